Background: an optimization exercise with open tools, aiming at small area. Do not read the settings as production practice. Where RTL was checked, it was by simulation tests only, not by an equivalence proof against the original. Order is by start time. A run may have started before the one above it ended, and the first run may already hold edits. Not every run is shown, and edits may drop behaviour that the tests do not exercise. No functional check of the RTL was part of runs 2 and 8. Power figures rest on the tool's default switching activity, not on a simulated workload.

==> design.v <==
package fifo_bridge_pkg;
   localparam int data_width = 64;    
   localparam int addr_width = 13;    
   localparam logic [addr_width-1:0] addr_ctrl  = 13'd0;    
   localparam logic [addr_width-1:0] addr_burst = 13'd1;    
   typedef enum logic [1:0] {
      mode_idle  = 2'd0,    
      mode_loop  = 2'd1,    
      mode_burst = 2'd2     
   } mode_t;
   typedef enum logic [1:0] {
      st_idle  = 2'd0,
      st_loop  = 2'd1,
      st_burst = 2'd2,
      st_done  = 2'd3       
   } ctrl_state_t;
   typedef union packed {
      struct packed {
         logic [54:0] reserved_hi;    
         logic        start;          
         logic [1:0]  reserved_lo;    
         mode_t       mode;           
         logic [3:0]  led;            
      } ctrl;
      struct packed {
         logic [15:0] reserved;       
         logic [15:0] length;         
         logic [31:0] seed;           
      } burst;
   } pio_word_t;
endpackage
module pio_regs
(
   input  logic                                  clock,
   input  logic                                  rst,
   input  logic                                  pio_valid,
   input  logic [fifo_bridge_pkg::addr_width-1:0] pio_address,
   input  fifo_bridge_pkg::pio_word_t            pio_data,
   output logic [3:0]                            led,
   output fifo_bridge_pkg::mode_t                mode,
   output logic                                  start,
   output logic [31:0]                           seed,
   output logic [15:0]                           length
);
   logic ctrl_write;     
   logic burst_write;    
   assign ctrl_write  = pio_valid && (pio_address == fifo_bridge_pkg::addr_ctrl);
   assign burst_write = pio_valid && (pio_address == fifo_bridge_pkg::addr_burst);
   always_ff @(posedge clock)
   begin
      if (rst)
      begin
         led   <= 4'h5;         
         mode  <= fifo_bridge_pkg::mode_idle;
         start <= 1'b0;
      end
      else
      begin
         start <= 1'b0;         
         if (ctrl_write)
         begin
            led   <= pio_data.ctrl.led;
            mode  <= pio_data.ctrl.mode;
            start <= pio_data.ctrl.start;
         end
      end
   end
   always_ff @(posedge clock)
   begin
      if (rst)
      begin
         seed   <= 32'd0;
         length <= 16'd0;       
      end
      else if (burst_write)
      begin
         seed   <= pio_data.burst.seed;
         length <= pio_data.burst.length;
      end
   end
endmodule
module stream_fifo
#(
   parameter int rx_depth = 16
)
(
   input  logic                                  clock,
   input  logic                                  rst,
   input  logic                                  rx_valid,
   input  logic [fifo_bridge_pkg::data_width-1:0] rx_data,
   input  logic                                  fifo_read,
   output logic [fifo_bridge_pkg::data_width-1:0] fifo_data,
   output logic                                  fifo_empty,
   output logic                                  rx_credit
);
   localparam int aw = $clog2(rx_depth);    
   logic [fifo_bridge_pkg::data_width-1:0] mem [rx_depth];
   logic [aw:0]           wr_ptr;           
   logic [aw:0]           rd_ptr;
   logic                  full;
   logic                  do_write;
   logic                  do_read;
   assign full       = (wr_ptr[aw] != rd_ptr[aw]) && (wr_ptr[aw-1:0] == rd_ptr[aw-1:0]);
   assign fifo_empty = (wr_ptr == rd_ptr);
   assign do_write   = rx_valid && !full;
   assign do_read    = fifo_read && !fifo_empty;
   assign fifo_data = mem[rd_ptr[aw-1:0]];
   always_ff @(posedge clock)
   begin
      if (do_write)
      begin
         mem[wr_ptr[aw-1:0]] <= rx_data;
      end
   end
   always_ff @(posedge clock)
   begin
      if (rst)
      begin
         wr_ptr    <= '0;
         rd_ptr    <= '0;
         rx_credit <= 1'b0;
      end
      else
      begin
         if (do_write)
         begin
            wr_ptr <= wr_ptr + 1'b1;
         end
         if (do_read)
         begin
            rd_ptr <= rd_ptr + 1'b1;
         end
         rx_credit <= do_read;    
      end
   end
endmodule
module word_counter
(
   input  logic                                  clock,
   input  logic                                  rst,
   input  logic                                  load,
   input  logic [31:0]                           seed,
   input  logic [15:0]                           length,
   input  logic                                  step,
   output logic [fifo_bridge_pkg::data_width-1:0] count_value,
   output logic                                  count_last
);
   logic [31:0] value;        
   logic [15:0] remaining;    
   assign count_value = {{(fifo_bridge_pkg::data_width-32){1'b0}}, value};
   assign count_last  = (remaining == 16'd1);
   always_ff @(posedge clock)
   begin
      if (load)
      begin
         value <= seed;
      end
      else if (step)
      begin
         value <= value + 32'd1;    
      end
   end
   always_ff @(posedge clock)
   begin
      if (rst)
      begin
         remaining <= 16'd0;
      end
      else if (load)
      begin
         remaining <= length;
      end
      else if (step && (remaining != 16'd0))
      begin
         remaining <= remaining - 16'd1;
      end
   end
endmodule
module stream_ctrl
#(
   parameter int tx_credits = 8
)
(
   input  logic                                  clock,
   input  logic                                  rst,
   input  fifo_bridge_pkg::mode_t                mode,
   input  logic                                  start,
   input  logic [15:0]                           length,
   input  logic [fifo_bridge_pkg::data_width-1:0] fifo_data,
   input  logic                                  fifo_empty,
   input  logic [fifo_bridge_pkg::data_width-1:0] count_value,
   input  logic                                  count_last,
   input  logic                                  tx_credit,
   output logic                                  fifo_read,
   output logic                                  load,
   output logic                                  step,
   output logic                                  tx_valid,
   output logic [fifo_bridge_pkg::data_width-1:0] tx_data,
   output logic                                  interrupt
);
   localparam int cw = $clog2(tx_credits + 1);    
   fifo_bridge_pkg::ctrl_state_t state;
   fifo_bridge_pkg::ctrl_state_t state_next;
   logic [cw-1:0] credits;    
   logic          credit_ok;
   logic          send;
   assign credit_ok = (credits != '0) || tx_credit;
   assign fifo_read = (state == fifo_bridge_pkg::st_loop) && credit_ok && !fifo_empty;
   assign step      = (state == fifo_bridge_pkg::st_burst) && credit_ok;
   assign send      = fifo_read || step;
   assign load      = (state == fifo_bridge_pkg::st_idle) && start &&
                      (mode == fifo_bridge_pkg::mode_burst) && (length != 16'd0);
   always_comb
   begin
      state_next = state;
      case (state)
         fifo_bridge_pkg::st_idle:
         begin
            if (mode == fifo_bridge_pkg::mode_loop)
               state_next = fifo_bridge_pkg::st_loop;
            else if (load)
               state_next = fifo_bridge_pkg::st_burst;
         end
         fifo_bridge_pkg::st_loop:
         begin
            if (mode != fifo_bridge_pkg::mode_loop)
               state_next = fifo_bridge_pkg::st_idle;    
         end
         fifo_bridge_pkg::st_burst:
         begin
            if (step && count_last)
               state_next = fifo_bridge_pkg::st_done;
         end
         fifo_bridge_pkg::st_done:
            state_next = fifo_bridge_pkg::st_idle;
         default:
            state_next = fifo_bridge_pkg::st_idle;
      endcase
   end
   always_ff @(posedge clock)
   begin
      if (rst)
      begin
         state     <= fifo_bridge_pkg::st_idle;
         credits   <= cw'(tx_credits);
         tx_valid  <= 1'b0;
         interrupt <= 1'b0;
      end
      else
      begin
         state     <= state_next;
         tx_valid  <= send;
         interrupt <= (state == fifo_bridge_pkg::st_done);    
         case ({tx_credit, send})
            2'b10:   credits <= credits + 1'b1;
            2'b01:   credits <= credits - 1'b1;
            default: credits <= credits;    
         endcase
      end
   end
   always_ff @(posedge clock)
   begin
      if (fifo_read)
         tx_data <= fifo_data;
      else if (step)
         tx_data <= count_value;
   end
endmodule
module fifo_bridge_top
#(
   parameter int rx_depth   = 16,    
   parameter int tx_credits = 8      
)
(
   input  logic                                  clock,
   input  logic                                  rst,
   input  logic                                  pio_valid,
   input  logic [fifo_bridge_pkg::addr_width-1:0] pio_address,
   input  logic [fifo_bridge_pkg::data_width-1:0] pio_data,
   input  logic                                  rx_valid,
   input  logic [fifo_bridge_pkg::data_width-1:0] rx_data,
   output logic                                  rx_credit,
   output logic                                  tx_valid,
   output logic [fifo_bridge_pkg::data_width-1:0] tx_data,
   input  logic                                  tx_credit,
   output logic                                  interrupt,
   output logic [3:0]                            led
);
   fifo_bridge_pkg::mode_t                 mode;
   logic                  start;
   logic [31:0]           seed;
   logic [15:0]           length;
   logic [fifo_bridge_pkg::data_width-1:0] fifo_data;
   logic                  fifo_empty;
   logic                  fifo_read;
   logic [fifo_bridge_pkg::data_width-1:0] count_value;
   logic                  count_last;
   logic                  load;
   logic                  step;
   pio_regs pio_regs_inst
   (
      .clock       (clock),
      .rst         (rst),
      .pio_valid   (pio_valid),
      .pio_address (pio_address),
      .pio_data    (fifo_bridge_pkg::pio_word_t'(pio_data)),    
      .led         (led),
      .mode        (mode),
      .start       (start),
      .seed        (seed),
      .length      (length)
   );
   stream_fifo #(
      .rx_depth (rx_depth)
   ) stream_fifo_inst
   (
      .clock      (clock),
      .rst        (rst),
      .rx_valid   (rx_valid),
      .rx_data    (rx_data),
      .fifo_read  (fifo_read),
      .fifo_data  (fifo_data),
      .fifo_empty (fifo_empty),
      .rx_credit  (rx_credit)
   );
   word_counter word_counter_inst
   (
      .clock       (clock),
      .rst         (rst),
      .load        (load),
      .seed        (seed),
      .length      (length),
      .step        (step),
      .count_value (count_value),
      .count_last  (count_last)
   );
   stream_ctrl #(
      .tx_credits (tx_credits)
   ) stream_ctrl_inst
   (
      .clock       (clock),
      .rst         (rst),
      .mode        (mode),
      .start       (start),
      .length      (length),
      .fifo_data   (fifo_data),
      .fifo_empty  (fifo_empty),
      .count_value (count_value),
      .count_last  (count_last),
      .tx_credit   (tx_credit),
      .fifo_read   (fifo_read),
      .load        (load),
      .step        (step),
      .tx_valid    (tx_valid),
      .tx_data     (tx_data),
      .interrupt   (interrupt)
   );
endmodule
==> run.sh <==
#!/bin/bash
# synth_recipe.tcl (not shown) runs the flow's synth.tcl, then flattens the netlist and writes it again
# the make line also repeats each setting of config.mk as NAME=value (left out here)
make -C /OpenROAD-flow-scripts/flow DESIGN_CONFIG=/design/flow/config.mk WORK_HOME=/design/flow/orfs CLKGATE_MAP_FILE= SYNTH_SCRIPT=/design/flow/synth_recipe.tcl finish
==> config.mk <==
export PLATFORM = sky130hd
export DESIGN_NAME = fifo_bridge_top
export DESIGN_NICKNAME = fifo_bridge_top
export VERILOG_FILES = /design/flow/design.v
export SDC_FILE = /design/flow/constraint.sdc
export NUM_CORES = 4
export LEC_CHECK = 0
export CAP_MARGIN = 20
export CORE_MARGIN = 2
export CORE_UTILIZATION = 40
export PLACE_DENSITY = 0.6
export SLEW_MARGIN = 20
==> constraint.sdc <==
create_clock -name core_clock -period 5.0 [get_ports {clock}]
set_input_delay 1.0000 -clock core_clock [delete_from_list [all_inputs] [get_ports {clock}]]
set_output_delay 1.0000 -clock core_clock [all_outputs]
set_load 0.01 [all_outputs]
==> metrics.md, run 1 <==
| Metric | Value |
|---|---|
| Root buf cell | `clkbuf_16` |
| Cells after DPL | `3,982` |
| Peak VDD IR | `256.7 uV` |
| I/O pin cnt | `217` |
| Hold Vio Cnt, Final | `0` |
| Yosys cell types | `59` |
| Max-cap violations | `0` |
| Top-count cell post-synth | `edfxtp_1` |
| Synth top area share | `71.91%` |
| Largest net degree at the start of global routing | `107` |
| Synth Cell Area | `0.04677 mm^2` |
| Top post-synthesis cells by area | `edfxtp_1 72%, mux4_2 14%, dfxtp_1 4.0%` |
| Synth Flop Type | `edfxtp_1` |
| Final worst-path cycle share | `68.86%` |
| Overall Power | `20.07 mW` |
| Antenna viol nets, final | `0` |
| CTS tree | `done` |
| CORE AREA | `0.1160 mm^2` |
| Routed wire length | `108,200 um` |
| Area Growth Syn to Fin | `16.70%` |
| Die ar. | `0.1197 mm^2` |
| Ys async rst share | `0%` |
| Initial Util | `40.30%` |
| Syn_nets | `2,481` |
| # hold bufs at CTS | `0` |
| Critical Path AT | `4.04 ns` |
| Leading area contributor after synthesis | `edfxtp_1` |
| DR DRC count | `0` |
| Placement Rows | `125` |
| 1st-pass router iterations | `5` |
| Max Clock Freq | `290.4 MHz` |
| Setup total negative slack | `0 ns` |
| Gr ovfl total | `0` |
| Startpoint Class | `input pin` |
| Seq/Total Area, Yosys | `75.93%` |
| RePlAce Congestion | `0.7734` |
| DP HPWL | `59,350 um` |
| Hold Slack | `0.4620 ns` |
| Pins Over Slew Limit | `0` |
| Initial DRC Count | `2,207` |
| Number of synthesized flops with an enable pin | `1,120` |
| Fraction of layout cells with a size suffix above 1 | `20.50%` |
| Setup Skew | `0.01791 ns` |
| Final setup violation count | `0` |
| CP Capture Type | `register` |
| Overall Global Routing Usage | `17.97%` |
| Nets | `2,734` |
| Rel. slew slack | `34.64%` |
| CP cell instances | `clkdlybuf4s50_1 -> or4_1 -> o2111ai_4 -> nand2_4 -> ha_1 -> xor2_1 -> ha_1 -> a21oi_1 -> xor2_1 -> or3_1 -> a21oi_1` |
| Top delay family on crit path | `simple AND/OR/NAND/NOR gates` |
| P per Cell Area | `367.6 mW/mm^2` |
| Synth warn | `4` |
| RSZ-0062 raised after global routing | `false` |
| Top cells by count, synth | `1,120 x edfxtp_1, 288 x mux4_2, 160 x nand2_1` |
| First-pass GRT wire length | `159,800 um` |
| Worst path required time | `5.60 ns` |
| CTS max path bufs | `3` |
| Post-CTS setup buffers | `0` |
| Syn Area/Cell | `20.13 um^2` |
| Die height | `346.0 um` |
| Crit Path Class | `input pin to register` |
| Post-route minimum period | `3.443 ns` |
| Status | `no timing/DRC/antenna violations` |
| Clock sinks | `1,214` |
| CP max FO | `28` |
| Yosys reg bits | `1,214` |
| Via count | `23,155` |
| Clk slew on worst S/H paths | `0.06 ns` |
| Die X | `346.0 um` |
| Cts repair resizes | `0` |
| Post-route insts no fill | `4,185` |
| Buffers and inverters on the worst path | `1` |
| Latest clock arrival within the worst-skew pair | `0.69 ns` |
| Routed WL per cell | `25.85 um` |
| Hold crit path type | `register to register` |
| Initial antenna violation count | `16` |
| Worst-Margin Slew | `0.9781 ns` |
| Leak | `16.61 nW` |
| Max stage delay on crit path | `0.56 ns` |
| Input/output buffers | `200` |
| Vias in the first global route | `24,156` |
| Vias per cell | `5.533` |
| Clock buffer count from CTS | `116` |
| Gate Count Post-Synth | `2,323` |
| # H-tree levels | `3` |
| Critical Path Slowest Stage Cell | `or4_1` |
==> layout make-up <==
class	count	area [um^2]
multi-input combinational	964	10690
sequential	1214	35530
fill	9634	61460
clock inverter	62	536.8
inverter	20	75.07
antenna	2	5.005
tap	1524	1907
clock buffer	139	3073
timing repair buffer	260	2773
==> tightest hold or removal path, stage by stage, from the launching register on <==
cell and delay (ns):
dfxtp_1 0.31, nand2_1 0.05, a21oi_1 0.05
==> cell families after synthesis <==
logic type / after synthesis / share of synthesized area [%]
AOI/OAI and AO/OA: 265 / 3.625
DFF: 1214 / 75.93
xor gates and xnor gates: 46 / 0.8614
buffers and inverters: 145 / 1.613
muxes: 302 / 14.17
adders and majority gates: 12 / 0.3210
and+or+nand+nor: 339 / 3.480
==> state kept, by name (all words and copies together), names as in the netlist, named ones only <==
name / count
stream_fifo_inst.rx_credit: 1
stream_ctrl_inst.tx_data: 64
pio_regs_inst.mode: 2
pio_regs_inst.seed: 32
stream_fifo_inst.wr_ptr: 5
pio_regs_inst.start: 1
word_counter_inst.remaining: 16
word_counter_inst.value: 32
pio_regs_inst.length: 16
pio_regs_inst.led: 4
stream_ctrl_inst.credits: 4
stream_fifo_inst.rd_ptr: 5
stream_ctrl_inst.state: 2
stream_ctrl_inst.tx_valid: 1
stream_fifo_inst.mem: 1024
stream_ctrl_inst.interrupt: 1
==> layer usage <==
metal | global-route usage (%) | wire (um) | vias to the layer above
li1 | - | - | 9996
met1 | 24.84 | 46230 | 12196
met2 | 29.67 | 52680 | 772
met3 | 3.540 | 7255 | 167
met4 | 3.841 | 1858 | 24
met5 | 0 | 153 | -
==> worst paths after layout <==
check	startpoint	end	slack, ns	cells past startpoint
min	pio_regs_inst.seed[24]	pio_regs_inst.seed[24]	0.46	2
max	tx_credit	stream_ctrl_inst.credits[2]	1.56	11
min reg2reg	pio_regs_inst.seed[24]	pio_regs_inst.seed[24]	0.46	2
max reg2reg	stream_fifo_inst.wr_ptr[2]	stream_ctrl_inst.credits[2]	1.61	11
==> metrics by stage <==
step	instance area, um^2	utilization [%]	setup WS, ns
after floorplan	46790	-	0.1345
after global placement	50970	43.92	0.7902
after detailed placement	50970	43.92	0.8215
after CTS	54580	47.03	1.495
after global routing	54580	47.03	1.299
final	54580	47.04	1.557
==> power breakdown <==
| group | total [mW] | leakage [nW] | internal [mW] | switching (mW) |
|---|---|---|---|---|
| Clock | 8.41 | 1.76 | 4.76 | 3.65 |
| Sequential | 11.2 | 10.9 | 11.2 | 0.0272 |
| Combinational | 0.453 | 3.93 | 0.186 | 0.267 |
| Total | 20.1 | 16.6 | 16.1 | 3.94 |
==> layout by cell type (no fill, tap or decap), types with 13 or more instances in the layout <==
cell,instances
edfxtp_1,1120
mux4_2,288
clkdlybuf4s50_1,199
nand2_1,159
clkbuf_16,119
a21oi_1,101
dfxtp_1,90
a22oi_1,65
nor2b_1,34
a21o_1,34
buf_4,34
nor2_1,33
xor2_1,26
clkinv_1,26
buf_12,26
o21ai_0,25
xnor2_1,20
inv_1,19
clkbuf_1,18
nand3_1,16
clkinv_2,16
nor2_4,14
nand4_1,13
mux2i_1,13
==> inputs of run 2 (changes only) <==
==> design.v (replaced) <==
package fifo_bridge_pkg;
   localparam int data_width = 64;    
   localparam int addr_width = 13;    
   localparam logic [addr_width-1:0] addr_ctrl  = 13'd0;    
   localparam logic [addr_width-1:0] addr_burst = 13'd1;    
   typedef enum logic [1:0] {
      mode_idle  = 2'd0,    
      mode_loop  = 2'd1,    
      mode_burst = 2'd2     
   } mode_t;
   typedef enum logic [1:0] {
      st_idle  = 2'd0,
      st_loop  = 2'd1,
      st_burst = 2'd2,
      st_done  = 2'd3       
   } ctrl_state_t;
   typedef union packed {
      struct packed {
         logic [54:0] reserved_hi;    
         logic        start;          
         logic [1:0]  reserved_lo;    
         mode_t       mode;           
         logic [3:0]  led;            
      } ctrl;
      struct packed {
         logic [15:0] reserved;       
         logic [15:0] length;         
         logic [31:0] seed;           
      } burst;
   } pio_word_t;
endpackage
module fifo_bridge_top
#(
   parameter int rx_depth   = 16,    
   parameter int tx_credits = 8      
)
(
   input  logic                                  clock,
   input  logic                                  rst,
   input  logic                                  pio_valid,
   input  logic [fifo_bridge_pkg::addr_width-1:0] pio_address,
   input  logic [fifo_bridge_pkg::data_width-1:0] pio_data,
   input  logic                                  rx_valid,
   input  logic [fifo_bridge_pkg::data_width-1:0] rx_data,
   output logic                                  rx_credit,
   output logic                                  tx_valid,
   output logic [fifo_bridge_pkg::data_width-1:0] tx_data,
   input  logic                                  tx_credit,
   output logic                                  interrupt,
   output logic [3:0]                            led
);
   localparam int dw = fifo_bridge_pkg::data_width;
   localparam int aw = $clog2(rx_depth);
   localparam int cw = $clog2(tx_credits + 1);
   logic        ctrl_write;
   logic        burst_write;
   logic        mode_loop;      
   logic        mode_burst;     
   logic        start;
   logic [31:0] seed;           
   logic [15:0] length;         
   logic        length_nz;      
   assign ctrl_write  = pio_valid && (pio_address == fifo_bridge_pkg::addr_ctrl);
   assign burst_write = pio_valid && (pio_address == fifo_bridge_pkg::addr_burst);
   always_ff @(posedge clock)
   begin
      if (rst)
      begin
         led        <= 4'h5;
         mode_loop  <= 1'b0;
         mode_burst <= 1'b0;
         start      <= 1'b0;
         length_nz  <= 1'b0;
      end
      else
      begin
         start <= ctrl_write && pio_data[8];
         if (ctrl_write)
         begin
            led        <= pio_data[3:0];
            mode_loop  <= (pio_data[5:4] == 2'd1);
            mode_burst <= (pio_data[5:4] == 2'd2);
         end
         if (burst_write)
            length_nz <= (pio_data[47:32] != 16'd0);
      end
   end
   always_ff @(posedge clock)
   begin
      if (burst_write)
      begin
         seed   <= pio_data[31:0];
         length <= pio_data[47:32];
      end
   end
   logic [rx_depth-1:0][dw-1:0] mem;
   logic [aw:0]   wr_ptr;
   logic [aw:0]   rd_ptr;
   logic          fifo_empty;
   logic          fifo_read;
   assign fifo_empty = (wr_ptr == rd_ptr);
   for (genvar k = 0; k < rx_depth; k++)
   begin : g_mem
      always_ff @(posedge clock)
      begin
         if (rx_valid && (wr_ptr[aw-1:0] == aw'(k)))
            mem[k] <= rx_data;
      end
   end
   always_ff @(posedge clock)
   begin
      if (rst)
      begin
         wr_ptr <= '0;
         rd_ptr <= '0;
      end
      else
      begin
         if (rx_valid)
            wr_ptr <= wr_ptr + 1'b1;
         if (fifo_read)
            rd_ptr <= rd_ptr + 1'b1;
      end
   end
   localparam logic [1:0] st_idle  = 2'd0;
   localparam logic [1:0] st_loop  = 2'd1;
   localparam logic [1:0] st_burst = 2'd2;
   localparam logic [1:0] st_done  = 2'd3;
   logic [1:0]    state;
   logic [1:0]    state_next;
   logic [cw-1:0] credits;
   logic          credit_ok;
   logic          step;
   logic          send;
   logic          load;
   logic [31:0]   value;        
   logic          first;        
   logic [15:0]   remaining;    
   assign credit_ok = (credits != '0) || tx_credit;
   assign fifo_read = (state == st_loop) && credit_ok && !fifo_empty;
   assign step      = (state == st_burst) && credit_ok;
   assign send      = fifo_read || step;
   assign load      = (state == st_idle) && start && mode_burst && length_nz;
   always_comb
   begin
      state_next = state;
      case (state)
         st_idle:
            if (mode_loop)
               state_next = st_loop;
            else if (load)
               state_next = st_burst;
         st_loop:
            if (!mode_loop)
               state_next = st_idle;
         st_burst:
            if (step && (remaining == 16'd1))
               state_next = st_done;
         default:
            state_next = st_idle;
      endcase
   end
   always_ff @(posedge clock)
   begin
      if (rst)
      begin
         state     <= st_idle;
         credits   <= cw'(tx_credits);
         tx_valid  <= 1'b0;
         interrupt <= 1'b0;
      end
      else
      begin
         state     <= state_next;
         tx_valid  <= send;
         interrupt <= (state == st_done);
         case ({tx_credit, send})
            2'b10:   credits <= credits + 1'b1;
            2'b01:   credits <= credits - 1'b1;
            default: credits <= credits;
         endcase
      end
   end
   always_ff @(posedge clock)
   begin
      if (load)
      begin
         value     <= seed;
         first     <= 1'b1;
         remaining <= length;
      end
      else if (step)
      begin
         if (!first)
            value <= value + 32'd1;
         first     <= 1'b0;
         remaining <= remaining - 16'd1;
      end
   end
   logic [rx_depth-1:0] sel;
   always_comb
   begin
      for (int k = 0; k < rx_depth; k++)
         sel[k] = !state[1] && (rd_ptr[aw-1:0] == aw'(k + 1));
   end
   tx_select #(
      .n  (rx_depth),
      .dw (dw)
   ) tx_select_inst
   (
      .sel   (sel),
      .mem   (mem),
      .bsel  (state[1]),
      .value (value),
      .out   (tx_data)
   );
   assign rx_credit = tx_valid && !state[1];
endmodule
module tx_select
#(
   parameter int n  = 16,
   parameter int dw = 64
)
(
   input  logic [n-1:0]  sel,
   input  logic [n-1:0][dw-1:0] mem,
   input  logic          bsel,
   input  logic [31:0]   value,
   output logic [dw-1:0] out
);
   always_comb
   begin
      out = '0;
      for (int k = 0; k < n; k++)
         out = out | ({dw{sel[k]}} & mem[k]);
      out[31:0] = out[31:0] | ({32{bsel}} & value);
   end
endmodule
--- a/config.mk
+++ b/config.mk
@@ -10,3 +10,4 @@
 export CORE_UTILIZATION = 40
 export PLACE_DENSITY = 0.6
 export SLEW_MARGIN = 20
+export SYNTH_HIERARCHICAL = 1
==> run 2 against run 1 <==
Effect of this change: worst hold slack better by 0.0056 ns; first-iteration DRC count rose by 34%; final cell count is 3.2% lower; utilization grew 0.55 points; sequential cell count shrank 67; die area down 9.1%; critical path depth shrank 3; clock-buffer cell count rose by 4; critical path type is now register to output port; largest power group unchanged.
==> metrics.md, run 2 <==
| Metric | Value |
|---|---|
| # hold bufs at CTS | `0 (unchanged)` |
| Pins Over Slew Limit | `0 (unchanged)` |
| Register area | `0.03417 mm^2 (-3.8%)` |
| RR Startpoint | `state[1]` |
| CP cell instances | `nor3b_1 -> and2_2 -> buf_12 -> buf_12 -> a22oi_1 -> and3_1 -> nand3_1 -> clkdlybuf4s50_1` |
| Syn_nets | `2,467 (-0.56%)` |
| Most frequent cells in the layout | `1,120 x edfxtp_1, 200 x clkdlybuf4s50_1, 160 x a22o_1, 160 x a221oi_1, 126 x a22oi_1` |
| Synth Flop Type | `edfxtp_1` |
| Die ar. | `0.1088 mm^2 (-9.1%)` |
| Max-cap violations | `0 (unchanged)` |
| Antenna viol nets, final | `0 (unchanged)` |
| # H-tree levels | `3 (unchanged)` |
| P per Cell Area | `381.8 mW/mm^2 (+3.8%)` |
| Reg2reg end | `credits[3]` |
| Synth Cell Area | `0.04248 mm^2 (-9.2%)` |
| Clock sinks | `1,147 (-5.5%)` |
| Top cells by count, synth | `1,120 x edfxtp_1, 160 x a221oi_1, 160 x a22o_1` |
| Clk slew on worst S/H paths | `0.06 ns (about the same)` |
| Largest net degree at the start of global routing | `99 (-7.5%)` |
| Overall Global Routing Usage | `20.91% (+2.9 points)` |
| CTS max path bufs | `3 (unchanged)` |
| Gate Count Post-Synth | `2,306 (-0.73%)` |
| Top sig layer | `met5` |
| Setup Skew | `0.04622 ns (+0.02831 ns)` |
| Yosys reg bits | `1,147 (-5.5%)` |
| Worst R2R Setup Slack | `1.28 ns (-0.33 ns)` |
| Multi-input logic area | `0.007646 mm^2 (-28%)` |
| Max reg flops | `1,024 (unchanged)` |
| Max stage delay on crit path | `0.59 ns (+0.03 ns)` |
| Most used cell, CP | `buf_12` |
| Post-route minimum period | `4.868 ns (+1.425 ns)` |
| Hold Vio Cnt, Final | `0 (unchanged)` |
| Die height | `329.9 um (-4.6%)` |
| WL met2 | `53,570 um (+1.7%)` |
| Critical Path Slowest Stage Cell | `and2_2` |
| Final setup violation count | `0 (unchanged)` |
| Initial antenna violation count | `12 (-4)` |
| I/O pin cnt | `217 (unchanged)` |
| RePlAce Congestion | `0.8036 (+3.9%)` |
| Synth warn | `8 (+4)` |
| Hold crit path type | `register to register` |
| Peak VDD IR | `281.2 uV (+9.5%)` |
| Leading area contributor after synthesis | `edfxtp_1` |
| Yosys cell types | `51 (-14%)` |
| First-pass GRT wire length | `165,000 um (+3.2%)` |
| R2R depth | `13 (+2)` |
| Nets | `2,724 (-0.37%)` |
| Top post-synthesis cells by area | `edfxtp_1 79%, a221oi_1 3.3%, a22o_1 3.3%` |
| Commonest non-fill, non-tap cell in the layout | `edfxtp_1` |
| Gr ovfl total | `0 (unchanged)` |
| Leak | `15.90 nW (-4.3%)` |
| Fraction of layout cells with a size suffix above 1 | `12.22% (-8.3 points)` |
| Worst-Margin Slew | `1.067 ns (+0.08914 ns)` |
| Placement Rows | `119 (-4.8%)` |
| Vias per cell | `5.931 (+7.2%)` |
| Via count | `24,032 (+3.8%)` |
| CTS tree | `done` |
| Layout fillers | `8,663 (-10%)` |
| CP Launch Point | `state[1]` |
| Die X | `329.9 um (-4.6%)` |
| DR DRC count | `0 (unchanged)` |
| Ys async rst share | `0% (unchanged)` |
| Cts repair resizes | `0 (unchanged)` |
| CORE AREA | `0.1053 mm^2 (-9.3%)` |
| 1st-pass router iterations | `6 (+1)` |
| Clock buffer count from CTS | `112 (-3.4%)` |
| Seq/Total Area, Yosys | `80.44% (+4.5 points)` |
| Area Growth Syn to Fin | `17.92%` |
| Number of synthesized flops with an enable pin | `1,120 (unchanged)` |
| Startpoint Class | `register` |
| Critical Path AT | `3.87 ns (-0.17 ns)` |
| Post-CTS setup buffers | `0 (unchanged)` |
| Syn Area/Cell | `18.42 um^2 (-8.5%)` |
| Overall Power | `19.13 mW (-4.7%)` |
| Worst path required time | `4.00 ns (-1.60 ns)` |
| Top-count cell post-synth | `edfxtp_1` |
| Routed wire length | `115,200 um (+6.5%)` |
| Initial DRC Count | `2,956 (+34%)` |
| Crit Path Class | `register to output port` |
| Final worst-path cycle share | `97.36% (+28 points)` |
| Metal1 wirelength | `49,310 um (+6.7%)` |
| Rel. slew slack | `28.20% (-6.4 points)` |
| Status | `no timing/DRC/antenna violations` |
| Met3 WL | `9722 um (+34%)` |
| Root buf cell | `clkbuf_16` |
| Vias in the first global route | `23,915 (-1.0%)` |
| Max Clock Freq | `205.4 MHz (-29%)` |
| Synth top area share | `79.17% (+7.3 points)` |
| DP HPWL | `64,450 um (+8.6%)` |
| CP Capture Type | `output port` |
| Latest clock arrival within the worst-skew pair | `0.71 ns (+0.02 ns)` |
| Setup total negative slack | `0 ns (unchanged)` |
| Input/output buffers | `200 (unchanged)` |
| CP max FO | `19 (-32%)` |
| RSZ-0062 raised after global routing | `false` |
| Crit path capture | `tx_data[31]` |
| Routed WL per cell | `28.44 um (+10%)` |
| Initial Util | `40.36% (+0.052 points)` |
run 2: final cells by class:
cell class,instances,area share [%]
well taps,1391,3.474
diodes,1,0.004995
repair buffers,277,5.825
clock buffers,143,6.014
clock inverters,68,1.094
multi-input cells,1011,15.26
flip-flops and latches,1147,68.22
inverters,14,0.1049
run 2: logic make-up after synthesis:
group | Yosys count | synth area share, %
xor+xnor | 55 | 1.134
simple gates | 353 | 4.386
flops | 1147 | 80.44
compound gates | 580 | 11.62
fa+ha+maj | 15 | 0.4595
mux | 8 | 0.2003
buf+inv | 148 | 1.761
run 2: how the worst min path moves through the flow:
stage / from / cells after the start / to / slack [ns]
detailed placement: first / 2 / first / 0.46
finish: first / 2 / first / 0.47
floorplan: first / 2 / first / 0.42
global placement: first / 2 / first / 0.45
global route: first / 2 / first / 0.48
CTS: first / 2 / first / 0.47
run 2: worst max-delay path: cells and delay by family, from the launching register on:
kind / cells / cell delay (ns)
and+or+nand+nor: 4 / 1.49
AOI/OAI and AO/OA: 1 / 0.10
buffers and inverters: 3 / 1.09
DFF: 1 / 0.48
run 2: routing by layer:
metal / track usage [%] / vias up
li1: - / 10204
met1: 30.00 / 12517
met2: 33.12 / 1102
met3: 4.114 / 189
met4: 4.733 / 20
met5: 0 / -
run 2: through the flow:
stage | utilization [%] | area [um^2] | hold WS (ns) | cells | setup WS, ns
after floorplan | - | 42480 | 0.4186 | 2306 | 0.7446
after global placement | 44.20 | 46530 | 0.4457 | 3840 | 0.4902
after detailed placement | 44.20 | 46530 | 0.4577 | 3840 | 0.6280
after CTS | 47.59 | 50090 | 0.4672 | 4051 | 0.1747
after global routing | 47.59 | 50090 | 0.4835 | 4051 | 0.04044
final | 47.59 | 50090 | 0.4676 | 4052 | 0.1322
run 2: power breakdown:
group / leakage [nW] / internal, mW / switching [mW]
clock: 1.72 / 4.53 / 3.58
sequential: 10.3 / 10.7 / 0.0297
combinational: 3.84 / 0.110 / 0.222
==> inputs of run 3 (changes only) <==
--- a/design.v
+++ b/design.v
@@ -228,11 +228,80 @@
    input  logic [31:0]   value,
    output logic [dw-1:0] out
 );
-   always_comb
-   begin
-      out = '0;
-      for (int k = 0; k < n; k++)
-         out = out | ({dw{sel[k]}} & mem[k]);
-      out[31:0] = out[31:0] | ({32{bsel}} & value);
-   end
-endmodule
+   for (genvar b = 0; b < dw; b++)
+   begin : g_bit
+      logic [5:0] t;    
+      logic       p;
+      for (genvar g = 0; g < 5; g++)
+      begin : g_aoi
+         aoi222 u_aoi (
+            .a0 (sel[3*g]),   .b0 (mem[3*g][b]),
+            .a1 (sel[3*g+1]), .b1 (mem[3*g+1][b]),
+            .a2 (sel[3*g+2]), .b2 (mem[3*g+2][b]),
+            .y  (t[g])
+         );
+      end
+      nand2c u_last (
+         .a (sel[15]), .b (mem[15][b]),
+         .y (t[5])
+      );
+      if (b < 32)
+      begin : g_lo
+         logic tv;
+         nand2c u_val (
+            .a (bsel), .b (value[b]),
+            .y (tv)
+         );
+         and4c u_and (
+            .a (t[0]), .b (t[1]), .c (t[2]), .d (tv),
+            .y (p)
+         );
+      end
+      else
+      begin : g_hi
+         and3c u_and (
+            .a (t[0]), .b (t[1]), .c (t[2]),
+            .y (p)
+         );
+      end
+      nand4c u_out (
+         .a (p), .b (t[3]), .c (t[4]), .d (t[5]),
+         .y (out[b])
+      );
+   end
+endmodule
+module aoi222
+(
+   input  logic a0, b0, a1, b1, a2, b2,
+   output logic y
+);
+   assign y = !((a0 && b0) || (a1 && b1) || (a2 && b2));
+endmodule
+module and4c
+(
+   input  logic a, b, c, d,
+   output logic y
+);
+   assign y = a && b && c && d;
+endmodule
+module nand2c
+(
+   input  logic a, b,
+   output logic y
+);
+   assign y = !(a && b);
+endmodule
+module and3c
+(
+   input  logic a, b, c,
+   output logic y
+);
+   assign y = a && b && c;
+endmodule
+module nand4c
+(
+   input  logic a, b, c, d,
+   output logic y
+);
+   assign y = !(a && b && c && d);
+endmodule
==> flow/run.sh (new file) <==
#!/bin/bash
# standard layout with small port buffers and a clock tree of small buffers
# without dummy loads; make's full output goes to make.log here.
set -euo pipefail
bash standard.sh \
   'BUFFER_PORTS_ARGS=-buffer_cell sky130_fd_sc_hd__buf_1' \
   'CTS_ARGS=-sink_clustering_enable -repair_clock_nets -buf_list {sky130_fd_sc_hd__clkbuf_4 sky130_fd_sc_hd__clkbuf_8} -dont_use_dummy_load' \
   finish > make.log 2>&1
==> standard.sh (new file) <==
#!/bin/bash
# synth_recipe.tcl (not shown) runs the flow's synth.tcl, then flattens the netlist and writes it again
# the make line also repeats each setting of config.mk as NAME=value (left out here)
make -C /OpenROAD-flow-scripts/flow DESIGN_CONFIG=/design/flow/config.mk WORK_HOME=/design/flow/orfs CLKGATE_MAP_FILE= SYNTH_SCRIPT=/design/flow/synth_recipe.tcl "${@:-finish}"
removed: run.sh
==> run 3 against run 2 <==
Effect of this change: highest routed layer unchanged; utilization decreased by 1.8 points; critical path depth decreased by 1; clock power decreased by 23%; sequential cell count unchanged; sequential power about the same; critical endpoint is now tx_data[18]; largest cell class unchanged; worst hold slack got worse by 0.10 ns; still clean; clock skew increased by 0.011 ns; largest power group unchanged.
==> metrics.md, run 3 <==
| Metric | Value |
|---|---|
| Status | `no timing/DRC/antenna violations` |
| Clock buffer count from CTS | `178 (+59%)` |
| Vias in the first global route | `23,747 (-0.70%)` |
| Die X | `324.5 um (-1.6%)` |
| Peak VDD IR | `246.0 uV (-13%)` |
| Critical Path Slowest Stage Cell | `and3_2` |
| Placement Rows | `117 (-1.7%)` |
| Cts repair resizes | `0 (unchanged)` |
| Hold Vio Cnt, Final | `0 (unchanged)` |
| Ys async rst share | `0% (unchanged)` |
| Post-route minimum period | `4.773 ns (-0.09434 ns)` |
| Worst R2R Setup Slack | `1.81 ns (+0.53 ns)` |
| DR DRC count | `0 (unchanged)` |
| Max Clock Freq | `209.5 MHz (+2.0%)` |
| Final Util | `45.80% (-1.8 points)` |
| Worst-Margin Slew | `1.060 ns (-0.007453 ns)` |
| Synth Flop Type | `edfxtp_1` |
| Latest clock arrival within the worst-skew pair | `0.81 ns (+0.10 ns)` |
| Antenna viol nets, final | `0 (unchanged)` |
| Critical Path AT | `3.77 ns (-0.10 ns)` |
| P per Cell Area | `368.8 mW/mm^2 (-3.4%)` |
| Hold Path Depth | `1 (-1)` |
| Top cells by count, synth | `1,120 x edfxtp_1, 320 x a222oi_1, 113 x nand2_1` |
| R2R depth | `13 (unchanged)` |
| Number of synthesized flops with an enable pin | `1,120 (unchanged)` |
| Clk slew on worst S/H paths | `0.06 ns (about the same)` |
| Die height | `324.5 um (-1.6%)` |
| Synth top area share | `81.86% (+2.7 points)` |
| Top-count cell post-synth | `edfxtp_1` |
| Initial antenna violation count | `13 (+1)` |
| Synth Cell Area | `0.04108 mm^2 (-3.3%)` |
| Most frequent cells in the layout | `1,120 x edfxtp_1, 320 x a222oi_1, 200 x buf_1` |
| Yosys reg bits | `1,147 (unchanged)` |
| Synth warn | `7 (-1)` |
| Overall Global Routing Usage | `20.72% (-0.19 points)` |
| Cells after DPL | `3,713 (-3.3%)` |
| WL met2 | `52,670 um (-1.7%)` |
| Final setup violation count | `0 (unchanged)` |
| Final worst-path cycle share | `95.47% (-1.9 points)` |
| Reg2reg end | `credits[3]` |
| Yosys cell types | `43 (-16%)` |
| DP HPWL | `62,260 um (-3.4%)` |
| Rel. slew slack | `29.35% (+1.2 points)` |
| Largest net degree at the start of global routing | `100 (+1.0%)` |
| Placement Setup Slack | `1.135 ns (+0.5065 ns)` |
| RePlAce Congestion | `0.7769 (-3.3%)` |
| Leak | `14.12 nW (-11%)` |
| Initial DRC Count | `3,800 (+29%)` |
| Syn Area/Cell | `19.56 um^2 (+6.2%)` |
| Worst path required time | `4.00 ns (about the same)` |
| Min-delay src | `pio_data[17]` |
| DP Area | `0.04420 mm^2 (-5.0%)` |
| Max reg flops | `1,024 (unchanged)` |
| Root buf cell | `clkbuf_8` |
| Max stage delay on crit path | `0.88 ns (+0.29 ns)` |
| Post-route insts no fill | `3,898 (-3.8%)` |
| Fraction of layout cells with a size suffix above 1 | `11.49% (-0.72 points)` |
| I/O pin cnt | `217 (unchanged)` |
| CP cell instances | `ha_1 -> and3_2 -> buf_4 -> a222oi_1 -> and4_1 -> nand4_1 -> buf_1` |
| Fin area | `0.04666 mm^2 (-6.8%)` |
| Initial Util | `40.32% (about the same)` |
| Gr ovfl total | `0 (unchanged)` |
| RSZ-0062 raised after global routing | `false` |
| Top sig layer | `met5` |
| Clock sinks | `1,147 (unchanged)` |
| Area Growth Syn to Fin | `13.58%` |
| Seq/Total Area, Yosys | `83.18% (+2.7 points)` |
| Met3 WL | `11,250 um (+16%)` |
| Buffers and inverters on the worst path | `2 (-1)` |
| Crit Path Class | `register to output port` |
| Metal1 wirelength | `44,770 um (-9.2%)` |
| CTS max path bufs | `3 (unchanged)` |
| Setup Skew | `0.05703 ns (+0.01081 ns)` |
| Post-CTS setup buffers | `0 (unchanged)` |
| PnR worst setup slack | `0.2266 ns (+0.09434 ns)` |
| CTS tree | `done` |
| Vias per cell | `6.045 (+1.9%)` |
| RR Startpoint | `state[1]` |
| CP Capture Type | `output port` |
| # hold bufs at CTS | `0 (unchanged)` |
| Gate Count Post-Synth | `2,100 (-8.9%)` |
| Top delay family on crit path | `simple AND/OR/NAND/NOR gates` |
| First-pass GRT wire length | `159,400 um (-3.4%)` |
| Routed wire length | `111,700 um (-3.0%)` |
| CORE AREA | `0.1019 mm^2 (-3.2%)` |
| Nets | `2,686 (-1.4%)` |
| Hold endpoint | `seed[17]` |
| Via count | `23,562 (-2.0%)` |
| # H-tree levels | `4 (+1)` |
| Routed WL per cell | `28.66 um (+0.79%)` |
| CP max FO | `31 (+12)` |
| Die ar. | `0.1053 mm^2 (-3.2%)` |
| Top post-synthesis cells by area | `edfxtp_1 82%, a222oi_1 7.8%, dfxtp_1 1.3%` |
| Leading area contributor after synthesis | `edfxtp_1` |
| Pins Over Slew Limit | `0 (unchanged)` |
| Hold crit path type | `input pin to register` |
| 1st-pass router iterations | `6 (unchanged)` |
| Startpoint Class | `register` |
| Commonest non-fill, non-tap cell in the layout | `edfxtp_1` |
| Setup total negative slack | `0 ns (unchanged)` |
| Max-cap violations | `0 (unchanged)` |
| Syn_nets | `2,261 (-8.4%)` |
| Input/output buffers | `200 (unchanged)` |
-- run 3: changes by cell type after synthesis, moves of 30 or more --
cell,delta
a222oi_1,+288
a221oi_2,-32
a221oi_1,-160
nand2_1,+62
buf_2,-67
a22oi_1,-126
a22o_1,-160
and4_1,+36
nand3_1,-30
-- run 3: kinds of logic after synthesis --
logic type | Yosys count | synth area share, %
AO/OA/AOI/OAI | 387 | 8.664
XOR/XNOR | 55 | 1.172
adder cells (fa/ha/maj) | 15 | 0.4751
buffers and inverters | 37 | 0.3380
flip-flops | 1147 | 83.18
multiplexers | 8 | 0.2040
AND/OR/NAND/NOR | 451 | 5.969
-- run 3: per-layer routing --
metal  track usage [%]  vias up
li1                  -     9996
met1             27.57    12127
met2             33.01     1228
met3             5.691      203
met4             6.874        8
met5                 0        -
-- run 3: how the worst max path moves through the flow --
stage | slack, ns | end | depth (start not counted) | startpoint
6_report | 0.23 | tx_data[18] | 7 | rd_ptr[0]
5_1_grt | 0.05 | tx_data[18] | 7 | rd_ptr[2]
4_1_cts | 0.23 | tx_data[18] | 7 | rd_ptr[0]
3_5_place_dp | 1.13 | tx_data[18] | 7 | rd_ptr[0]
3_3_place_gp | 1.18 | tx_data[18] | 7 | rd_ptr[2]
2_1_floorplan | 0.97 | length[0] | 3 | pio_address[6]
-- run 3: per-stage QoR --
step,hold slack (ns),power [mW]
global route,0.3152,17.75
floorplan,0.4226,10.95
global placement,0.4661,11.13
detailed placement,0.4803,11.16
finish,0.3671,17.21
CTS,0.2841,17.34
-- run 3: where the power goes --
| group | total (mW) | switching (mW) | internal (mW) |
|---|---|---|---|
| clock | 6.25 | 3.13 | 3.12 |
| sequential | 10.7 | 0.0287 | 10.7 |
| combinational | 0.266 | 0.222 | 0.0435 |
| total | 17.2 | 3.38 | 13.8 |
-- run 3: area by class of cell --
| class | instances | area (um^2) |
|---|---|---|
| fill | 8730 | 55220 |
| sequential | 1147 | 34170 |
| multi-input combinational | 916 | 6859 |
| clock buffer | 178 | 2450 |
| tap | 1368 | 1712 |
| timing repair buffer | 268 | 1399 |
| inverter | 14 | 52.55 |
| antenna | 7 | 17.52 |
-- run 3: Yosys stat by module, one instance, submodules excluded, a selection --
module           cell area, um^2  times used
aoi222                     10.01         320
and4c                      8.758          32
fifo_bridge_top            36640           1
and3c                      6.256          32
nand4c                     6.256          64
nand2c                     3.754          96
==> inputs of run 4 (changes only) <==
==> run.sh (new file) <==
#!/bin/bash
# synth_recipe.tcl (not shown) runs the flow's synth.tcl, then flattens the netlist and writes it again
# the make line also repeats each setting of config.mk as NAME=value (left out here)
make -C /OpenROAD-flow-scripts/flow DESIGN_CONFIG=/design/flow/config.mk WORK_HOME=/design/flow/orfs CLKGATE_MAP_FILE= SYNTH_SCRIPT=/design/flow/synth_recipe.tcl finish
--- a/config.mk
+++ b/config.mk
@@ -8,6 +8,7 @@
 export CAP_MARGIN = 20
 export CORE_MARGIN = 2
 export CORE_UTILIZATION = 40
+export CTS_BUF_LIST = sky130_fd_sc_hd__clkbuf_4 sky130_fd_sc_hd__clkbuf_8
 export PLACE_DENSITY = 0.6
 export SLEW_MARGIN = 20
 export SYNTH_HIERARCHICAL = 1
removed: flow/run.sh
removed: standard.sh
==> run 4 against run 3 <==
Effect of this change: highest routed layer unchanged; sequential cell count unchanged; utilization up 2.4 points; via count up 0.62%; critical endpoint is now tx_data[29].
==> metrics.md, run 4 <==
| Metric | Value |
|---|---|
| Status | `no timing/DRC/antenna violations` |
| Number of synthesized flops with an enable pin | `1,120 (unchanged)` |
| Setup Skew | `0.03313 ns (-0.02390 ns)` |
| Final setup violation count | `0 (unchanged)` |
| Fraction of layout cells with a size suffix above 1 | `14.84% (+3.3 points)` |
| CP max FO | `14 (-55%)` |
| Syn Area/Cell | `19.56 um^2 (unchanged)` |
| CORE AREA | `0.1019 mm^2 (unchanged)` |
| Die X | `324.5 um (unchanged)` |
| Initial DRC Count | `3,543 (-6.8%)` |
| Synth Flop Type | `edfxtp_1` |
| CTS tree | `done` |
| Pins Over Slew Limit | `0 (unchanged)` |
| Most frequent cells in the layout | `1,120 x edfxtp_1, 320 x a222oi_1, 200 x clkdlybuf4s50_1` |
| Routed WL per cell | `27.49 um (-4.1%)` |
| Critical Path AT | `3.88 ns (+0.11 ns)` |
| CP cell instances | `nor3b_4 -> and2_4 -> buf_4 -> a222oi_1 -> and4_1 -> nand4_1 -> clkdlybuf4s50_1` |
| I/O pin cnt | `217 (unchanged)` |
| Worst-Margin Slew | `1.047 ns (-0.01249 ns)` |
| Die ar. | `0.1053 mm^2 (unchanged)` |
| First-pass GRT wire length | `157,200 um (-1.4%)` |
| Largest net degree at the start of global routing | `100 (unchanged)` |
| Post-route minimum period | `4.877 ns (+0.1031 ns)` |
| Crit Path Class | `register to output port` |
| Vias per cell | `5.868 (-2.9%)` |
| P per Cell Area | `380.7 mW/mm^2 (+3.2%)` |
| Ys async rst share | `0% (unchanged)` |
| Yosys cell types | `43 (unchanged)` |
| Worst R2R Setup Slack | `1.61 ns (-0.20 ns)` |
| R2R depth | `13 (unchanged)` |
| Synth Cell Area | `0.04108 mm^2 (unchanged)` |
| Commonest non-fill, non-tap cell in the layout | `edfxtp_1` |
| Final worst-path cycle share | `97.53% (+2.1 points)` |
| RePlAce Congestion | `0.7443 (-4.2%)` |
| PnR worst setup slack | `0.1234 ns (-0.1031 ns)` |
| Max Clock Freq | `205.1 MHz (-2.1%)` |
| Peak VDD IR | `199.6 uV (-19%)` |
| Hold Vio Cnt, Final | `0 (unchanged)` |
| Critical Path Slowest Stage Cell | `clkdlybuf4s50_1` |
| Syn_nets | `2,261 (unchanged)` |
| DP HPWL | `60,000 um (-3.6%)` |
| Input/output buffers | `200 (unchanged)` |
| Root buf cell | `clkbuf_8` |
| # H-tree levels | `4 (unchanged)` |
| Initial antenna violation count | `15 (+2)` |
| Gate Count Post-Synth | `2,100 (unchanged)` |
| Max stage delay on crit path | `0.59 ns (-0.29 ns)` |
| Clock sinks | `1,147 (unchanged)` |
| Overall Global Routing Usage | `20.31% (-0.41 points)` |
| Leading area contributor after synthesis | `edfxtp_1` |
| Clock buffer count from CTS | `178 (unchanged)` |
| Rel. slew slack | `29.92% (+0.57 points)` |
| Antenna viol nets, final | `0 (unchanged)` |
| Overall Power | `18.69 mW (+8.6%)` |
| Vias in the first global route | `23,923 (+0.74%)` |
| Clk slew on worst S/H paths | `0.06 ns (about the same)` |
| Placement Setup Slack | `0.7289 ns (-0.4056 ns)` |
| Startpoint Class | `register` |
| Max reg flops | `1,024 (unchanged)` |
| 1st-pass router iterations | `9 (+3)` |
| Initial Util | `40.32% (unchanged)` |
| Top-count cell post-synth | `edfxtp_1` |
| Seq/Total Area, Yosys | `83.18% (unchanged)` |
| Gr ovfl total | `0 (unchanged)` |
| RR Startpoint | `state[1]` |
| Worst path required time | `4.00 ns (about the same)` |
| CP Capture Type | `output port` |
| Synth top area share | `81.86% (unchanged)` |
| Top cells by count, synth | `1,120 x edfxtp_1, 320 x a222oi_1, 113 x nand2_1` |
| Reg2reg end | `credits[3]` |
| Hold crit path type | `register to register` |
| RSZ-0062 raised after global routing | `false` |
| Setup total negative slack | `0 ns (unchanged)` |
| Cells after DPL | `3,707 (-0.16%)` |
| Area Growth Syn to Fin | `19.50%` |
| Max-cap violations | `0 (unchanged)` |
| Nets | `2,689 (+0.11%)` |
| Synth warn | `7 (unchanged)` |
| Leak | `15.27 nW (+8.1%)` |
| Crit path capture | `tx_data[29]` |
| Post-CTS setup buffers | `0 (unchanged)` |
| Top post-synthesis cells by area | `edfxtp_1 82%, a222oi_1 7.8%, dfxtp_1 1.3%` |
| Routed wire length | `111,100 um (-0.59%)` |
| CP Launch Point | `rd_ptr[2]` |
| Latest clock arrival within the worst-skew pair | `0.83 ns (+0.02 ns)` |
| Via count | `23,707 (+0.62%)` |
| Post-route insts no fill | `4,040 (+3.6%)` |
| Min-delay src | `first` |
| Placement Rows | `117 (unchanged)` |
| CTS max path bufs | `3 (unchanged)` |
| Yosys reg bits | `1,147 (unchanged)` |
| Die height | `324.5 um (unchanged)` |
| DR DRC count | `0 (unchanged)` |
==> run 4: cell counts after synthesis <==
No cell type changed its count.
==> run 4: what timing repair did <==
action / CTS / global route
setup endpoints to repair: 0 / 36
resized for setup: 0 / 6
hold buffers: 0 / 0
==> run 4: worst max-delay path: cells and delay by family, from the launching register on <==
family	cells	cell delay [ns]
and+or+nand+nor	4	1.41
buffers and inverters	2	0.92
DFF	1	0.56
AOI/OAI and AO/OA	1	0.15
==> run 4: cells by family (layout without fill, tap and decap cells) <==
logic type | Yosys count | in the layout | share of synthesized area (%)
DFF | 1147 | 1147 | 83.18
other | 0 | 3 | 0
AOI/OAI and AO/OA | 387 | 387 | 8.664
xor gates and xnor gates | 55 | 55 | 1.172
buffers and inverters | 37 | 597 | 0.3380
adders and majority gates | 15 | 15 | 0.4751
muxes | 8 | 8 | 0.2040
and+or+nand+nor | 451 | 460 | 5.969
==> run 4: through the flow <==
stage / hold slack [ns] / utilization [%] / cell area (um^2)
floorplan: 0.4226 / - / 41080
global placement: 0.4659 / 44.65 / 45490
detailed placement: 0.4729 / 44.65 / 45490
CTS: 0.4822 / 48.09 / 48990
global route: 0.5203 / 48.19 / 49090
finish: 0.4821 / 48.19 / 49090
==> run 4: area by class of cell <==
class	count	area [um^2]
fill	8454	52790
sequential	1147	34180
timing repair buffer	262	2668
clock buffer	237	2924
antenna	3	7.507
inverter	14	52.55
multi-input combinational	925	6982
clock inverter	84	574.3
tap	1368	1712
==> run 4: per-module statistics from Yosys (local to each module, per instance), a selection <==
module	times used	flops+latches	area [um^2]
aoi222	320	0	10.01
nand2c	96	0	3.754
and3c	32	0	6.256
and4c	32	0	8.758
nand4c	64	0	6.256
fifo_bridge_top	1	1147	36640
==> run 4: routing by layer <==
layer,part of all wire (%),vias to the layer above,GRT usage (%)
li1,-,10164,-
met5,0.085,-,0
met1,40,12141,26.46
met3,9.7,203,5.074
met4,2.4,14,6.220
met2,48,1185,33.61
==> run 4: worst min-delay path by stage <==
| stage | end | cells after the start |
|---|---|---|
| after floorplan | first | 2 |
| after global placement | first | 2 |
| after detailed placement | first | 2 |
| after CTS | first | 2 |
| after global routing | length_nz | 2 |
| final | first | 2 |
==> run 4: power by group <==
part,internal [mW],leakage [nW],switching (mW)
combinational,0.113,3.09,0.224
clock,4.08,1.85,3.58
sequential,10.7,10.3,0.0279
==> inputs of run 5 (changes only) <==
==> flow/run.sh (new file) <==
#!/bin/bash
# standard layout with small port buffers and a clock tree of larger sink
# clusters without dummy loads; make's full output goes to make.log here.
set -euo pipefail
bash standard.sh \
   'BUFFER_PORTS_ARGS=-buffer_cell sky130_fd_sc_hd__buf_1' \
   'CTS_ARGS=-sink_clustering_enable -repair_clock_nets -buf_list {sky130_fd_sc_hd__clkbuf_8} -sink_clustering_size 16 -sink_clustering_max_diameter 60 -dont_use_dummy_load' \
   finish > make.log 2>&1
==> standard.sh (new file) <==
#!/bin/bash
# synth_recipe.tcl (not shown) runs the flow's synth.tcl, then flattens the netlist and writes it again
# the make line also repeats each setting of config.mk as NAME=value (left out here)
make -C /OpenROAD-flow-scripts/flow DESIGN_CONFIG=/design/flow/config.mk WORK_HOME=/design/flow/orfs CLKGATE_MAP_FILE= SYNTH_SCRIPT=/design/flow/synth_recipe.tcl "${@:-finish}"
--- a/config.mk
+++ b/config.mk
@@ -7,8 +7,7 @@
 export LEC_CHECK = 0
 export CAP_MARGIN = 20
 export CORE_MARGIN = 2
-export CORE_UTILIZATION = 40
-export CTS_BUF_LIST = sky130_fd_sc_hd__clkbuf_4 sky130_fd_sc_hd__clkbuf_8
-export PLACE_DENSITY = 0.6
+export CORE_UTILIZATION = 60
+export PLACE_DENSITY = 0.75
 export SLEW_MARGIN = 20
 export SYNTH_HIERARCHICAL = 1
removed: run.sh
==> run 5 against run 4 <==
Effect of this change: area after synthesis unchanged; combinational power decreased by 22%; clock-buffer cell count down 155; global-route usage up 8.5 points; sequential power about the same; clock power is 46% lower; largest power group unchanged; highest routed layer unchanged.
==> metrics.md, run 5 <==
| Metric | Value |
|---|---|
| Most frequent cells in the layout | `1,120 x edfxtp_1, 320 x a222oi_1, 200 x buf_1` |
| Clock buffer count from CTS | `82 (-54%)` |
| Final worst-path cycle share | `92.92% (-4.6 points)` |
| Seq/Total Area, Yosys | `83.18% (unchanged)` |
| # H-tree levels | `3 (-1)` |
| Worst path required time | `4.00 ns (about the same)` |
| Final Util | `66.17% (+18 points)` |
| 1st-pass router iterations | `11 (+2)` |
| Max Clock Freq | `215.2 MHz (+5.0%)` |
| Via count | `23,523 (-0.78%)` |
| First-pass GRT wire length | `147,400 um (-6.2%)` |
| Pins Over Slew Limit | `0 (unchanged)` |
| Initial DRC Count | `4,751 (+34%)` |
| Number of synthesized flops with an enable pin | `1,120 (unchanged)` |
| Yosys cell types | `43 (unchanged)` |
| DR DRC count | `0 (unchanged)` |
| Clock sinks | `1,147 (unchanged)` |
| CTS max path bufs | `3 (unchanged)` |
| Largest net degree at the start of global routing | `100 (unchanged)` |
| Cts repair resizes | `0 (unchanged)` |
| Setup Skew | `0.05063 ns (+0.01750 ns)` |
| I/O pin cnt | `217 (unchanged)` |
| Clk slew on worst S/H paths | `0.11 ns (+0.05 ns)` |
| Synth top area share | `81.86% (unchanged)` |
| Peak VDD IR | `198.5 uV (-0.54%)` |
| Crit Path Class | `register to output port` |
| Synth Cell Area | `0.04108 mm^2 (unchanged)` |
| Ys async rst share | `0% (unchanged)` |
| Post-CTS setup buffers | `0 (unchanged)` |
| Synth Flop Type | `edfxtp_1` |
| Rel. slew slack | `15.63% (-14 points)` |
| CORE AREA | `0.06751 mm^2 (-34%)` |
| RSZ-0062 raised after global routing | `false` |
| Fraction of layout cells with a size suffix above 1 | `7.689% (-7.1 points)` |
| Die ar. | `0.07058 mm^2 (-33%)` |
| Max reg flops | `1,024 (unchanged)` |
| CP max FO | `24 (+10)` |
| Top cells by count, synth | `1,120 x edfxtp_1, 320 x a222oi_1, 113 x nand2_1` |
| Hold Vio Cnt, Final | `0 (unchanged)` |
| Syn Area/Cell | `19.56 um^2 (unchanged)` |
| Routed WL per cell | `31.12 um (+13%)` |
| CP Capture Type | `output port` |
| Max-cap violations | `0 (unchanged)` |
| Vias in the first global route | `23,258 (-2.8%)` |
| CTS tree | `done` |
| Nets | `2,582 (-4.0%)` |
| Overall Global Routing Usage | `28.76% (+8.5 points)` |
| Input/output buffers | `200 (unchanged)` |
| Die height | `265.7 um (-18%)` |
| DP HPWL | `55,990 um (-6.7%)` |
| Startpoint Class | `register` |
| Root buf cell | `clkbuf_8` |
| Gate Count Post-Synth | `2,100 (unchanged)` |
| Setup total negative slack | `0 ns (unchanged)` |
| Latest clock arrival within the worst-skew pair | `0.69 ns (-0.14 ns)` |
| Synth warn | `7 (unchanged)` |
| Routed wire length | `102,500 um (-7.7%)` |
| Leading area contributor after synthesis | `edfxtp_1` |
| RePlAce Congestion | `0.8130 (+9.2%)` |
| Gr ovfl total | `0 (unchanged)` |
| Area Growth Syn to Fin | `8.734%` |
| Initial Util | `60.85% (+21 points)` |
| Yosys reg bits | `1,147 (unchanged)` |
| Final setup violation count | `0 (unchanged)` |
| Top-count cell post-synth | `edfxtp_1` |
| P per Cell Area | `338.0 mW/mm^2 (-11%)` |
| Hold crit path type | `input pin to register` |
| Top post-synthesis cells by area | `edfxtp_1 82%, a222oi_1 7.8%, dfxtp_1 1.3%` |
| Placement Rows | `95 (-19%)` |
| Antenna viol nets, final | `0 (unchanged)` |
| Die X | `265.7 um (-18%)` |
| Syn_nets | `2,261 (unchanged)` |
| Hold Path Depth | `1 (-1)` |
| Leak | `13.40 nW (-12%)` |
| Vias per cell | `7.139 (+22%)` |
| R2R depth | `12 (-1)` |
| Commonest non-fill, non-tap cell in the layout | `edfxtp_1` |
| Worst-Margin Slew | `1.266 ns (+0.2183 ns)` |
| # hold bufs at CTS | `0 (unchanged)` |
| Critical Path AT | `3.65 ns (-0.23 ns)` |
| Post-route minimum period | `4.646 ns (-0.2308 ns)` |
| Initial antenna violation count | `6 (-9)` |
| Status | `no timing/DRC/antenna violations` |
-- run 5: cell counts after synthesis --
No cell type changed its count.
-- run 5: layout make-up --
class | instances | area (um^2)
flip-flops and latches | 1147 | 34170
fillers | 4374 | 22840
multi-input cells | 916 | 6859
repair buffers | 260 | 1359
clock buffers | 82 | 1129
well taps | 873 | 1092
inverters | 14 | 52.55
diodes | 3 | 7.507
-- run 5: per-layer routing --
layer  share of wire (%)  global-route usage [%]  vias up
met5               0.025                       0        -
met4                 3.1                   9.308        4
met3                  14                   6.906      183
met2                  47                   45.79     1787
met1                  36                   39.87    11768
li1                    -                       -     9781
-- run 5: path summary, 6_finish.rpt --
path / from / to / slack (ns)
worst max-delay path: rd_ptr[2] / tx_data[5] / 0.35
worst max register to register: rd_ptr[3] / credits[3] / 1.92
worst min-delay path: pio_data[17] / seed[17] / 0.46
worst min register to register: first / first / 0.49
-- run 5: cells by family (layout without fill, tap and decap cells) --
group / Yosys count / after routing / share of synthesized area (%)
DFF: 1147 / 1147 / 83.18
other: 0 / 3 / 0
muxes: 8 / 8 / 0.2040
AOI/OAI and AO/OA: 387 / 387 / 8.664
xor gates and xnor gates: 55 / 55 / 1.172
adders and majority gates: 15 / 15 / 0.4751
buffers and inverters: 37 / 356 / 0.3380
and+or+nand+nor: 451 / 451 / 5.969
-- run 5: critical path, cell delays in order, from the launching register on --
cell      delay [ns]
dfxtp_1         0.54
nor3b_1         0.39
and2_2          0.67
buf_4           0.50
a222oi_1        0.15
and4_1          0.18
nand4_1         0.28
buf_1           0.20
-- run 5: through the flow --
stage / power (mW) / setup WS (ns) / instances / cell area, um^2 / hold WS, ns
global placement: 11.12 / 1.332 / 3209 / 43510 / 0.4670
global route: 15.47 / 0.2447 / 3295 / 44670 / 0.4482
CTS: 15.13 / 0.4489 / 3291 / 44640 / 0.4270
finish: 15.10 / 0.3542 / 3295 / 44670 / 0.4569
detailed placement: 11.15 / 1.221 / 3209 / 43510 / 0.4725
floorplan: 10.95 / 0.9714 / 2100 / 41080 / 0.4226
-- run 5: power breakdown --
part           switching (mW)  internal [mW]  total [mW]
registers              0.0300           10.6        10.7
logic                   0.218         0.0439       0.262
clock network            2.69           1.48        4.17
total                    2.94           12.2        15.1
-- run 5: Yosys stat by module (local to each module, per instance), excerpt --
module / flops+latches / area, um^2 / copies in the design / cells
nand2c: 0 / 3.754 / 96 / 1
fifo_bridge_top: 1147 / 36640 / 1 / 1556
nand4c: 0 / 6.256 / 64 / 1
and4c: 0 / 8.758 / 32 / 1
aoi222: 0 / 10.01 / 320 / 1
and3c: 0 / 6.256 / 32 / 1
==> inputs of run 6 (changes only) <==
==> flow/run.sh (replaced) <==
#!/bin/bash
# standard layout with small port buffers and a clock tree of larger sink
# clusters without dummy loads; make's full output goes to make.log here.
set -euo pipefail
bash standard.sh \
   'BUFFER_PORTS_ARGS=-buffer_cell sky130_fd_sc_hd__buf_1' \
   'CTS_ARGS=-sink_clustering_enable -repair_clock_nets -buf_list {sky130_fd_sc_hd__clkbuf_16} -sink_clustering_size 24 -sink_clustering_max_diameter 80 -dont_use_dummy_load' \
   finish > make.log 2>&1
--- a/config.mk
+++ b/config.mk
@@ -7,7 +7,7 @@
 export LEC_CHECK = 0
 export CAP_MARGIN = 20
 export CORE_MARGIN = 2
-export CORE_UTILIZATION = 60
-export PLACE_DENSITY = 0.75
+export CORE_UTILIZATION = 40
+export PLACE_DENSITY = 0.6
 export SLEW_MARGIN = 20
 export SYNTH_HIERARCHICAL = 1
==> run 6 against run 5 <==
Effect of this change: area after synthesis unchanged; final cell count is 14% higher; sequential power about the same; clock power increased by 13%; clock skew shrank 0.00070 ns; critical path type unchanged.
==> metrics.md, run 6 <==
| Metric | Value |
|---|---|
| Die height | `324.5 um (+22%)` |
| Leading area contributor after synthesis | `edfxtp_1` |
| Cts repair resizes | `0 (unchanged)` |
| Worst R2R Setup Slack | `1.77 ns (-0.15 ns)` |
| Commonest non-fill, non-tap cell in the layout | `edfxtp_1` |
| Reg2reg end | `credits[3]` |
| Post-route minimum period | `4.609 ns (-0.03650 ns)` |
| Initial DRC Count | `3,829 (-19%)` |
| Initial Util | `40.32% (-21 points)` |
| First-pass GRT wire length | `156,100 um (+5.9%)` |
| Die X | `324.5 um (+22%)` |
| Crit Path Class | `register to output port` |
| CORE AREA | `0.1019 mm^2 (+51%)` |
| Min-delay src | `length_nz` |
| Buffers and inverters on the worst path | `2 (unchanged)` |
| Synth warn | `7 (unchanged)` |
| Routed wire length | `109,800 um (+7.1%)` |
| Largest net degree at the start of global routing | `100 (unchanged)` |
| 1st-pass router iterations | `9 (-2)` |
| CP max FO | `31 (+29%)` |
| Worst-Margin Slew | `1.074 ns (-0.1912 ns)` |
| Hold endpoint | `length_nz` |
| CP Capture Type | `output port` |
| Clock buffer count from CTS | `55 (-33%)` |
| Setup Skew | `0.04993 ns (-0.0006981 ns)` |
| Ys async rst share | `0% (unchanged)` |
| Hold Vio Cnt, Final | `0 (unchanged)` |
| Input/output buffers | `200 (unchanged)` |
| # hold bufs at CTS | `0 (unchanged)` |
| Via count | `22,808 (-3.0%)` |
| Top post-synthesis cells by area | `edfxtp_1 82%, a222oi_1 7.8%, dfxtp_1 1.3%` |
| CTS max path bufs | `3 (unchanged)` |
| Startpoint Class | `register` |
| Hold crit path type | `register to register` |
| Final setup violation count | `0 (unchanged)` |
| Leak | `13.52 nW (+0.95%)` |
| Area Growth Syn to Fin | `10.95%` |
| Max Clock Freq | `217.0 MHz (+0.79%)` |
| Top delay family on crit path | `simple AND/OR/NAND/NOR gates` |
| Final worst-path cycle share | `92.19% (-0.73 points)` |
| RePlAce Congestion | `0.7769 (-4.4%)` |
| Multi-input logic area | `0.006859 mm^2 (unchanged)` |
| Critical Path Slowest Stage Cell | `and3_2` |
| Fraction of layout cells with a size suffix above 1 | `6.958% (-0.73 points)` |
| # H-tree levels | `2 (-1)` |
| Routed WL per cell | `29.11 um (-6.4%)` |
| Clock sinks | `1,147 (unchanged)` |
| R2R depth | `13 (+1)` |
| Initial antenna violation count | `13 (+7)` |
| Synth Cell Area | `0.04108 mm^2 (unchanged)` |
| Top cells by count, synth | `1,120 x edfxtp_1, 320 x a222oi_1, 113 x nand2_1` |
| Layout fillers | `8,802 (+100%)` |
| Hold Path Depth | `2 (+1)` |
| CTS tree | `done` |
| Overall Power | `15.65 mW (+3.6%)` |
| Vias per cell | `6.047 (-15%)` |
| Gate Count Post-Synth | `2,100 (unchanged)` |
| Status | `no timing/DRC/antenna violations` |
| I/O pin cnt | `217 (unchanged)` |
| P per Cell Area | `343.3 mW/mm^2 (+1.6%)` |
| Top-count cell post-synth | `edfxtp_1` |
| Yosys cell types | `43 (unchanged)` |
| Yosys reg bits | `1,147 (unchanged)` |
| Pins Over Slew Limit | `0 (unchanged)` |
| Worst path required time | `4.00 ns (about the same)` |
| Rel. slew slack | `28.38% (+13 points)` |
| Die ar. | `0.1053 mm^2 (+49%)` |
| RSZ-0062 raised after global routing | `false` |
| Nets | `2,563 (-0.74%)` |
| Peak VDD IR | `253.6 uV (+28%)` |
| Hold Slack | `0.4900 ns (+0.03314 ns)` |
| Max reg flops | `1,024 (unchanged)` |
| Setup total negative slack | `0 ns (unchanged)` |
| Syn_nets | `2,261 (unchanged)` |
| Gr ovfl total | `0 (unchanged)` |
| Latest clock arrival within the worst-skew pair | `0.67 ns (-0.02 ns)` |
| RR Startpoint | `state[1]` |
| Seq/Total Area, Yosys | `83.18% (unchanged)` |
| DP HPWL | `62,260 um (+11%)` |
| DR DRC count | `0 (unchanged)` |
| Syn Area/Cell | `19.56 um^2 (unchanged)` |
| Overall Global Routing Usage | `20.22% (-8.5 points)` |
| Critical Path AT | `3.61 ns (-0.04 ns)` |
| Max stage delay on crit path | `0.89 ns (+0.22 ns)` |
| Vias in the first global route | `22,652 (-2.6%)` |
| Synth Flop Type | `edfxtp_1` |
| Root buf cell | `clkbuf_16` |
| Synth top area share | `81.86% (unchanged)` |
| Levels on crit path | `7 (unchanged)` |
| Number of synthesized flops with an enable pin | `1,120 (unchanged)` |
| Clk slew on worst S/H paths | `0.09 ns (-0.02 ns)` |
| Register area | `0.03417 mm^2 (unchanged)` |
| Post-CTS setup buffers | `0 (unchanged)` |
| Antenna viol nets, final | `0 (unchanged)` |
| Most frequent cells in the layout | `1,120 x edfxtp_1, 320 x a222oi_1, 200 x buf_1` |
| CP cell instances | `ha_1 -> and3_2 -> buf_4 -> a222oi_1 -> and4_1 -> nand4_1 -> buf_1` |
| Max-cap violations | `0 (unchanged)` |
| Placement Rows | `117 (+23%)` |
## run 6: cell counts after synthesis
No cell type changed its count.
## run 6: through the flow
stage | util (%) | cells | instance area (um^2) | setup WS, ns
floorplan | - | 2100 | 41080 | 0.9714
global placement | 43.38 | 3713 | 44200 | 1.184
finish | 44.74 | 3772 | 45580 | 0.3907
CTS | 44.73 | 3768 | 45570 | 0.4026
global route | 44.73 | 3769 | 45580 | 0.2042
detailed placement | 43.38 | 3713 | 44200 | 1.135
## run 6: final cells by class
type	instances	area share, %
repair buffers	268	3.069
inverters	14	0.1153
well taps	1368	3.755
clock buffers	55	3.019
multi-input cells	916	15.05
flip-flops and latches	1147	74.97
diodes	4	0.02196
## run 6: routing by layer
| metal | up-vias | track usage, % | part of all wire [%] |
|---|---|---|---|
| li1 | 9762 | - | - |
| met1 | 11693 | 27.62 | 39 |
| met2 | 1191 | 32.87 | 48 |
| met3 | 152 | 4.433 | 11 |
| met4 | 10 | 5.415 | 2.4 |
| met5 | - | 0 | 0.063 |
## run 6: how the worst max path moves through the flow
| stage | from | endpoint | slack [ns] |
|---|---|---|---|
| 2_1_floorplan | pio_address[6] | length[0] | 0.97 |
| 3_3_place_gp | rd_ptr[2] | tx_data[18] | 1.18 |
| 3_5_place_dp | rd_ptr[0] | tx_data[18] | 1.13 |
| 4_1_cts | rd_ptr[0] | tx_data[18] | 0.40 |
| 5_1_grt | rd_ptr[2] | tx_data[18] | 0.20 |
| 6_report | rd_ptr[0] | tx_data[18] | 0.39 |
## run 6: tightest hold or removal path: stages, from the launching register on
cell and delay [ns]:
dfxtp_1 0.32, o21ai_1 0.07, a21oi_1 0.06
## run 6: kinds of logic after synthesis
kind of cell	count (synthesis)	synth area share, %
and+or+nand+nor	451	5.969
adders and majority gates	15	0.4751
buffers and inverters	37	0.3380
xor gates and xnor gates	55	1.172
AOI/OAI and AO/OA	387	8.664
DFF	1147	83.18
muxes	8	0.2040
## run 6: modules after synthesis, one instance, submodules excluded, a selection
module           copies in the design  cell area [um^2]
and3c                              32             6.256
and4c                              32             8.758
aoi222                            320             10.01
fifo_bridge_top                     1             36640
nand2c                             96             3.754
nand4c                             64             6.256
## run 6: power breakdown
group,internal [mW],switching (mW),total [mW],leakage [nW]
registers,10.6,0.0284,10.7,10.3
logic,0.0435,0.221,0.265,2.51
clock network,1.96,2.76,4.71,0.678
==> inputs of run 7 (changes only) <==
--- a/design.v
+++ b/design.v
@@ -181,6 +181,10 @@
          endcase
       end
    end
+   logic inc;    
+   logic dec;    
+   assign inc = step && !first;
+   assign dec = step;
    always_ff @(posedge clock)
    begin
       if (load)
@@ -189,12 +193,11 @@
          first     <= 1'b1;
          remaining <= length;
       end
-      else if (step)
+      else
       begin
-         if (!first)
-            value <= value + 32'd1;
-         first     <= 1'b0;
-         remaining <= remaining - 16'd1;
+         value     <= value + {31'd0, inc};
+         first     <= first && !step;
+         remaining <= remaining - {15'd0, dec};
       end
    end
    logic [rx_depth-1:0] sel;
==> flow/run.sh (replaced) <==
#!/bin/bash
# standard layout with small port buffers and a clock tree of larger sink
# clusters without dummy loads; make's full output goes to make.log here.
set -euo pipefail
bash standard.sh \
   'BUFFER_PORTS_ARGS=-buffer_cell sky130_fd_sc_hd__buf_1' \
   'CTS_ARGS=-sink_clustering_enable -repair_clock_nets -buf_list {sky130_fd_sc_hd__clkbuf_8} -sink_clustering_size 16 -sink_clustering_max_diameter 60 -dont_use_dummy_load' \
   finish > make.log 2>&1
--- a/config.mk
+++ b/config.mk
@@ -7,7 +7,7 @@
 export LEC_CHECK = 0
 export CAP_MARGIN = 20
 export CORE_MARGIN = 2
-export CORE_UTILIZATION = 40
-export PLACE_DENSITY = 0.6
+export CORE_UTILIZATION = 60
+export PLACE_DENSITY = 0.75
 export SLEW_MARGIN = 20
 export SYNTH_HIERARCHICAL = 1
==> run 7 against run 6 <==
Effect of this change: worst setup slack better by 0.11 ns; die area shrank 34%; clock power is 12% lower; power shrank 4.2%; still clean; register-to-register slack got worse by 0.08 ns; critical path depth fell by 1; first-iteration DRC count decreased by 1.4%; largest power group unchanged; largest cell class unchanged; maximum frequency grew 2.4%; sequential power about the same; worst hold slack worse by 0.040 ns; synthesized cell count decreased by 0.33%.
==> metrics.md, run 7 <==
| Metric | Value |
|---|---|
| Placement Setup Slack | `1.004 ns (-0.1303 ns)` |
| Levels on crit path | `6 (-1)` |
| 1st-pass router iterations | `11 (+2)` |
| Initial DRC Count | `3,774 (-1.4%)` |
| CTS max path bufs | `3 (unchanged)` |
| Synth warn | `7 (unchanged)` |
| Hold Vio Cnt, Final | `0 (unchanged)` |
| Clk slew on worst S/H paths | `0.10 ns (about the same)` |
| Final setup violation count | `0 (unchanged)` |
| Fraction of layout cells with a size suffix above 1 | `8.192% (+1.2 points)` |
| # hold bufs at CTS | `0 (unchanged)` |
| First-pass GRT wire length | `143,900 um (-7.8%)` |
| Yosys reg bits | `1,147 (unchanged)` |
| RR Startpoint | `credits[0]` |
| Post-route insts no fill | `3,294 (-13%)` |
| Number of synthesized flops with an enable pin | `1,072 (-4.3%)` |
| Post-route minimum period | `4.501 ns (-0.1087 ns)` |
| Seq/Total Area, Yosys | `82.92% (-0.26 points)` |
| Worst-Margin Slew | `1.092 ns (+0.01735 ns)` |
| Via count | `23,043 (+1.0%)` |
| Syn Area/Cell | `19.41 um^2 (-0.77%)` |
| Most frequent cells in the layout | `1,072 x edfxtp_1, 320 x a222oi_1, 200 x buf_1` |
| Commonest non-fill, non-tap cell in the layout | `edfxtp_1` |
| Buffers and inverters on the worst path | `2 (unchanged)` |
| CORE AREA | `0.06716 mm^2 (-34%)` |
| Die ar. | `0.06982 mm^2 (-34%)` |
| # H-tree levels | `3 (+1)` |
| Hold crit path type | `register to register` |
| Cts repair resizes | `0 (unchanged)` |
| Root buf cell | `clkbuf_8` |
| I/O pin cnt | `217 (unchanged)` |
| PnR worst setup slack | `0.4994 ns (+0.1087 ns)` |
| Top delay family on crit path | `simple AND/OR/NAND/NOR gates` |
| Overall Global Routing Usage | `28.00% (+7.8 points)` |
| Hold Slack | `0.4499 ns (-0.04008 ns)` |
| Peak VDD IR | `209.5 uV (-17%)` |
| Antenna viol nets, final | `0 (unchanged)` |
| Pins Over Slew Limit | `0 (unchanged)` |
| Top post-synthesis cells by area | `edfxtp_1 79%, a222oi_1 7.9%, dfxtp_1 3.7%` |
| DR DRC count | `0 (unchanged)` |
| Clock buffer count from CTS | `82 (+49%)` |
| Top-count cell post-synth | `edfxtp_1` |
| Vias per cell | `6.995 (+16%)` |
| Gate Count Post-Synth | `2,093 (-0.33%)` |
| Post-CTS setup buffers | `0 (unchanged)` |
| Leading area contributor after synthesis | `edfxtp_1` |
| R2R depth | `11 (-2)` |
| CTS tree | `done` |
| Setup Skew | `0.09688 ns (+0.04695 ns)` |
| Synth Cell Area | `0.04063 mm^2 (-1.1%)` |
| Min-delay src | `seed[1]` |
| Placement Rows | `95 (-19%)` |
| Ys async rst share | `0% (unchanged)` |
| RePlAce Congestion | `0.8050 (+3.6%)` |
| Critical Path AT | `3.50 ns (-0.11 ns)` |
| Layout fillers | `4,372 (-50%)` |
| Setup total negative slack | `0 ns (unchanged)` |
| Cells after DPL | `3,207 (-14%)` |
| Max-cap violations | `0 (unchanged)` |
| Hold Path Depth | `1 (-1)` |
| Clock sinks | `1,147 (unchanged)` |
| Leak | `13.43 nW (-0.67%)` |
| DP HPWL | `54,420 um (-13%)` |
| CP max FO | `30 (-3.2%)` |
| Crit Path Class | `register to output port` |
| Max Clock Freq | `222.2 MHz (+2.4%)` |
| Die height | `264.2 um (-19%)` |
| Nets | `2,581 (+0.70%)` |
| Status | `no timing/DRC/antenna violations` |
| Final worst-path cycle share | `90.01% (-2.2 points)` |
| Yosys cell types | `52 (+21%)` |
| Reg2reg end | `credits[3]` |
| CP cell instances | `and3b_1 -> and2_2 -> buf_4 -> a222oi_1 -> nand4_1 -> buf_1` |
| Routed WL per cell | `29.82 um (+2.4%)` |
| Critical Path Slowest Stage Cell | `and2_2` |
| Worst R2R Setup Slack | `1.69 ns (-0.08 ns)` |
| Largest net degree at the start of global routing | `68 (-32%)` |
| RSZ-0062 raised after global routing | `false` |
| Area Growth Syn to Fin | `8.757%` |
| Hold endpoint | `value[1]` |
| Final Util | `65.80% (+21 points)` |
| Initial Util | `60.50% (+20 points)` |
| Rel. slew slack | `27.22% (-1.2 points)` |
| Synth Flop Type | `edfxtp_1` |
| Input/output buffers | `200 (unchanged)` |
| Fin area | `0.04419 mm^2 (-3.1%)` |
| DP Area | `0.04303 mm^2 (-2.6%)` |
| Top cells by count, synth | `1,072 x edfxtp_1, 320 x a222oi_1, 111 x nand2_1` |
| Overall Power | `15.00 mW (-4.2%)` |
| Synth top area share | `79.22% (-2.6 points)` |
| Die X | `264.2 um (-19%)` |
| Startpoint Class | `register` |
| Routed wire length | `98,230 um (-11%)` |
| P per Cell Area | `339.4 mW/mm^2 (-1.1%)` |
| Worst path required time | `4.00 ns (about the same)` |
| Initial antenna violation count | `11 (-2)` |
| Vias in the first global route | `22,959 (+1.4%)` |
| CP Capture Type | `output port` |
| Syn_nets | `2,255 (-0.27%)` |
| Gr ovfl total | `0 (unchanged)` |
| Latest clock arrival within the worst-skew pair | `0.73 ns (+0.06 ns)` |
| Max reg flops | `1,024 (unchanged)` |
| Max stage delay on crit path | `0.88 ns (about the same)` |
==> run 7: cell type report <==
cell class                 instances  area [um^2]  share of cell area, %
tap                              873         1092                  2.472
inverter                          13        48.80                 0.1104
timing repair buffer             262         1341                  3.035
multi-input combinational        913         6877                  15.56
clock buffer                      82         1129                  2.554
sequential                      1147        33690                  76.25
antenna                            4        10.01                0.02265
==> run 7: worst max path at each step <==
| stage | start | to | slack [ns] |
|---|---|---|---|
| after floorplan | pio_address[6] | length[0] | 0.96 |
| after global placement | tx_credit | credits[3] | 1.03 |
| final | rd_ptr[3] | tx_data[7] | 0.50 |
| after detailed placement | tx_credit | credits[3] | 1.00 |
| after global routing | rd_ptr[2] | tx_data[10] | 0.39 |
| after CTS | rd_ptr[3] | tx_data[7] | 0.55 |
==> run 7: kinds of logic after synthesis <==
group,after synthesis,synth area share (%)
buf+inv,33,0.3295
flops,1147,82.92
xor+xnor,55,1.186
simple gates,446,6.005
mux,10,0.2617
fa+ha+maj,16,0.5112
compound gates,386,8.788
==> run 7: metal layers <==
layer	wire, um	global-route usage (%)
met2	47930	46.39
met1	35650	37.27
met4	3155	10.61
met5	94	0
met3	11400	5.406
==> run 7: where the power goes <==
part | leakage (nW) | switching, mW | internal (mW)
Combinational | 2.55 | 0.211 | 0.0431
Sequential | 10.3 | 0.0289 | 10.6
Clock | 0.590 | 2.65 | 1.47
==> run 7: worst reg2reg max path, delay by kind of cell, from the launching register on <==
kind / cells / cell delay, ns
AOI/OAI and AO/OA: 5 / 0.94
DFF: 1 / 0.34
and+or+nand+nor: 3 / 1.29
adders and majority gates: 2 / 0.53
xor gates and xnor gates: 1 / 0.11
==> run 7: modules after synthesis, one instance, submodules excluded, excerpt <==
module | flops+latches | times used
and3c | 0 | 32
fifo_bridge_top | 1147 | 1
nand4c | 0 | 64
nand2c | 0 | 96
aoi222 | 0 | 320
and4c | 0 | 32
==> inputs of run 8 (changes only) <==
--- a/design.v
+++ b/design.v
@@ -55,8 +55,7 @@
    logic        ctrl_write;
    logic        burst_write;
    logic        mode_loop;      
-   logic        mode_burst;     
-   logic        start;
+   logic        start_ok;       
    logic [31:0] seed;           
    logic [15:0] length;         
    logic        length_nz;      
@@ -68,18 +67,16 @@
       begin
          led        <= 4'h5;
          mode_loop  <= 1'b0;
-         mode_burst <= 1'b0;
-         start      <= 1'b0;
+         start_ok   <= 1'b0;
          length_nz  <= 1'b0;
       end
       else
       begin
-         start <= ctrl_write && pio_data[8];
+         start_ok <= ctrl_write && pio_data[8] && (pio_data[5:4] == 2'd2) && length_nz;
          if (ctrl_write)
          begin
-            led        <= pio_data[3:0];
-            mode_loop  <= (pio_data[5:4] == 2'd1);
-            mode_burst <= (pio_data[5:4] == 2'd2);
+            led       <= pio_data[3:0];
+            mode_loop <= (pio_data[5:4] == 2'd1);
          end
          if (burst_write)
             length_nz <= (pio_data[47:32] != 16'd0);
@@ -133,14 +130,14 @@
    logic          step;
    logic          send;
    logic          load;
-   logic [31:0]   value;        
+   logic [31:0]   value_n;      
    logic          first;        
-   logic [15:0]   remaining;    
+   logic [15:0]   remaining_n;  
    assign credit_ok = (credits != '0) || tx_credit;
    assign fifo_read = (state == st_loop) && credit_ok && !fifo_empty;
    assign step      = (state == st_burst) && credit_ok;
    assign send      = fifo_read || step;
-   assign load      = (state == st_idle) && start && mode_burst && length_nz;
+   assign load      = (state == st_idle) && start_ok;
    always_comb
    begin
       state_next = state;
@@ -154,7 +151,7 @@
             if (!mode_loop)
                state_next = st_idle;
          st_burst:
-            if (step && (remaining == 16'd1))
+            if (step && (remaining_n == 16'hfffe))
                state_next = st_done;
          default:
             state_next = st_idle;
@@ -181,24 +178,50 @@
          endcase
       end
    end
-   logic inc;    
-   logic dec;    
-   assign inc = step && !first;
-   assign dec = step;
-   always_ff @(posedge clock)
-   begin
-      if (load)
-      begin
-         value     <= seed;
-         first     <= 1'b1;
-         remaining <= length;
+   logic [31:0] value_d;
+   logic [15:0] remaining_d;
+   logic [32:0] vc;     
+   logic [16:0] rb;     
+   assign vc[0] = step && !first;
+   assign rb[0] = step;
+   for (genvar i = 0; i < 32; i++)
+   begin : g_value
+      logic t;
+      if (i % 2 == 0)
+      begin : g_even
+         c_xnor2 u_sum (.a (value_n[i]), .b (vc[i]), .y (t));
+         if (i < 31)
+         begin : g_carry
+            c_nand2b u_carry (.a_n (value_n[i]), .b (vc[i]), .y (vc[i+1]));
+         end
       end
       else
-      begin
-         value     <= value + {31'd0, inc};
-         first     <= first && !step;
-         remaining <= remaining - {15'd0, dec};
+      begin : g_odd
+         c_xor2 u_sum (.a (value_n[i]), .b (vc[i]), .y (t));
+         if (i < 31)
+         begin : g_carry
+            c_nor2 u_carry (.a (value_n[i]), .b (vc[i]), .y (vc[i+1]));
+         end
+      end
+      c_mux2i u_load (.s (load), .a1 (seed[i]), .a0 (t), .y (value_d[i]));
+   end
+   assign vc[32] = 1'b0;
+   for (genvar i = 0; i < 16; i++)
+   begin : g_remaining
+      logic t;
+      c_xnor2 u_diff (.a (remaining_n[i]), .b (rb[i]), .y (t));
+      if (i < 15)
+      begin : g_borrow
+         c_and2 u_borrow (.a (remaining_n[i]), .b (rb[i]), .y (rb[i+1]));
       end
+      c_mux2i u_load (.s (load), .a1 (length[i]), .a0 (t), .y (remaining_d[i]));
+   end
+   assign rb[16] = 1'b0;
+   always_ff @(posedge clock)
+   begin
+      value_n     <= value_d;
+      remaining_n <= remaining_d;
+      first       <= load || (first && !step);
    end
    logic [rx_depth-1:0] sel;
    always_comb
@@ -214,7 +237,7 @@
       .sel   (sel),
       .mem   (mem),
       .bsel  (state[1]),
-      .value (value),
+      .value_n (value_n),
       .out   (tx_data)
    );
    assign rx_credit = tx_valid && !state[1];
@@ -228,7 +251,7 @@
    input  logic [n-1:0]  sel,
    input  logic [n-1:0][dw-1:0] mem,
    input  logic          bsel,
-   input  logic [31:0]   value,
+   input  logic [31:0]   value_n,
    output logic [dw-1:0] out
 );
    for (genvar b = 0; b < dw; b++)
@@ -251,8 +274,8 @@
       if (b < 32)
       begin : g_lo
          logic tv;
-         nand2c u_val (
-            .a (bsel), .b (value[b]),
+         c_nand2b u_val (
+            .a_n (value_n[b]), .b (bsel),
             .y (tv)
          );
          and4c u_and (
@@ -308,3 +331,45 @@
 );
    assign y = !(a && b && c && d);
 endmodule
+module c_xnor2
+(
+   input  logic a, b,
+   output logic y
+);
+   assign y = !(a ^ b);
+endmodule
+module c_xor2
+(
+   input  logic a, b,
+   output logic y
+);
+   assign y = a ^ b;
+endmodule
+module c_nor2
+(
+   input  logic a, b,
+   output logic y
+);
+   assign y = !(a || b);
+endmodule
+module c_nand2b
+(
+   input  logic a_n, b,
+   output logic y
+);
+   assign y = !(!a_n && b);
+endmodule
+module c_and2
+(
+   input  logic a, b,
+   output logic y
+);
+   assign y = a && b;
+endmodule
+module c_mux2i
+(
+   input  logic s, a1, a0,
+   output logic y
+);
+   assign y = !(s ? a1 : a0);
+endmodule
==> run 8 against run 7 <==
Effect of this change: still clean on timing, DRC and antenna; wire length shrank 1.9%; maximum frequency is 4.7% lower; non-clock buffer count increased by 46; critical endpoint is now value_n[30]; largest cell class unchanged; highest routed layer unchanged.
==> metrics.md, run 8 <==
| Metric | Value |
|---|---|
| Nets | `2,559 (-0.85%)` |
| Fin area | `0.04467 mm^2 (+1.1%)` |
| Most frequent cells in the layout | `1,072 x edfxtp_1, 320 x a222oi_1, 199 x buf_1` |
| Hold Vio Cnt, Final | `0 (unchanged)` |
| Clk slew on worst S/H paths | `0.10 ns (about the same)` |
| Die height | `264.2 um (about the same)` |
| Vias in the first global route | `22,827 (-0.57%)` |
| CP max FO | `2 (-93%)` |
| Yosys cell types | `45 (-13%)` |
| Leading area contributor after synthesis | `edfxtp_1` |
| Syn Area/Cell | `20.14 um^2 (+3.7%)` |
| Max Clock Freq | `211.8 MHz (-4.7%)` |
| Area Growth Syn to Fin | `9.971%` |
| Fraction of layout cells with a size suffix above 1 | `11.09% (+2.9 points)` |
| Multi-input logic area | `0.007009 mm^2 (+1.9%)` |
| Gr ovfl total | `0 (unchanged)` |
| Hold crit path type | `register to register` |
| Critical Path AT | `5.26 ns (+1.76 ns)` |
| Worst-Margin Slew | `1.038 ns (-0.05420 ns)` |
| I/O pin cnt | `217 (unchanged)` |
| Synth top area share | `79.25% (about the same)` |
| Final setup violation count | `0 (unchanged)` |
| Hold Slack | `0.4150 ns (-0.03498 ns)` |
| P per Cell Area | `338.2 mW/mm^2 (-0.35%)` |
| Via count | `22,702 (-1.5%)` |
| Ys async rst share | `0% (unchanged)` |
| Crit Path Class | `input pin to register` |
| Latest clock arrival within the worst-skew pair | `0.72 ns (about the same)` |
| Initial antenna violation count | `5 (-6)` |
| CTS tree | `done` |
| Initial DRC Count | `3,991 (+5.7%)` |
| Register area | `0.03368 mm^2 (about the same)` |
| First-pass GRT wire length | `142,400 um (-1.0%)` |
| Top-count cell post-synth | `edfxtp_1` |
| Cells after DPL | `3,177 (-0.94%)` |
| Overall Global Routing Usage | `27.59% (-0.41 points)` |
| Input/output buffers | `200 (unchanged)` |
| Max stage delay on crit path | `0.18 ns (-0.70 ns)` |
| CP Capture Type | `register` |
| Synth Cell Area | `0.04062 mm^2 (about the same)` |
| Final worst-path cycle share | `94.44% (+4.4 points)` |
| Status | `no timing/DRC/antenna violations` |
| Synth Flop Type | `edfxtp_1` |
| Final Util | `66.63% (+0.83 points)` |
| Synth warn | `7 (unchanged)` |
| CTS max path bufs | `3 (unchanged)` |
| Top post-synthesis cells by area | `edfxtp_1 79%, a222oi_1 7.9%, dfxtp_1 3.6%` |
| Gate Count Post-Synth | `2,017 (-3.6%)` |
| Max reg flops | `1,024 (unchanged)` |
| Seq/Total Area, Yosys | `82.90% (about the same)` |
| # H-tree levels | `3 (unchanged)` |
| Worst path required time | `5.54 ns (+1.54 ns)` |
| Yosys reg bits | `1,146 (-0.087%)` |
| Overall Power | `15.11 mW (+0.73%)` |
| Die ar. | `0.06980 mm^2 (about the same)` |
| Vias per cell | `6.934 (-0.88%)` |
| CORE AREA | `0.06704 mm^2 (-0.18%)` |
| Max-cap violations | `0 (unchanged)` |
| Root buf cell | `clkbuf_8` |
| RSZ-0062 raised after global routing | `true` |
| Peak VDD IR | `255.3 uV (+22%)` |
| Routed WL per cell | `29.44 um (-1.3%)` |
| Layout fillers | `4,329 (-0.98%)` |
| Initial Util | `60.59% (+0.089 points)` |
| Die X | `264.2 um (about the same)` |
| Rel. slew slack | `30.83% (+3.6 points)` |
| 1st-pass router iterations | `8 (-3)` |
| Post-route insts no fill | `3,274 (-0.61%)` |
| Clock buffer count from CTS | `83 (+1.2%)` |
| Antenna viol nets, final | `0 (unchanged)` |
| Commonest non-fill, non-tap cell in the layout | `edfxtp_1` |
| Largest net degree at the start of global routing | `58 (-15%)` |
| Pins Over Slew Limit | `0 (unchanged)` |
| Placement Rows | `95 (unchanged)` |
| Post-route minimum period | `4.722 ns (+0.2214 ns)` |
| Clock sinks | `1,146 (-0.087%)` |
| Number of synthesized flops with an enable pin | `1,072 (unchanged)` |
| Placement Setup Slack | `-0.5555 ns (-1.560 ns)` |
| Routed wire length | `96,380 um (-1.9%)` |
| RePlAce Congestion | `0.7672 (-4.7%)` |
| PnR worst setup slack | `0.2779 ns (-0.2214 ns)` |
| DP HPWL | `55,350 um (+1.7%)` |
| Most used cell, CP | `nand2b_1` |
| DP Area | `0.04338 mm^2 (+0.80%)` |
| Leak | `13.56 nW (+0.95%)` |
| Critical Path Slowest Stage Cell | `nor2_4` |
| DR DRC count | `0 (unchanged)` |
| Setup Skew | `0.09354 ns (-0.003343 ns)` |
| Startpoint Class | `input pin` |
| Setup total negative slack | `0 ns (unchanged)` |
| Syn_nets | `2,175 (-3.5%)` |
| Top cells by count, synth | `1,072 x edfxtp_1, 320 x a222oi_1, 74 x dfxtp_1` |
-- run 8: cell types whose count changed after synthesis, moves of 10 or more --
| cell | delta |
|---|---|
| nor2_1 | -41 |
| nand2_1 | -41 |
| nand3_1 | -16 |
| mux2i_1 | +50 |
| and2_1 | +15 |
| nand2b_1 | +50 |
| xnor2_1 | +10 |
| a21oi_1 | -40 |
-- run 8: where the power goes --
group          switching (mW)  internal (mW)
clock network            2.66           1.49
logic                   0.228         0.0741
registers              0.0534           10.6
-- run 8: final cells by class --
| cell class | instances | area share (%) |
|---|---|---|
| diodes | 2 | 0.01120 |
| clock buffers | 83 | 2.557 |
| inverters | 13 | 0.1092 |
| multi-input cells | 849 | 15.69 |
| flip-flops and latches | 1146 | 75.39 |
| well taps | 873 | 2.445 |
| repair buffers | 308 | 3.792 |
-- run 8: cells by family (layout without fill, tap and decap cells) --
group	Yosys count	in the layout	synth area share (%)
and+or+nand+nor	380	380	5.492
buffers and inverters	22	404	0.2464
DFF	1146	1146	82.90
AOI/OAI and AO/OA	339	339	8.230
xor gates and xnor gates	59	59	1.272
other	0	2	0
adders and majority gates	12	12	0.3881
muxes	59	59	1.475
-- run 8: critical path: cells and delay by family --
| family | cells | cell delay (ns) |
|---|---|---|
| multiplexers | 1 | 0.08 |
| buffers and inverters | 2 | 0.20 |
| AO/OA/AOI/OAI | 1 | 0.15 |
| AND/OR/NAND/NOR | 33 | 3.75 |
| XOR/XNOR | 1 | 0.09 |
-- run 8: worst paths after layout --
| check | from | to | depth (start not counted) | slack (ns) |
|---|---|---|---|---|
| hold / removal | length[6] | remaining_n[6] | 1 | 0.41 |
| setup reg to reg | credits[2] | value_n[30] | 37 | 0.32 |
| hold reg to reg | length[6] | remaining_n[6] | 1 | 0.41 |
| setup / recovery | tx_credit | value_n[30] | 38 | 0.28 |
-- run 8: what timing repair did --
action                                  CTS  global route
endpoints found under the setup margin    0             4
endpoints found under the hold margin     0             0
gates resized for setup                   0            11
hold buffers                              0             0
setup buffers                             0            11
-- run 8: modules after synthesis (local to each module, per instance), a selection --
module	cells	area (um^2)	copies in the design	flops+latches
and3c	1	6.256	32	0
and4c	1	8.758	32	0
aoi222	1	10.01	320	0
c_and2	1	6.256	15	0
c_mux2i	1	10.01	48	0
c_nand2b	1	6.256	48	0
c_nor2	1	3.754	15	0
c_xnor2	1	8.758	32	0
c_xor2	1	8.758	16	0
fifo_bridge_top	1331	34940	1	1146
nand2c	1	3.754	64	0
nand4c	1	6.256	64	0
-- run 8: per-layer routing --
metal,wire [um],up-vias,track usage (%)
met4,2914,10,9.337
li1,-,9558,-
met1,34940,11433,37.51
met5,63,-,0
met2,46740,1501,45.23
met3,11730,200,5.565
==> inputs of run 9 (changes only) <==
==> design.v: back to that of run 7 <==
--- a/config.mk
+++ b/config.mk
@@ -7,7 +7,7 @@
 export LEC_CHECK = 0
 export CAP_MARGIN = 20
 export CORE_MARGIN = 2
-export CORE_UTILIZATION = 60
-export PLACE_DENSITY = 0.75
+export CORE_UTILIZATION = 75
+export PLACE_DENSITY = 0.85
 export SLEW_MARGIN = 20
 export SYNTH_HIERARCHICAL = 1
==> run 9 against run 8 <==
Effect of this change: non-clock buffer count shrank 48; power decreased by 0.63%; sequential power about the same; highest routed layer unchanged; clock-buffer cell count shrank 1; largest power group unchanged; critical endpoint is now tx_data[29]; via count rose by 4.7%; final cell count down 4.9%; sequential cell count grew 1; utilization increased by 15 points; combinational power is 16% lower; still clean on timing, DRC and antenna; clock skew down 0.016 ns; worst hold slack better by 0.034 ns.
==> metrics.md, run 9 <==
| Metric | Value |
|---|---|
| Ys async rst share | `0% (unchanged)` |
| Synth warn | `7 (unchanged)` |
| Area Growth Syn to Fin | `8.145%` |
| Post-CTS setup buffers | `0 (unchanged)` |
| CORE AREA | `0.05371 mm^2 (-20%)` |
| RR Startpoint | `credits[0]` |
| Reg2reg end | `credits[3]` |
| Gr ovfl total | `0 (unchanged)` |
| Clock buffer count from CTS | `82 (-1.2%)` |
| Levels on crit path | `7 (-82%)` |
| Die height | `236.8 um (-10%)` |
| Final Util | `81.82% (+15 points)` |
| Critical Path AT | `3.56 ns (-1.70 ns)` |
| I/O pin cnt | `217 (unchanged)` |
| Fraction of layout cells with a size suffix above 1 | `8.116% (-3.0 points)` |
| Max reg flops | `1,024 (unchanged)` |
| R2R depth | `11 (-70%)` |
| Final setup violation count | `0 (unchanged)` |
| # hold bufs at CTS | `0 (unchanged)` |
| Hold Path Depth | `1 (unchanged)` |
| Synth top area share | `79.22% (about the same)` |
| Vias per cell | `7.634 (+10%)` |
| Fin area | `0.04394 mm^2 (-1.6%)` |
| Worst-Margin Slew | `1.215 ns (+0.1774 ns)` |
| Clock sinks | `1,147 (+0.087%)` |
| Clk slew on worst S/H paths | `0.10 ns (about the same)` |
| Top delay family on crit path | `simple AND/OR/NAND/NOR gates` |
| RePlAce Congestion | `0.8100 (+5.6%)` |
| Hold crit path type | `input pin to register` |
| Placement Rows | `85 (-11%)` |
| Nets | `2,579 (+0.78%)` |
| Pins Over Slew Limit | `0 (unchanged)` |
| DP HPWL | `56,670 um (+2.4%)` |
| Overall Global Routing Usage | `36.02% (+8.4 points)` |
| P per Cell Area | `341.6 mW/mm^2 (+1.0%)` |
| Initial antenna violation count | `10 (+5)` |
| Setup Skew | `0.07736 ns (-0.01617 ns)` |
| Root buf cell | `clkbuf_8` |
| Peak VDD IR | `256.6 uV (+0.51%)` |
| Gate Count Post-Synth | `2,093 (+3.8%)` |
| Seq/Total Area, Yosys | `82.92% (about the same)` |
| Commonest non-fill, non-tap cell in the layout | `edfxtp_1` |
| RSZ-0062 raised after global routing | `false` |
| CTS max path bufs | `3 (unchanged)` |
| Max Clock Freq | `219.4 MHz (+3.6%)` |
| Initial DRC Count | `4,788 (+20%)` |
| Buffers and inverters on the worst path | `2 (unchanged)` |
| Input/output buffers | `200 (unchanged)` |
| Final worst-path cycle share | `91.18% (-3.3 points)` |
| DP Area | `0.04280 mm^2 (-1.3%)` |
| Antenna viol nets, final | `0 (unchanged)` |
| Routed WL per cell | `32.02 um (+8.8%)` |
| Latest clock arrival within the worst-skew pair | `0.72 ns (about the same)` |
| CTS tree | `done` |
| Largest net degree at the start of global routing | `96 (+66%)` |
| Cts repair resizes | `0 (unchanged)` |
| Setup total negative slack | `0 ns (unchanged)` |
| Leak | `13.42 nW (-1.0%)` |
| Max stage delay on crit path | `0.61 ns (+0.43 ns)` |
| Critical Path Slowest Stage Cell | `and2_2` |
| CP Capture Type | `output port` |
| Leading area contributor after synthesis | `edfxtp_1` |
| Worst path required time | `4.00 ns (-1.54 ns)` |
| Yosys cell types | `52 (+16%)` |
| Routed wire length | `99,740 um (+3.5%)` |
| Worst R2R Setup Slack | `1.62 ns (+1.30 ns)` |
| Max-cap violations | `0 (unchanged)` |
| CP cell instances | `nor3b_1 -> and2_2 -> buf_4 -> a222oi_1 -> and4_1 -> nand4_1 -> buf_1` |
| Post-route minimum period | `4.559 ns (-0.1632 ns)` |
| CP max FO | `29 (+27)` |
| Crit Path Class | `register to output port` |
| Initial Util | `75.66% (+15 points)` |
| Hold Vio Cnt, Final | `0 (unchanged)` |
| Rel. slew slack | `19.00% (-12 points)` |
| DR DRC count | `0 (unchanged)` |
| Top-count cell post-synth | `edfxtp_1` |
| Synth Cell Area | `0.04063 mm^2 (about the same)` |
| Synth Flop Type | `edfxtp_1` |
| Status | `no timing/DRC/antenna violations` |
| 1st-pass router iterations | `10 (+2)` |
| Most frequent cells in the layout | `1,072 x edfxtp_1, 320 x a222oi_1, 200 x buf_1` |
| Top post-synthesis cells by area | `edfxtp_1 79%, a222oi_1 7.9%, dfxtp_1 3.7%` |
| Via count | `23,780 (+4.7%)` |
| First-pass GRT wire length | `146,100 um (+2.6%)` |
| Syn Area/Cell | `19.41 um^2 (-3.6%)` |
| Syn_nets | `2,255 (+3.7%)` |
| Die ar. | `0.05606 mm^2 (-20%)` |
| Die X | `236.8 um (-10%)` |
| Hold endpoint | `seed[11]` |
| Startpoint Class | `register` |
| Number of synthesized flops with an enable pin | `1,072 (unchanged)` |
| Yosys reg bits | `1,147 (+0.087%)` |
| # H-tree levels | `3 (unchanged)` |
| Vias in the first global route | `23,880 (+4.6%)` |
| Top cells by count, synth | `1,072 x edfxtp_1, 320 x a222oi_1, 111 x nand2_1` |
| Min-delay src | `pio_data[11]` |
## run 9: cell count changes after synthesis, sizes merged, moves of 15 or more
cell,before,now
and2,43,28
mux2i,55,5
nand2b,51,1
nand2,70,111
nor2,43,85
a21oi,9,49
nand3,2,19
## run 9: worst max-delay path by stage
stage                     slack (ns)          end           start
after floorplan                 0.96    length[0]  pio_address[6]
after global placement           1.0   credits[3]       tx_credit
after detailed placement        1.00   credits[3]       tx_credit
after CTS                       0.58  tx_data[31]       rd_ptr[1]
after global routing            0.38  tx_data[31]       rd_ptr[2]
final                           0.44  tx_data[29]       rd_ptr[2]
## run 9: power breakdown
group          total (mW)  internal (mW)  switching, mW  leakage, nW
combinational       0.256         0.0431          0.212         2.54
sequential           10.6           10.6         0.0324         10.3
clock                4.14           1.47           2.66        0.590
## run 9: final cells by class
cell class	count	area (um^2)
flip-flops and latches	1147	33690
repair buffers	260	1314
well taps	696	870.8
diodes	4	10.01
inverters	13	48.80
multi-input cells	913	6877
clock buffers	82	1129
fillers	2438	9766
## run 9: modules after synthesis, one instance, submodules excluded, excerpt
module / times used / cells inside
nand4c: 64 / 1
nand2c: 96 / 1
and4c: 32 / 1
fifo_bridge_top: 1 / 1549
aoi222: 320 / 1
and3c: 32 / 1
## run 9: per-layer routing
metal / GRT usage [%] / part of all wire (%)
met1: 48.20 / 33
met2: 59.40 / 49
met3: 6.750 / 14
met4: 15.52 / 4.2
met5: 0 / 0.069
## run 9: worst register-to-register path, delay by kind of cell (launching register included)
kind                     cells  cell delay, ns
XOR/XNOR                     1            0.10
flip-flops                   1            0.36
AND/OR/NAND/NOR              3            1.31
AO/OA/AOI/OAI                5            0.97
adder cells (fa/ha/maj)      2            0.53
## run 9: metrics by stage
step / hold slack, ns / cells / setup WS (ns) / power [mW]
after floorplan: 0.4399 / 2093 / 0.9641 / 10.89
after global placement: 0.4518 / 3029 / 0.9961 / 11.06
after detailed placement: 0.4625 / 3029 / 1.003 / 11.09
after CTS: 0.4135 / 3111 / 0.5757 / 15.00
after global routing: 0.4349 / 3113 / 0.3804 / 15.36
final: 0.4485 / 3115 / 0.4412 / 15.01
## run 9: cell families after synthesis
logic type | synth area share [%]
flip-flops | 82.92
AND/OR/NAND/NOR | 6.005
AO/OA/AOI/OAI | 8.788
XOR/XNOR | 1.186
buffers and inverters | 0.3295
adder cells (fa/ha/maj) | 0.5112
multiplexers | 0.2617

[re-timing with driven ports]
In the flow no input, the clock included, has a driving cell. The finished layouts below were timed again as built, in two steps. Step 1 sets driving cells, clkbuf_16 on the clock port and buf_2 on the other inputs (assumed; they add their load-dependent delay and slew). Step 2 adds t to the input delays and takes it off the output delays; t is the mean of the earliest and latest rising clock arrival at the registers after step 1. Input paths then give back, and output paths get back, about the clock's delay inside the block. Slacks: ideal / step 1 / step 2; pairs: ideal / step 1.
run	t (ns)	setup slack, ns	clock arrival spread, ns	worst data-port slew with drivers (ns)	cell pins on the clock port's net
run 1	0.747	1.557 / 1.578 / 0.831	0.024 / 0.024	0.15	1
run 2	0.750	0.132 / 0.067 / 0.509	0.055 / 0.056	0.17	1
run 3	0.860	0.227 / 0.165 / 1.025	0.082 / 0.082	0.15	1
run 4	0.885	0.123 / 0.060 / 0.645	0.049 / 0.049	0.14	1
run 5	0.738	0.354 / 0.296 / 1.035	0.083 / 0.083	0.12	1
run 6	0.708	0.391 / 0.326 / 1.034	0.054 / 0.054	0.14	1
run 7	0.748	0.499 / 0.433 / 1.006	0.097 / 0.097	0.12	1
run 8	0.733	0.278 / 0.280 / -0.440	0.093 / 0.094	0.12	1
run 9	0.735	0.441 / 0.382 / 0.974	0.078 / 0.078	0.12	1
With both steps, setup timing fails in run 8, where it was met with ideal ports. For run 1, which loses most, drivers alone change the setup slack by +0.021 ns; drivers and shift together by -0.726 ns.
